What follows belongs to an exercise in optimizing a design on an open flow for small area; a production flow would make more cautious choices. At most, simulation tests tie the RTL to the original design; equivalence was not proved. Order is by start time. A run may have started before the one above it ended, and the first run may already hold edits. Some runs may be left out. An edit can pass the tests and still lose a function that they never use. Only the layout flow was run in run 2; the RTL was not checked for function there. Power figures rest on the tool's default switching activity, not on a simulated workload.

$ cat flow/run.sh
#!/bin/bash
# synth_recipe.tcl (not shown) runs the flow's synth.tcl, then flattens the netlist and writes it again
# the make line also repeats each setting of config.mk as NAME=value (left out here)
make -C /OpenROAD-flow-scripts/flow DESIGN_CONFIG=/design/flow/config.mk WORK_HOME=/design/flow/orfs CLKGATE_MAP_FILE= SYNTH_SCRIPT=/design/flow/synth_recipe.tcl finish
$ cat flow/config.mk
export PLATFORM = sky130hd
export DESIGN_NAME = brick_color_table
export DESIGN_NICKNAME = brick_color_table
export VERILOG_FILES = /design/flow/design.v
export SDC_FILE = /design/flow/constraint.sdc
export NUM_CORES = 4
export LEC_CHECK = 0
export CAP_MARGIN = 40
export CORE_MARGIN = 2
export CORE_UTILIZATION = 40
export SLEW_MARGIN = 40
$ cat flow/constraint.sdc
create_clock -name core_clock -period 8.0 [get_ports {clk}]
set_input_delay 1.6000 -clock core_clock [delete_from_list [all_inputs] [get_ports {clk}]]
set_output_delay 1.6000 -clock core_clock [all_outputs]
set_load 0.01 [all_outputs]
$ cat flow/design.v
module brick_color_table #(
   parameter logic [7:0]  DEFAULT_COLOR = 8'hFF,
   parameter logic [15:0] STALL_LIMIT   = 16'd1000
) (
   input  logic       clk,
   input  logic       resetN,
   input  logic       newSeq,
   input  logic [7:0] colorIn,
   input  logic [7:0] colorCount,
   input  logic       rdReq,
   input  logic [7:0] brickIndex,
   output logic [7:0] brickColor,
   output logic       rdValid,
   output logic       tableReady,
   output logic [7:0] fillCount,
   output logic       stallErr
);
   typedef enum logic [1:0] {
      IDLE  = 2'd0,
      FILL  = 2'd1,
      READY = 2'd2
   } state_t;
   state_t      state_r, state_s;
   logic [7:0]  mem_r [0:255];
   logic [7:0]  prev_count_r, prev_count_s;
   logic [15:0] stall_cnt_r, stall_cnt_s;
   logic [7:0]  fill_count_r, fill_count_s;
   logic        table_ready_r, table_ready_s;
   logic        stall_err_r, stall_err_s;
   logic        wr_en_s;
   logic [7:0]  wr_addr_s;
   logic        advance_s;
   logic [7:0]  brick_color_r;
   logic        rd_valid_r;
   assign advance_s = (colorCount != prev_count_r);
   always_comb begin
      state_s       = state_r;
      prev_count_s  = prev_count_r;
      stall_cnt_s   = stall_cnt_r;
      fill_count_s  = fill_count_r;
      table_ready_s = table_ready_r;
      stall_err_s   = stall_err_r;
      wr_en_s       = 1'b0;
      wr_addr_s     = colorCount - 8'd1;
      if (newSeq) begin
         state_s       = FILL;
         prev_count_s  = colorCount;
         stall_cnt_s   = 16'd0;
         fill_count_s  = 8'd0;
         table_ready_s = 1'b0;
         stall_err_s   = 1'b0;
      end else begin
         case (state_r)
            IDLE: begin
               state_s = IDLE;
            end
            FILL: begin
               if (advance_s) begin
                  wr_en_s      = 1'b1;
                  prev_count_s = colorCount;
                  stall_cnt_s  = 16'd0;
                  if (fill_count_r == 8'd255) begin
                     fill_count_s = fill_count_r;
                  end else begin
                     fill_count_s = fill_count_r + 8'd1;
                  end
                  if (colorCount == 8'd255) begin
                     state_s       = READY;
                     table_ready_s = 1'b1;
                  end else begin
                     state_s = FILL;
                  end
               end else begin
                  stall_cnt_s = stall_cnt_r + 16'd1;
                  if (stall_cnt_s >= STALL_LIMIT) begin
                     state_s       = READY;
                     table_ready_s = 1'b1;
                     stall_err_s   = 1'b1;
                  end else begin
                     state_s = FILL;
                  end
               end
            end
            READY: begin
               state_s = READY;
            end
            default: begin
               state_s = IDLE;
            end
         endcase
      end
   end
   always_ff @(posedge clk or negedge resetN) begin
      if (!resetN) begin
         state_r       <= IDLE;
         prev_count_r  <= 8'd0;
         stall_cnt_r   <= 16'd0;
         fill_count_r  <= 8'd0;
         table_ready_r <= 1'b0;
         stall_err_r   <= 1'b0;
      end else begin
         state_r       <= state_s;
         prev_count_r  <= prev_count_s;
         stall_cnt_r   <= stall_cnt_s;
         fill_count_r  <= fill_count_s;
         table_ready_r <= table_ready_s;
         stall_err_r   <= stall_err_s;
      end
   end
   always_ff @(posedge clk or negedge resetN) begin
      if (!resetN) begin
         for (int i = 0; i < 256; i++) begin
            mem_r[i] <= DEFAULT_COLOR;
         end
      end else if (wr_en_s) begin
         mem_r[wr_addr_s] <= colorIn;
      end
   end
   always_ff @(posedge clk or negedge resetN) begin
      if (!resetN) begin
         brick_color_r <= DEFAULT_COLOR;
         rd_valid_r    <= 1'b0;
      end else begin
         rd_valid_r <= rdReq;
         if (rdReq) begin
            brick_color_r <= table_ready_r ? mem_r[brickIndex] : DEFAULT_COLOR;
         end
      end
   end
   assign brickColor = brick_color_r;
   assign rdValid    = rd_valid_r;
   assign tableReady = table_ready_r;
   assign fillCount  = fill_count_r;
   assign stallErr   = stall_err_r;
endmodule
==> summary.md, run 1 <==
| Metric | Value |
|---|---|
| Design area | roughly 0.11 mm2 |
| Total Neg Setup Slack | 0 ns |
| Synth-to-layout area growth | 18.7% |
| DRT Pass-1 Iters | 9 |
| CTS buffer count | about 230 |
| Post_cts resized | 0 |
| Maximum clock rate | roughly 180 MHz |
| CORE AREA | 0.240 mm2 |
| Synth warnings | 2 |
| Setup crit end kind | flip-flop |
| Vias/cell | 7.52 |
| Post-place instance area | ~0.11 mm2 |
| DR iter-0 viols | between 10k and 15k |
| H-tree depth | 4 |
| Synth cell types | 81 |
| CP peak stage delay | about 0.83 ns |
| Worst Path Class, Setup | primary input to flip-flop |
| Cells after Synth | about 7k |
| WHS Path Cells | 2 |
| Largest family of logic cells by synthesized area | multiplexers |
| Vias in the first global route | approximately 75k |
| Synth Cell Area | about 0.097 mm2 |
| Power Density | 219 mW/mm2 |
| Mean Syn Cell Area | approximately 13 um2 |
| Data arrival, critical path | roughly 6.4 ns |
| Total Power | about 25 mW |
| Status | timing/DRC/antenna clean |
| Vias | around 83k |
| Routed Antenna Nets | 0 |
| Final hold violations | 0 |
| Initial antenna violation count | 122 |
| Hold WC Path Type | flip-flop to flip-flop |
| Post-DP HPWL | 482 mm |
| Hold-fix buffers, CTS | 0 |
| Total of max-cap violations | 0 |
| Io pins | 47 |
| R2R Path End | mem_r[17][1] |
| FF-to-FF setup slack | 3.77 ns |
| Share of layout cells above drive strength 1 | 71.8% |
| Ys flop type | dfstp_2 |
| Final net count | between 7k and 8k |
| GRT Residual Overflow | 0 |
| Most frequent CP cell | buf_4 |
| Crit start category | primary input |
| Critical path origin | brickIndex[5] |
| Wire per inst | 61.6 um |
| Drc violations | 0 |
| Critical Path RT | approximately 9 ns |
| Die Width | slightly below 500 um |
| Depth of the worst register-to-register path | 8 |
| Post-synth EDFFs | 0 |
| Ys async rst share | 100% |
| Slew headroom | about a quarter |
| Compound-cell area share of the yosys netlist | roughly a tenth |
| Starting density of the core | 40.2% |
| Lkg Pwr | 44.4 nW |
| End of the critical path | brick_color_r[5] |
| Final wirelength | between 600 and 700 mm |
| Later-pin clock latency in the skew report | ~0.94 ns |
| Clock root buffer master | clkbuf_16 |
| Final slew viol count | 0 |
| Post-CTS setup buffer count | 0 |
| CTS Sinks | approximately 2.1k |
| #FFs+latches synth | 2,093 |
| Worst Skew | 0.0485 ns |
| RSZ-0062 raised after global routing | no |
| Sequential share of the synthesized area | 56.9% |
| Die area | roughly 0.25 mm2 |
| Xor and xnor area share after synthesis | less than 1% |
| Worst Path Max Fanout | 25 |
| Final min period | 5.61 ns |
| Simple-gate share of the synthesized area | 5.85% |
| Mux contribution to synthesized area | approximately a quarter |
| Largest net degree at the start of global routing | between 100 and 150 |
| Row cnt | 180 |
| Die H | a little under 500 um |
| Setup-failing EPs final | 0 |
| CTS tree | built |
| Fin crit share | about 70% |
| Placer congestion estimate | about 1.2 |
| First-pass GRT wire length | around 850 mm |
| Adder-cell share of the synthesized area | 0.0519% |
| Maximum clock path buffer count | 3 |
| Worst VDD drop | roughly 0.00020 V |
| PortBufs | 46 |
| Cells along the critical path | buf_2, buf_4, nand4bb_2, buf_4, nor2_1, buf_4, a32oi_1, nand2_1, nor4_1, nand4_1, nor3_1, a31oi_1 |
| Worst-path clk slew | about 0.06 ns |
| Total GRT Usage | 54.2% |
| Worst-Margin Slew | 1.12 ns |
| CP max-delay cell | nor4_1 |
| Worst r2r src | state_r[1] |
-- worst min-delay path by stage --
stage / startpoint / to / slack [ns]
2_1_floorplan: mem_r[0][0] / brick_color_r[0] / 0.46
5_1_grt: stall_err_r / stall_err_r / 0.51
3_5_place_dp: stall_err_r / stall_err_r / 0.49
3_3_place_gp: stall_err_r / stall_err_r / 0.48
4_1_cts: stall_err_r / stall_err_r / 0.50
6_report: stall_err_r / stall_err_r / 0.50
-- stage by stage --
stage / std cells / worst slack, ns / utilization (%) / hold slack, ns
detailed placement: 10441 / 1.95 / 44.1 / 0.488
global route: 10909 / 2.63 / 47.6 / 0.515
finish: 11002 / 2.39 / 47.7 / 0.497
global placement: 10356 / 1.33 / 43.3 / 0.479
CTS: 10874 / 2.89 / 47.4 / 0.501
floorplan: 7166 / 4.08 / - / 0.463
-- cell type report --
type | instances | area [um2]
Timing Repair Buffer | 689 | 6730
Sequential cell | 2093 | 54900
Antenna cell | 112 | 280
Fill cell | 21157 | 126000
Clock inverter | 88 | 1150
Clock buffer | 345 | 6740
Inverter | 11 | 41.3
Tap cell | 3185 | 3990
Multi-Input combinational cell | 4479 | 40700
-- synthesized netlist by cell type, types with 9 or more instances --
master / instances / area (um2)
nand4_1: 80 / 500
buf_2: 164 / 821
a32o_1: 17 / 170
buf_1: 32 / 120
nand2b_1: 10 / 62.6
nor2_4: 10 / 113
clkbuf_1: 371 / 1390
nor4bb_1: 10 / 100
a22o_1: 69 / 604
o211ai_1: 13 / 97.6
nor2_2: 103 / 644
a21oi_1: 69 / 345
nand4b_1: 14 / 123
dfrtp_1: 37 / 926
nand3_1: 111 / 556
o21ai_0: 38 / 190
nor4_1: 62 / 388
nor2b_1: 11 / 68.8
nand2_1: 258 / 968
a32oi_1: 176 / 1540
buf_4: 11 / 82.6
o22ai_1: 166 / 1040
inv_1: 11 / 41.3
and4b_1: 14 / 140
a221oi_1: 41 / 359
or4_1: 9 / 67.6
and3_1: 13 / 81.3
nor3_1: 64 / 320
a2111oi_0: 10 / 87.6
mux2_2: 2052 / 23100
a222oi_1: 71 / 711
nand4bb_1: 11 / 124
a22oi_1: 559 / 4200
xnor2_1: 12 / 105
dfstp_2: 2056 / 54000
a31oi_1: 24 / 150
nor2_1: 261 / 980
-- layout by cell type (no fill, tap or decap), drive strengths merged, types with 65 or more instances in the layout --
cell,instances
diode,112
nand2,258
a21oi,69
a22oi,560
o22ai,166
clkbuf,349
nor3,65
nand3,111
mux2,2058
a22o,69
buf,654
nand4,80
nor2,374
a222oi,71
a32oi,176
dfstp,2056
-- registers in the layout, indices dropped and copies added (netlist names) --
register       count
mem_r           2048
prev_count_r       8
brick_color_r      8
table_ready_r      1
stall_cnt_r       16
rd_valid_r         1
state_r            2
fill_count_r       8
stall_err_r        1
-- metal layers --
| metal | GRT usage (%) | vias to the layer above | part of all wire [%] |
|---|---|---|---|
| li1 | - | 28067 | - |
| met1 | 62.7 | 43942 | 36 |
| met3 | 30.1 | 2617 | 15 |
| met5 | 4.52 | - | 0.19 |
| met2 | 71.0 | 8098 | 38 |
| met4 | 46.8 | 50 | 11 |
-- cell families (layout without fill, tap and decap cells) --
logic type / count (synthesis) / in the layout
flops: 2093 / 2093
mux: 2061 / 2061
compound gates: 1309 / 1309
simple gates: 1085 / 1085
buf+inv: 594 / 1133
xor+xnor: 20 / 20
fa+ha+maj: 4 / 4
other cells: 0 / 112
-- worst max-delay path: cells and delay by family --
family,cells,cell delay (ns)
buffers and inverters,4,1.37
and+or+nand+nor,6,2.79
AOI/OAI and AO/OA,2,0.61
-- power by group --
| part | leakage (nW) | internal (mW) | switching, mW |
|---|---|---|---|
| registers | 21.7 | 11.5 | 0.390 |
| logic | 18.8 | 0.560 | 1.22 |
| clock network | 3.87 | 6.47 | 4.94 |
| total | 44.4 | 18.5 | 6.55 |
==> run 2: changes to the inputs <==
==> flow/design.v (replaced) <==
module brick_color_table #(
   parameter logic [7:0]  DEFAULT_COLOR = 8'hFF,
   parameter logic [15:0] STALL_LIMIT   = 16'd1000
) (
   input  logic       clk,
   input  logic       resetN,
   input  logic       newSeq,
   input  logic [7:0] colorIn,
   input  logic [7:0] colorCount,
   input  logic       rdReq,
   input  logic [7:0] brickIndex,
   output logic [7:0] brickColor,
   output logic       rdValid,
   output logic       tableReady,
   output logic [7:0] fillCount,
   output logic       stallErr
);
   logic       fill_r, ready_r, stall_err_r;
   logic [7:0] fill_count_r;
   logic [7:0] prev_r;
   logic [9:0] stall_r;         
   logic       advance_s, wr_en_s, stall_hit_s, full_s;
   always_ff @(posedge clk) prev_r <= colorCount;
   assign advance_s = (colorCount != prev_r);
   assign wr_en_s   = fill_r & ~newSeq & advance_s;
   assign full_s    = (colorCount == 8'd255);
   function automatic logic [9:0] lfsr_after(input int n);
      logic [9:0] s;
      s = 10'd0;
      for (int k = 0; k < n; k++) s = {s[8:0], ~(s[9] ^ s[6])};
      lfsr_after = s;
   endfunction
   localparam logic [9:0] STALL_LAST = lfsr_after(int'(STALL_LIMIT) - 1);
   always_ff @(posedge clk) begin
      if (newSeq | advance_s) stall_r <= 10'd0;
      else                    stall_r <= {stall_r[8:0], ~(stall_r[9] ^ stall_r[6])};
   end
   assign stall_hit_s = fill_r & ~advance_s & (stall_r == STALL_LAST);
   always_ff @(posedge clk or negedge resetN) begin
      if (!resetN) begin
         fill_r       <= 1'b0;
         ready_r      <= 1'b0;
         stall_err_r  <= 1'b0;
         fill_count_r <= 8'd0;
      end else if (newSeq) begin
         fill_r       <= 1'b1;
         ready_r      <= 1'b0;
         stall_err_r  <= 1'b0;
         fill_count_r <= 8'd0;
      end else begin
         if ((wr_en_s & full_s) | stall_hit_s) begin
            fill_r  <= 1'b0;
            ready_r <= 1'b1;
         end
         if (stall_hit_s) stall_err_r <= 1'b1;
         if (wr_en_s && fill_count_r != 8'd255) fill_count_r <= fill_count_r + 8'd1;
      end
   end
   logic [255:0]      we_s;
   logic [255:0]      valid_r;
   logic [255:0][7:0] mem_r;
   logic [255:0]      hold_s;
   logic              wr_dis_s;
   assign wr_dis_s = ~fill_r | newSeq | ~advance_s;
   for (genvar e = 0; e < 256; e++) begin : g_entry
      assign we_s[e]   = wr_en_s & (colorCount == 8'(e + 1));
      assign hold_s[e] = wr_dis_s | (colorCount != 8'(e + 1));
      logic [7:0] mem_d;
      assign mem_d = ({8{we_s[e]}} & colorIn) | ({8{hold_s[e]}} & mem_r[e]);
      always_ff @(posedge clk) mem_r[e] <= mem_d;
      always_ff @(posedge clk or negedge resetN) begin
         if (!resetN)      valid_r[e] <= 1'b0;
         else if (we_s[e]) valid_r[e] <= 1'b1;
      end
   end
   logic [15:0] rd_lo_s, rd_hi_s;
   for (genvar j = 0; j < 16; j++) begin : g_dec
      assign rd_lo_s[j] = (brickIndex[3:0] == 4'(j));
      assign rd_hi_s[j] = (brickIndex[7:4] == 4'(j));
   end
   logic [15:0][8:0] grp_s;
   for (genvar g = 0; g < 16; g++) begin : g_grp
      always_comb begin
         grp_s[g] = '0;
         for (int j = 0; j < 16; j++)
            grp_s[g] = grp_s[g] | ({9{rd_lo_s[j]}} & {valid_r[16*g+j], mem_r[16*g+j]});
      end
   end
   logic [8:0] rd_s;
   always_comb begin
      rd_s = '0;
      for (int g = 0; g < 16; g++)
         rd_s = rd_s | ({9{rd_hi_s[g]}} & grp_s[g]);
   end
   logic [7:0] brick_color_r;
   logic       rd_valid_r;
   always_ff @(posedge clk or negedge resetN) begin
      if (!resetN) begin
         brick_color_r <= DEFAULT_COLOR;
         rd_valid_r    <= 1'b0;
      end else begin
         rd_valid_r <= rdReq;
         if (rdReq) brick_color_r <= (ready_r & rd_s[8]) ? rd_s[7:0] : DEFAULT_COLOR;
      end
   end
   assign brickColor = brick_color_r;
   assign rdValid    = rd_valid_r;
   assign tableReady = ready_r;
   assign fillCount  = fill_count_r;
   assign stallErr   = stall_err_r;
endmodule
--- a/flow/config.mk
+++ b/flow/config.mk
@@ -7,5 +7,5 @@
 export LEC_CHECK = 0
-export CAP_MARGIN = 40
+export CAP_MARGIN = 10
 export CORE_MARGIN = 2
-export CORE_UTILIZATION = 40
-export SLEW_MARGIN = 40
+export CORE_UTILIZATION = 65
+export SLEW_MARGIN = 10
==> run 2 against run 1 <==
The layout now fails its checks (max-capacitance violations, max-slew violations). Sequential share of layout area rose by 22 points. Clock power fell by 8%. First-iteration DRC count rose by 0.27%. Hold slack got worse by 0.040 ns. Register-to-register slack got worse by 0.22 ns. Critical endpoint is now brick_color_r[1]. Highest routed layer unchanged.
==> summary.md, run 2 <==
| Metric | Value |
|---|---|
| Post-synth top cells | edfxtp_1 (2,048), a22oi_1 (512), nor2_1 (356) |
| Hold WC Path Type | flip-flop to flip-flop |
| Worst hold slack | 0.456 ns (-0.0402 ns) |
| Synth area leaders | edfxtp_1 (70%), dfrtp_1 (7.6%), a22oi_1 (4.4%) |
| Ys flop type | edfxtp_1 |
| Post-DP HPWL | 202 mm (-58%) |
| Data arrival, critical path | 6.40 ns (about the same) |
| Clock root buffer master | clkbuf_16 |
| CP delay by family, top | simple AND/OR/NAND/NOR gates |
| Io pins | 47 (unchanged) |
| CP peak stage delay | 1.14 ns (+0.31 ns) |
| RSZ-0062 raised after global routing | no |
| Ys async rst share | 11.8% (-88 points) |
| First-pass GRT wire length | 451 mm (-47%) |
| DRT Pass-1 Iters | 10 (+1) |
| Critical Path RT | 8.77 ns (-0.03 ns) |
| Synth area leader | edfxtp_1 |
| Worst r2r src | prev_r[4] |
| Worst Path Class, Setup | primary input to flip-flop |
| Die Width | 371 um (-25%) |
| Final min period | 5.63 ns (+0.0225 ns) |
| Power Density | 258 mW/mm2 (+18%) |
| Cells along the critical path | buf_6, nand2b_2, nor3_1, a21oi_1, nand4_1, o21ai_0, nand4_1, nor4_1, a31oi_1 |
| Met1 Track Usage GR | 63.4% (+0.72 points) |
| Share of layout cells above drive strength 1 | 17.4% (-54 points) |
| Worst VDD drop | 0.000216 V (+6.3%) |
| PortBufs | 46 (unchanged) |
| Top cell type's share of synthesized area | 70.1% (+14 points) |
| Slew headroom | -2.53% (-28 points) |
| Cells after Synth | 5,195 (-28%) |
| Final wirelength | 334 mm (-51%) |
| Most frequent CP cell | nand4_1 |
| Total of max-cap violations | 3 (+3) |
| Total Neg Setup Slack | 0 ns (unchanged) |
| Vias in the first global route | 53.9k (-28%) |
| Die H | 371 um (-25%) |
| Synth-to-layout area growth | 12.3% |
| Worst Hold Launch | stall_r[1] |
| Worst-Margin Slew | 1.53 ns (+0.408 ns) |
| Row cnt | 134 (-26%) |
| Post_cts resized | 0 (unchanged) |
| Total GRT Usage | 48.8% (-5.3 points) |
| Status | finished with violations |
| Drc violations | 0 (unchanged) |
| Most frequent cells in the layout | edfxtp_1 (2,048), a22oi_1 (512), nor2_1 (346) |
| Met3 usage | 21.2% (-8.8 points) |
| Synth Cell Area | 0.0877 mm2 (-9.2%) |
| GRT Residual Overflow | 0 (unchanged) |
| Post-CTS setup buffer count | 0 (unchanged) |
| CORE AREA | 0.134 mm2 (-44%) |
| CTS tree | built |
| Fin util | 73.7% (+26 points) |
| CP max-delay cell | o21ai_0 |
| Lkg Pwr | 33.3 nW (-25%) |
| Placer congestion estimate | 1.07 (-11%) |
| Largest net degree at the start of global routing | 168 (+30%) |
| Sequential share of the synthesized area | 78.4% (+22 points) |
| Depth of the worst register-to-register path | 9 (+1) |
| Final slew viol count | 10 (+10) |
| Hold-fix buffers, CTS | 0 (unchanged) |
| Wire per inst | 45.5 um (-26%) |
| FF-to-FF setup slack | 3.55 ns (-0.22 ns) |
| Synth warnings | 1 (-1) |
| Worst Skew | 0.0313 ns (-0.0173 ns) |
| Initial antenna violation count | 31 (-75%) |
| Final hold violations | 0 (unchanged) |
| Die area | 0.138 mm2 (-44%) |
| CTS buffer count | 221 (-4.7%) |
| Starting density of the core | 65.6% (+25 points) |
| Worst Hold End | stall_r[2] |
| Worst path buffer plus inverter count | 1 (-3) |
| Fin crit share | 70.4% (+0.28 points) |
| Cell with the most instances after synthesis | edfxtp_1 |
| Synth cell types | 83 (+2.5%) |
| H-tree depth | 4 (unchanged) |
| Failed Checks | max-capacitance violations, max-slew violations |
| Maximum clock rate | 178 MHz (-0.40%) |
| Setup crit end kind | flip-flop |
| Later-pin clock latency in the skew report | 0.86 ns (-0.08 ns) |
| Routed Antenna Nets | 0 (unchanged) |
| Met2 GRT Util | 67.4% (-3.6 points) |
| Post-synth EDFFs | 2,048 (+2,048) |
| Crit start category | primary input |
| Worst Path Max Fanout | 58 (+130%) |
| WHS Path Cells | 1 (-1) |
| GRT busiest layer | met2 |
| Total Power | 25.4 mW (+1.3%) |
| #FFs+latches synth | 2,342 (+12%) |
| Vias/cell | 7.92 (+5.3%) |
| Vias | 58.2k (-30%) |
| Worst-path clk slew | 0.06 ns (about the same) |
| DR iter-0 viols | 13.2k (+0.27%) |
| Setup-failing EPs final | 0 (unchanged) |
| Final net count | 5,384 (-29%) |
| Commonest non-fill, non-tap cell in the layout | edfxtp_1 |
| Maximum clock path buffer count | 3 (unchanged) |
| CTS Sinks | 2,342 (+12%) |
| Mean Syn Cell Area | 16.9 um2 (+25%) |
==> run 2: cell count changes after synthesis, moves of 101 or more <==
cell      previous run  this run
nand2_1            258       100
dfrtp_1             37       268
a22o_1              69       170
mux2i_1              3       105
dfstp_2           2056         8
a32oi_1            176        18
edfxtp_1             0      2048
clkbuf_1           371       127
mux2_2            2052        63
o22ai_1            166        32
or2_2                2       258
==> run 2: how the worst max path moves through the flow <==
stage	end	slack (ns)	from	depth (start not counted)
5_1_grt	flip-flop	2.42	colorCount[4]	10
4_1_cts	flip-flop	2.66	colorCount[4]	10
3_5_place_dp	flip-flop	1.82	colorCount[4]	10
2_1_floorplan	flip-flop	4.14	colorCount[5]	9
6_report	brick_color_r[1]	2.37	brickIndex[2]	9
3_3_place_gp	brick_color_r[5]	1.61	brickIndex[0]	10
==> run 2: stage by stage <==
step / std cells / instance area, um2 / setup slack, ns
floorplan: 5195 / 87700 / 4.14
global placement: 6897 / 91100 / 1.61
detailed placement: 6898 / 91100 / 1.82
CTS: 7315 / 98400 / 2.66
global route: 7320 / 98400 / 2.42
finish: 7341 / 98400 / 2.37
==> run 2: layer usage <==
layer	routed length, um	vias to the layer above
met5	286	-
met4	27600	24
met3	59500	1468
met2	139000	6496
met1	107000	28748
li1	-	21439
==> run 2: worst reg2reg max path: stages, from the launching register on <==
cell and delay (ns):
dfxtp_1 0.33, xor2_1 0.20, nor4_2 0.13, buf_4 0.20, nand2_1 0.15, nand3b_1 0.17
nor3_1 0.69, nand2_1 0.72, buf_4 0.53, nor2_1 0.95
==> run 2: where the power goes <==
part	total, mW	internal [mW]	switching [mW]
registers	13.5	13.4	0.0637
clock network	10.5	5.93	4.54
logic	1.44	0.356	1.08
total	25.4	19.7	5.68
==> run 2: cells by family after synthesis <==
family / after synthesis / synth area share, %
muxes: 170 / 2.06
DFF: 2342 / 78.4
and+or+nand+nor: 1032 / 6.04
buffers and inverters: 335 / 1.76
adders and majority gates: 1 / 0.0143
xor gates and xnor gates: 16 / 0.160
AOI/OAI and AO/OA: 1299 / 11.5
==> run 2: layout make-up <==
| cell class | count | area, um2 |
|---|---|---|
| Inverter | 11 | 41.3 |
| Timing Repair Buffer | 261 | 2440 |
| Antenna cell | 24 | 60.1 |
| Tap cell | 1768 | 2210 |
| Multi-Input combinational cell | 2518 | 17700 |
| Fill cell | 8198 | 35200 |
| Sequential cell | 2342 | 68800 |
| Clock inverter | 105 | 881 |
| Clock buffer | 312 | 6360 |
==> run 3: changes to the inputs <==
--- a/flow/design.v
+++ b/flow/design.v
@@ -58,37 +58,37 @@
    end
-   logic [255:0]      we_s;
+   logic clr_r;
+   always_ff @(posedge clk or negedge resetN) begin
+      if (!resetN) clr_r <= 1'b1;
+      else         clr_r <= 1'b0;
+   end
+   logic [255:0]      we_s, hold_s;
    logic [255:0]      valid_r;
-   logic [255:0][7:0] mem_r;
-   logic [255:0]      hold_s;
-   logic              wr_dis_s;
-   assign wr_dis_s = ~fill_r | newSeq | ~advance_s;
+   logic [255:0][7:0] mem_r, mem_d;
    for (genvar e = 0; e < 256; e++) begin : g_entry
       assign we_s[e]   = wr_en_s & (colorCount == 8'(e + 1));
-      assign hold_s[e] = wr_dis_s | (colorCount != 8'(e + 1));
-      logic [7:0] mem_d;
-      assign mem_d = ({8{we_s[e]}} & colorIn) | ({8{hold_s[e]}} & mem_r[e]);
-      always_ff @(posedge clk) mem_r[e] <= mem_d;
-      always_ff @(posedge clk or negedge resetN) begin
-         if (!resetN)      valid_r[e] <= 1'b0;
-         else if (we_s[e]) valid_r[e] <= 1'b1;
-      end
+      assign hold_s[e] = ~we_s[e];
+      bct_ao22x8 u_ld (.a(we_s[e]), .b(hold_s[e]), .x(colorIn), .y(mem_r[e]), .z(mem_d[e]));
+      always_ff @(posedge clk) mem_r[e] <= mem_d[e];
+      always_ff @(posedge clk) valid_r[e] <= we_s[e] | (valid_r[e] & ~clr_r);
    end
-   logic [15:0] rd_lo_s, rd_hi_s;
-   for (genvar j = 0; j < 16; j++) begin : g_dec
-      assign rd_lo_s[j] = (brickIndex[3:0] == 4'(j));
-      assign rd_hi_s[j] = (brickIndex[7:4] == 4'(j));
+   logic [255:0]      rd_sel_s;
+   logic [255:0][8:0] rd_word_s;
+   for (genvar e = 0; e < 256; e++) begin : g_rsel
+      assign rd_sel_s[e]  = (brickIndex == 8'(e));
+      assign rd_word_s[e] = {valid_r[e], mem_r[e]};
    end
-   logic [15:0][8:0] grp_s;
-   for (genvar g = 0; g < 16; g++) begin : g_grp
-      always_comb begin
-         grp_s[g] = '0;
-         for (int j = 0; j < 16; j++)
-            grp_s[g] = grp_s[g] | ({9{rd_lo_s[j]}} & {valid_r[16*g+j], mem_r[16*g+j]});
-      end
+   localparam int NT = 86;      
+   logic [NT-1:0][8:0] rd_part_n;
+   for (genvar t = 0; t < 85; t++) begin : g_rd3
+      bct_aoi222x9 u_rd (.s0(rd_sel_s[3*t]),   .a(rd_word_s[3*t]),
+                         .s1(rd_sel_s[3*t+1]), .b(rd_word_s[3*t+1]),
+                         .s2(rd_sel_s[3*t+2]), .c(rd_word_s[3*t+2]),
+                         .yn(rd_part_n[t]));
    end
+   bct_nand2x9 u_rd_last (.s(rd_sel_s[255]), .a(rd_word_s[255]), .yn(rd_part_n[85]));
    logic [8:0] rd_s;
    always_comb begin
-      rd_s = '0;
-      for (int g = 0; g < 16; g++)
-         rd_s = rd_s | ({9{rd_hi_s[g]}} & grp_s[g]);
+      rd_s = '1;
+      for (int t = 0; t < NT; t++) rd_s = rd_s & rd_part_n[t];
+      rd_s = ~rd_s;
    end
@@ -111 +111,28 @@
 endmodule
+module bct_ao22x8 (
+   input  logic       a,
+   input  logic       b,
+   input  logic [7:0] x,
+   input  logic [7:0] y,
+   output logic [7:0] z
+);
+   assign z = ({8{a}} & x) | ({8{b}} & y);
+endmodule
+module bct_aoi222x9 (
+   input  logic       s0,
+   input  logic       s1,
+   input  logic       s2,
+   input  logic [8:0] a,
+   input  logic [8:0] b,
+   input  logic [8:0] c,
+   output logic [8:0] yn
+);
+   assign yn = ~(({9{s0}} & a) | ({9{s1}} & b) | ({9{s2}} & c));
+endmodule
+module bct_nand2x9 (
+   input  logic       s,
+   input  logic [8:0] a,
+   output logic [8:0] yn
+);
+   assign yn = ~({9{s}} & a);
+endmodule
--- a/flow/config.mk
+++ b/flow/config.mk
@@ -7,5 +7,10 @@
 export LEC_CHECK = 0
-export CAP_MARGIN = 10
+export CAP_MARGIN = 20
 export CORE_MARGIN = 2
-export CORE_UTILIZATION = 65
-export SLEW_MARGIN = 10
+export CORE_UTILIZATION = 50
+export CTS_BUF_LIST = sky130_fd_sc_hd__clkbuf_8
+export CTS_CLUSTER_DIAMETER = 40
+export CTS_CLUSTER_SIZE = 16
+export SLEW_MARGIN = 20
+export SYNTH_HIERARCHICAL = 1
+export SYNTH_MINIMUM_KEEP_SIZE = 0
==> run 3 against run 2 <==
The run now finishes clean. Synthesized cell count rose by 52%. Clock skew rose by 0.033 ns. Via count rose by 24%. Largest power group unchanged. Critical endpoint is now brick_color_r[0]. Largest cell class unchanged. Worst setup slack got worse by 0.53 ns. Fmax fell by 8.5%. Critical path type unchanged.
==> summary.md, run 3 <==
| Metric | Value |
|---|---|
| Status | timing/DRC/antenna clean |
| Cell with the most instances after synthesis | dfxtp_1 |
| Slew headroom | 13.7% (+16 points) |
| Largest family of logic cells by synthesized area | compound AO/OA/AOI/OAI gates |
| Post-synth EDFFs | 0 (-100%) |
| Cells after DPL | 9,477 (+37%) |
| Maximum clock rate | 162 MHz (-8.5%) |
| Maximum clock path buffer count | 4 (+1) |
| Io pins | 47 (unchanged) |
| Mean Syn Cell Area | 11.3 um2 (-33%) |
| Biggest regs | mem_r (2048), valid_r (256), stall_r (10) |
| Vias | 71.9k (+24%) |
| Synth Cell Area | 0.0895 mm2 (+2.1%) |
| Routed Antenna Nets | 0 (unchanged) |
| Worst Path Max Fanout | 9 (-84%) |
| Later-pin clock latency in the skew report | 1.08 ns (+0.22 ns) |
| Clock root buffer master | clkbuf_8 |
| Final net count | 7,481 (+39%) |
| Synth cell types | 47 (-43%) |
| Mux contribution to synthesized area | 0.0349% (-2.0 points) |
| Share of layout cells above drive strength 1 | 14.0% (-3.4 points) |
| Commonest non-fill, non-tap cell in the layout | dfxtp_1 |
| First-pass GRT wire length | 486 mm (+7.8%) |
| Post-route insts no fill | 10.1k (+37%) |
| Simple-gate share of the synthesized area | 6.53% (+0.49 points) |
| Die area | 0.182 mm2 (+32%) |
| Vias in the first global route | 67.0k (+24%) |
| Final min period | 6.16 ns (+0.526 ns) |
| Compound-cell area share of the yosys netlist | 31.7% (+20 points) |
| Post-DP HPWL | 219 mm (+8.4%) |
| RSZ-0062 raised after global routing | no |
| Total GRT Usage | 36.0% (-13 points) |
| Worst Hold End | stall_r[8] |
| Synth area leaders | dfxtp_1 (52%), a22o_1 (20%), a222oi_1 (8.6%) |
| CTS tree | built |
| Total of max-cap violations | 0 (-3) |
| Final hold violations | 0 (unchanged) |
| Cells along the critical path | clkdlybuf4s50_1, nor2b_1, nand2_2, buf_4, nor2_1, a222oi_1, nand4_1, nor4_1, nand4_1, o211ai_1, o22a_1 |
| Total Neg Setup Slack | 0 ns (unchanged) |
| CP max-delay cell | a222oi_1 |
| Post-synth top cells | dfxtp_1 (2,322), a22o_1 (2,048), a222oi_1 (765) |
| Drc violations | 0 (unchanged) |
| Crit start category | primary input |
| Synth-to-layout area growth | 6.18% |
| Synth area leader | dfxtp_1 |
| CTS Sinks | 2,343 (+0.043%) |
| Ys flop type | dfxtp_1 |
| Die Width | 427 um (+15%) |
| Final slew viol count | 0 (-10) |
| CP peak stage delay | 1.05 ns (-0.09 ns) |
| Worst VDD drop | 0.000225 V (+3.9%) |
| Post-CTS setup buffer count | 0 (unchanged) |
| Lkg Pwr | 34.4 nW (+3.2%) |
| CP Depth | 11 (+2) |
| GRT Residual Overflow | 0 (unchanged) |
| Critical Path RT | 9.03 ns (+0.26 ns) |
| PortBufs | 46 (unchanged) |
| Hold WC Path Type | flip-flop to flip-flop |
| DRT Pass-1 Iters | 13 (+3) |
| Worst path buffer plus inverter count | 2 (+1) |
| Vias/cell | 7.14 (-9.9%) |
| Most frequent cells in the layout | dfxtp_1 (2,322), a22o_1 (2,048), a222oi_1 (765) |
| Power Density | 256 mW/mm2 (-0.63%) |
| Largest reg by FF count | mem_r |
| Worst Skew | 0.0644 ns (+0.0331 ns) |
| Xor and xnor area share after synthesis | 0.0880% (-0.072 points) |
| Fin crit share | 77.0% (+6.6 points) |
| DR iter-0 viols | 12.6k (-4.9%) |
| Cells after Synth | 7,907 (+52%) |
| H-tree depth | 5 (+1) |
| Worst Path Class, Setup | primary input to flip-flop |
| Placer congestion estimate | 0.978 (-8.7%) |
| Row cnt | 155 (+16%) |
| #FFs+latches synth | 2,343 (+0.043%) |
| Largest net degree at the start of global routing | 152 (-9.5%) |
| Top cell type's share of synthesized area | 51.9% (-18 points) |
| CP delay by family, top | simple AND/OR/NAND/NOR gates |
| Die H | 427 um (+15%) |
| Initial antenna violation count | 29 (-6.5%) |
| Setup crit end kind | flip-flop |
| R2R Path End | brick_color_r[0] |
| CTS buffer count | 327 (+48%) |
| Max reg flops | ~2k |
| Data arrival, critical path | 7.19 ns (+0.79 ns) |
| Post_cts resized | 0 (unchanged) |
| Setup-failing EPs final | 0 (unchanged) |
| Hold-fix buffers, CTS | 0 (unchanged) |
| Worst Hold Launch | stall_r[7] |
| Worst-path clk slew | 0.09 ns (+0.03 ns) |
| CORE AREA | 0.178 mm2 (+33%) |
| WHS Path Cells | 1 (unchanged) |
| FF-to-FF setup slack | 4.19 ns (+0.64 ns) |
| Wire per inst | 34.0 um (-25%) |
| Most frequent CP cell | nand4_1 |
| Worst r2r src | valid_r[87] |
| Synth warnings | 7 (+6) |
| Starting density of the core | 50.2% (-15 points) |
| Final wirelength | 342 mm (+2.5%) |
| Depth of the worst register-to-register path | 6 (-3) |
| Adder-cell share of the synthesized area | 0.0140% (-0.00029 points) |
| Sequential share of the synthesized area | 52.5% (-26 points) |
| Ys async rst share | 0.896% (-11 points) |
| Worst-Margin Slew | 1.29 ns (-0.238 ns) |
run 3: cell count changes after synthesis, sizes merged, moves of 214 or more:
cell,change
inv,+251
buf,+649
dfxtp,+2304
a22o,+1878
nand2,+214
a22oi,-512
or2,-256
a222oi,+654
edfxtp,-2048
o22ai,+223
dfrtp,-256
run 3: report_power, final:
group	internal [mW]	switching, mW
clock network	5.55	5.18
logic	0.408	0.716
registers	12.2	0.329
total	18.1	6.23
run 3: Yosys stat by module (local to each module, per instance):
module | flops+latches | area [um2] | cells inside | copies in the design
bct_aoi222x9 | 0 | 111 | 12 | 85
bct_ao22x8 | 0 | 86.3 | 10 | 256
brick_color_table | 2343 | 57900 | 4317 | 1
bct_nand2x9 | 0 | 45.0 | 10 | 1
run 3: logic make-up (layout without fill, tap and decap cells):
kind of cell | count (synthesis) | count (layout)
flip-flops | 2343 | 2343
adder cells (fa/ha/maj) | 1 | 1
XOR/XNOR | 9 | 9
AO/OA/AOI/OAI | 3090 | 3090
other | 1 | 16
AND/OR/NAND/NOR | 1212 | 1212
buffers and inverters | 1248 | 1044
multiplexers | 3 | 3
run 3: cell type report:
class | instances | area, um2
Timing Repair Buffer | 202 | 1770
Inverter | 262 | 983
Clock inverter | 216 | 2450
Fill cell | 15433 | 83200
Antenna cell | 15 | 37.5
Tap cell | 2355 | 2950
Clock buffer | 364 | 5010
Sequential cell | 2343 | 47000
Multi-Input combinational cell | 4316 | 34800
run 3: worst max path at each step:
stage	startpoint	to	slack, ns
after detailed placement	brickIndex[4]	brick_color_r[0]	0.94
after floorplan	brickIndex[5]	brick_color_r[0]	4.13
after global routing	brickIndex[4]	brick_color_r[1]	1.87
after CTS	brickIndex[4]	brick_color_r[0]	2.09
after global placement	brickIndex[4]	brick_color_r[5]	0.94
final	brickIndex[3]	brick_color_r[0]	1.84
run 3: routing by layer:
| layer | vias to the layer above | track usage (%) | part of all wire, % |
|---|---|---|---|
| met4 | 14 | 19.5 | 6.0 |
| met5 | - | 0.820 | 0.084 |
| met3 | 914 | 9.26 | 12 |
| li1 | 30478 | - | - |
| met2 | 4878 | 51.4 | 41 |
| met1 | 35602 | 49.6 | 41 |
run 3: stage by stage:
step	hold WS (ns)	power (mW)	instance area, um2	setup WS [ns]	util, %
final	0.447	24.4	95100	1.84	53.3
after global routing	0.466	25.0	95000	1.87	53.3
after CTS	0.454	24.4	95000	2.09	53.3
after detailed placement	0.437	13.8	87600	0.936	49.1
after global placement	0.427	13.8	87500	0.939	49.1
after floorplan	0.420	13.2	89500	4.13	-
==> run 4: changes to the inputs <==
--- a/flow/config.mk
+++ b/flow/config.mk
@@ -10,5 +10,2 @@
 export CORE_UTILIZATION = 50
-export CTS_BUF_LIST = sky130_fd_sc_hd__clkbuf_8
-export CTS_CLUSTER_DIAMETER = 40
-export CTS_CLUSTER_SIZE = 16
 export SLEW_MARGIN = 20
==> run 4 against run 3 <==
Still clean. Synthesized cell count stayed put. Sequential power hardly changed. Register-to-register slack barely moved. Die area stayed put. Via count down 0.20%. Non-clock buffer count did not move. Fmax down 3.4%. Utilization up 0.49 points. Sequential share of layout area is 0.45 points lower. First-iteration DRC count increased by 7.0%. Synthesized area unchanged. Sequential cell count unchanged. Largest cell class unchanged. Largest power group unchanged.
==> summary.md, run 4 <==
| Metric | Value |
|---|---|
| Status | timing/DRC/antenna clean |
| Die H | 427 um (unchanged) |
| RSZ-0062 raised after global routing | no |
| Wire per inst | 34.4 um (+1.1%) |
| Register area | 0.0470 mm2 (unchanged) |
| Worst VDD drop | 0.000202 V (-10%) |
| Post-DP HPWL | 219 mm (unchanged) |
| Vias/cell | 7.23 (+1.3%) |
| Placer congestion estimate | 0.978 (unchanged) |
| Routed Antenna Nets | 0 (unchanged) |
| Maximum clock rate | 157 MHz (-3.4%) |
| CTS buffer count | 232 (-29%) |
| Ys flop type | dfxtp_1 |
| Synth warnings | 7 (unchanged) |
| Post-synth top cells | dfxtp_1 (2,322), a22o_1 (2,048), a222oi_1 (765) |
| #FFs+latches synth | 2,343 (unchanged) |
| Data arrival, critical path | 7.19 ns (about the same) |
| FILL cells | 15.3k (-1.2%) |
| Lkg Pwr | 34.7 nW (+0.81%) |
| CTS Sinks | 2,343 (unchanged) |
| Drc violations | 0 (unchanged) |
| Worst-path clk slew | 0.06 ns (-0.03 ns) |
| PortBufs | 46 (unchanged) |
| Commonest non-fill, non-tap cell in the layout | dfxtp_1 |
| R2R Path End | brick_color_r[0] |
| Synth cell types | 47 (unchanged) |
| Worst Hold End | stall_r[9] |
| Setup-failing EPs final | 0 (unchanged) |
| Max reg flops | 2,048 (unchanged) |
| Later-pin clock latency in the skew report | 0.87 ns (-0.21 ns) |
| WHS Path Cells | 1 (unchanged) |
| Hold-fix buffers, CTS | 0 (unchanged) |
| Clock root buffer master | clkbuf_16 |
| Vias in the first global route | 66.2k (-1.2%) |
| Cells after Synth | 7,907 (unchanged) |
| Setup Slack @ Placement | 0.936 ns (unchanged) |
| Mean Syn Cell Area | 11.3 um2 (unchanged) |
| Slew headroom | 16.1% (+2.4 points) |
| Setup crit end kind | flip-flop |
| Starting density of the core | 50.2% (unchanged) |
| Final wirelength | 341 mm (-0.38%) |
| Power Density | 266 mW/mm2 (+3.7%) |
| Crit start category | primary input |
| Die area | 0.182 mm2 (unchanged) |
| Worst-Margin Slew | 1.26 ns (-0.0358 ns) |
| Final setup margin | 1.63 ns (-0.214 ns) |
| Most frequent CP cell | nand4_1 |
| Depth of the worst register-to-register path | 6 (unchanged) |
| Met2 GRT Util | 52.1% (+0.73 points) |
| Total Power | 25.5 mW (+4.6%) |
| DRT Pass-1 Iters | 13 (unchanged) |
| CTS tree | built |
| GRT Residual Overflow | 0 (unchanged) |
| Cell with the most instances after synthesis | dfxtp_1 |
| Ys async rst share | 0.896% (unchanged) |
| Post-place instance area | 0.0876 mm2 (unchanged) |
| Total of max-cap violations | 0 (unchanged) |
| Worst Hold Launch | stall_r[8] |
| CORE AREA | 0.178 mm2 (unchanged) |
| Synth-to-layout area growth | 7.15% |
| Cells along the critical path | clkdlybuf4s50_1, nor2b_1, nand2_1, nor2_1, a222oi_1, nand4_1, nor4_1, nand4_1, o211ai_1, o22a_1 |
| Met3 usage | 8.32% (-0.94 points) |
| CP peak stage delay | 1.11 ns (+0.06 ns) |
| H-tree depth | 4 (-1) |
| First-pass GRT wire length | 483 mm (-0.58%) |
| Post-CTS setup buffer count | 0 (unchanged) |
| Synth area leaders | dfxtp_1 (52%), a22o_1 (20%), a222oi_1 (8.6%) |
| Worst Skew | 0.0376 ns (-0.0267 ns) |
| Biggest regs | mem_r (2048), valid_r (256), stall_r (10) |
| Die Width | 427 um (unchanged) |
| Synth area leader | dfxtp_1 |
| Final min period | 6.37 ns (+0.214 ns) |
| Area of the multi-input gates | 0.0348 mm2 (unchanged) |
| Largest reg by FF count | mem_r |
| Critical Path RT | 8.82 ns (-0.21 ns) |
| Worst Path Class, Setup | primary input to flip-flop |
| Top cell type's share of synthesized area | 51.9% (unchanged) |
| Post-synth EDFFs | 0 (unchanged) |
| CP max-delay cell | a222oi_1 |
| Largest net degree at the start of global routing | 152 (unchanged) |
| Total Neg Setup Slack | 0 ns (unchanged) |
| Worst r2r src | valid_r[87] |
| Row cnt | 155 (unchanged) |
| FF-to-FF setup slack | 4.19 ns (about the same) |
| Share of layout cells above drive strength 1 | 12.3% (-1.7 points) |
| Met1 Track Usage GR | 50.1% (+0.44 points) |
| Io pins | 47 (unchanged) |
| GRT busiest layer | met2 |
| Most frequent cells in the layout | dfxtp_1 (2,322), a22o_1 (2,048), a222oi_1 (765) |
| Final slew viol count | 0 (unchanged) |
| Hold WC Path Type | flip-flop to flip-flop |
| Total GRT Usage | 35.9% (-0.15 points) |
| Design area | 0.0959 mm2 (+0.91%) |
| Maximum clock path buffer count | 3 (-1) |
| Post_cts resized | 0 (unchanged) |
| Synth Cell Area | 0.0895 mm2 (unchanged) |
| Vias | 71.7k (-0.20%) |
| DR iter-0 viols | 13.4k (+7.0%) |
| Initial antenna violation count | 23 (-21%) |
| Post-route insts no fill | 9,926 (-1.5%) |
| Sequential share of the synthesized area | 52.5% (unchanged) |
| Fin crit share | 79.7% (+2.7 points) |
| Worst Path Max Fanout | 16 (+7) |
| Final hold violations | 0 (unchanged) |
| Final net count | 7,386 (-1.3%) |
| Cells after DPL | 9,477 (unchanged) |
-- run 4: cell counts after synthesis --
Identical to the previous run, type by type.
-- run 4: per-module statistics from Yosys, one instance, submodules excluded --
module,flops+latches,copies in the design,area [um2],cells
brick_color_table,2343,1,57900,4317
bct_nand2x9,0,1,45.0,10
bct_aoi222x9,0,85,111,12
bct_ao22x8,0,256,86.3,10
-- run 4: power breakdown --
group | internal (mW) | total, mW | switching, mW
logic | 0.408 | 1.12 | 0.715
registers | 12.2 | 12.5 | 0.330
clock network | 6.97 | 11.8 | 4.87
-- run 4: layout make-up --
cell class	count	share of cell area [%]
tap	2355	3.07
inverter	262	1.03
clock buffer	324	7.01
antenna	8	0.0209
multi-input combinational	4316	36.3
timing repair buffer	202	1.85
clock inverter	116	1.69
sequential	2343	49.0
-- run 4: routing by layer --
layer  up-vias  share of wire, %  wire length [um]
met2      4879                42            143000
met4        12               5.4             18400
li1      30253                 -                 -
met1     35728                41            140000
met5         -             0.029                98
met3       869                12             39400
-- run 4: per-stage QoR --
step | util, % | hold WS, ns
2_1_floorplan | - | 0.420
3_3_place_gp | 49.1 | 0.427
3_5_place_dp | 49.1 | 0.437
4_1_cts | 53.8 | 0.455
5_1_grt | 53.8 | 0.477
6_report | 53.8 | 0.454
-- run 4: worst max-delay path by stage --
stage / startpoint / end / depth (start not counted)
2_1_floorplan: brickIndex[5] / brick_color_r[0] / 11
6_report: brickIndex[4] / brick_color_r[0] / 10
3_3_place_gp: brickIndex[4] / brick_color_r[5] / 10
3_5_place_dp: brickIndex[4] / brick_color_r[0] / 10
4_1_cts: brickIndex[4] / brick_color_r[0] / 10
5_1_grt: brickIndex[4] / brick_color_r[1] / 10
-- run 4: worst max-delay path: cells and delay by family --
family | cells | cell delay, ns
AND/OR/NAND/NOR | 6 | 3.01
AO/OA/AOI/OAI | 3 | 1.99
buffers and inverters | 1 | 0.54
-- run 4: cells by family (layout without fill, tap and decap cells) --
logic type | count (synthesis) | in the layout | share of synthesized area [%]
AO/OA/AOI/OAI | 3090 | 3090 | 31.7
XOR/XNOR | 9 | 9 | 0.0881
adder cells (fa/ha/maj) | 1 | 1 | 0.0140
buffers and inverters | 1248 | 904 | 9.06
flip-flops | 2343 | 2343 | 52.5
multiplexers | 3 | 3 | 0.0349
other | 1 | 9 | 0.00419
AND/OR/NAND/NOR | 1212 | 1212 | 6.53
==> run 5: changes to the inputs <==
==> flow/flow/run.sh (new file) <==
#!/bin/bash
set -euo pipefail
export CTS_ARGS="-sink_clustering_enable -repair_clock_nets -dont_use_dummy_load -sink_clustering_size 16 -sink_clustering_max_diameter 45 -buf_list sky130_fd_sc_hd__clkbuf_8"
bash standard.sh > standard_sh.log 2>&1
==> flow/standard.sh (new file) <==
#!/bin/bash
# synth_recipe.tcl (not shown) runs the flow's synth.tcl, then flattens the netlist and writes it again
# the make line also repeats each setting of config.mk as NAME=value (left out here)
make -C /OpenROAD-flow-scripts/flow DESIGN_CONFIG=/design/flow/config.mk WORK_HOME=/design/flow/orfs CLKGATE_MAP_FILE= SYNTH_SCRIPT=/design/flow/synth_recipe.tcl "${@:-finish}"
--- a/flow/config.mk
+++ b/flow/config.mk
@@ -9,3 +9,3 @@
 export CORE_MARGIN = 2
-export CORE_UTILIZATION = 50
+export CORE_UTILIZATION = 65
 export SLEW_MARGIN = 20
removed: flow/run.sh
==> run 5 against run 4 <==
Still clean on timing, DRC and antenna. Routed wire length fell by 8.6%. Total power is 23% lower. Register-to-register slack worse by 0.30 ns. Fmax down 7.0%. Worst setup slack worse by 0.48 ns. Synthesized cell count unchanged. Via count decreased by 1.2%. Clock skew up 0.019 ns. Sequential power hardly changed. First-iteration DRC count is 1.3% lower. Critical endpoint is now brick_color_r[6]. Largest power group unchanged.
==> summary.md, run 5 <==
| Metric | Value |
|---|---|
| Largest reg by FF count | mem_r |
| Post-DP HPWL | 199 mm (-8.8%) |
| Mux contribution to synthesized area | 0.0349% (unchanged) |
| Slew headroom | 14.4% (-1.7 points) |
| Worst-path clk slew | 0.08 ns (+0.02 ns) |
| Final slew viol count | 0 (unchanged) |
| Cells after Synth | 7,907 (unchanged) |
| CORE AREA | 0.137 mm2 (-23%) |
| Mean Syn Cell Area | 11.3 um2 (unchanged) |
| Worst VDD drop | 0.000223 V (+10%) |
| Share of layout cells above drive strength 1 | 9.19% (-3.1 points) |
| Worst Skew | 0.0566 ns (+0.0190 ns) |
| Maximum clock path buffer count | 3 (unchanged) |
| End of the critical path | brick_color_r[6] |
| Wire per inst | 34.3 um (-0.21%) |
| Clk pwr share | 30.3% (-16 points) |
| Combinational power share | 5.6% (+1.2 points) |
| Critical Path RT | 8.88 ns (+0.06 ns) |
| Switch Pwr | 4.73 mW (-20%) |
| GRT Residual Overflow | 0 (unchanged) |
| Fin crit share | 85.7% (+6.0 points) |
| Crit start category | primary input |
| Critical path origin | brickIndex[0] |
| Biggest regs | mem_r (2048), valid_r (256), stall_r (10) |
| Largest family of logic cells by synthesized area | compound AO/OA/AOI/OAI gates |
| Ys async rst share | 0.896% (unchanged) |
| CTS buffer count | 198 (-15%) |
| Largest net degree at the start of global routing | 134 (-12%) |
| Setup crit end kind | flip-flop |
| Synth Cell Area | 0.0895 mm2 (unchanged) |
| Vias in the first global route | 65.1k (-1.6%) |
| Synth cell types | 47 (unchanged) |
| Setup-failing EPs final | 0 (unchanged) |
| Synth-to-layout area growth | -0.358% |
| Later-pin clock latency in the skew report | 0.98 ns (+0.11 ns) |
| Post-place instance area | 0.0864 mm2 (-1.3%) |
| Design area | 0.0892 mm2 (-7.0%) |
| DR iter-0 viols | 13.3k (-1.3%) |
| H-tree depth | 4 (unchanged) |
| Total of max-cap violations | 0 (unchanged) |
| Adder-cell share of the synthesized area | 0.0140% (unchanged) |
| Initial antenna violation count | 14 (-39%) |
| Final net count | 7,313 (-0.99%) |
| Die Width | 375 um (-12%) |
| Post-CTS setup buffer count | 0 (unchanged) |
| Hold-fix buffers, CTS | 0 (unchanged) |
| Fin util | 65.0% (+11 points) |
| Io pins | 47 (unchanged) |
| Placer congestion estimate | 1.00 (+2.5%) |
| #FFs+latches synth | 2,343 (unchanged) |
| Top cell type's share of synthesized area | 51.9% (unchanged) |
| Xor and xnor area share after synthesis | 0.0880% (unchanged) |
| Starting density of the core | 65.3% (+15 points) |
| Row cnt | 136 (-12%) |
| Clock root buffer master | clkbuf_8 |
| Cell with the most instances after synthesis | dfxtp_1 |
| Commonest non-fill, non-tap cell in the layout | dfxtp_1 |
| Depth of the worst register-to-register path | 6 (unchanged) |
| Most frequent cells in the layout | dfxtp_1 (2,322), a22o_1 (2,048), a222oi_1 (765) |
| Lkg Pwr | 31.7 nW (-8.4%) |
| Worst Path Max Fanout | 9 (-7) |
| Synth warnings | 7 (unchanged) |
| CTS Sinks | 2,343 (unchanged) |
| Maximum clock rate | 146 MHz (-7.0%) |
| Post-synth EDFFs | 0 (unchanged) |
| Die area | 0.141 mm2 (-23%) |
| Drc violations | 0 (unchanged) |
| Compound-cell area share of the yosys netlist | 31.7% (unchanged) |
| Status | timing/DRC/antenna clean |
| Post_cts resized | 0 (unchanged) |
| DRT Pass-1 Iters | 13 (unchanged) |
| CTS tree | built |
| Final min period | 6.85 ns (+0.479 ns) |
| Sequential Power Share | 64.1% (+15 points) |
| Power Density | 219 mW/mm2 (-18%) |
| Ys flop type | dfxtp_1 |
| Vias | 70.9k (-1.2%) |
| R2R Path End | brick_color_r[6] |
| First-pass GRT wire length | 448 mm (-7.2%) |
| Final hold violations | 0 (unchanged) |
| Sequential share of the synthesized area | 52.5% (unchanged) |
| Routed Antenna Nets | 0 (unchanged) |
| Worst-Margin Slew | 1.28 ns (+0.0220 ns) |
| RSZ-0062 raised after global routing | no |
| Hold WC Path Type | flip-flop to flip-flop |
| Total GRT Usage | 42.4% (+6.5 points) |
| Worst Path Class, Setup | primary input to flip-flop |
| Synth area leaders | dfxtp_1 (52%), a22o_1 (20%), a222oi_1 (8.6%) |
| Simple-gate share of the synthesized area | 6.53% (unchanged) |
| Worst r2r src | valid_r[78] |
| P_int | 14.8 mW (-24%) |
| FF-to-FF setup slack | 3.89 ns (-0.30 ns) |
| Data arrival, critical path | 7.73 ns (+0.54 ns) |
| PortBufs | 46 (unchanged) |
| Total Neg Setup Slack | 0 ns (unchanged) |
| Post-synth top cells | dfxtp_1 (2,322), a22o_1 (2,048), a222oi_1 (765) |
| Final wirelength | 312 mm (-8.6%) |
| Net Sw Frac | 24.2% (+1.0 points) |
| Synth area leader | dfxtp_1 |
| Max reg flops | 2,048 (unchanged) |
| Die H | 375 um (-12%) |
| Vias/cell | 7.80 (+7.9%) |
==> run 5: worst min path at each step <==
stage,from,endpoint,cells past startpoint
2_1_floorplan,stall_r[8],stall_r[9],1
3_3_place_gp,stall_r[8],stall_r[9],1
3_5_place_dp,stall_r[8],stall_r[9],1
4_1_cts,stall_r[8],stall_r[9],1
5_1_grt,valid_r[77],valid_r[77],2
6_report,stall_r[8],stall_r[9],1
==> run 5: cells by family after synthesis <==
kind of cell / Yosys count
AND/OR/NAND/NOR: 1212
flip-flops: 2343
AO/OA/AOI/OAI: 3090
multiplexers: 3
adder cells (fa/ha/maj): 1
buffers and inverters: 1248
other: 1
XOR/XNOR: 9
==> run 5: area by class of cell <==
cell class / instances / area (um2)
diodes: 16 / 40.0
clock buffers: 198 / 2730
fillers: 10766 / 47900
inverters: 262 / 983
multi-input cells: 4316 / 34700
flip-flops and latches: 2343 / 47000
well taps: 1794 / 2240
repair buffers: 163 / 1480
==> run 5: metrics by stage <==
stage	power, mW	cells	hold WS [ns]	worst slack (ns)
floorplan	13.2	7907	0.420	4.13
global placement	13.8	8872	0.427	0.854
detailed placement	13.8	8876	0.438	0.822
CTS	19.4	9074	0.457	1.82
global route	20.0	9078	0.479	1.44
finish	19.5	9092	0.454	1.15
==> run 5: metal layers <==
metal  up-vias  global-route usage (%)  part of all wire (%)
li1      29858                       -                     -
met1     34882                    59.1                    40
met2      5228                    59.6                    41
met3       920                    12.4                    14
met4        10                    21.2                   5.6
met5         -                  0.0343                 0.022
==> run 5: critical path, cell delays in order <==
cell,delay (ns)
clkdlybuf4s50_1,0.63
nor2b_1,0.30
nand2_1,0.85
buf_4,0.38
nor2_1,0.18
a222oi_1,1.05
nand4_1,0.45
nor4_1,1.09
nand2_1,0.28
o211ai_1,0.66
o22a_1,0.25
==> run 5: power by group through the flow <==
stage	Clock (mW)	Combinational [mW]	Sequential, mW
after floorplan	0	0.564	12.6
after global placement	0	1.01	12.7
after detailed placement	0	1.04	12.7
after CTS	5.92	1.04	12.5
after global routing	6.36	1.12	12.6
final	5.91	1.08	12.5
==> run 5: Yosys stat by module, one instance, submodules excluded <==
module | flops+latches | times used | cells | cell area [um2]
brick_color_table | 2343 | 1 | 4317 | 57900
bct_nand2x9 | 0 | 1 | 10 | 45.0
bct_aoi222x9 | 0 | 85 | 12 | 111
bct_ao22x8 | 0 | 256 | 10 | 86.3
==> run 6: changes to the inputs <==
--- a/flow/design.v
+++ b/flow/design.v
@@ -63,2 +63,4 @@
    end
+   logic              keep_s;
+   assign keep_s = ~clr_r;
    logic [255:0]      we_s, hold_s;
@@ -71,3 +73,5 @@
       always_ff @(posedge clk) mem_r[e] <= mem_d[e];
-      always_ff @(posedge clk) valid_r[e] <= we_s[e] | (valid_r[e] & ~clr_r);
+      logic valid_d;
+      bct_ao21 u_vld (.a(valid_r[e]), .b(keep_s), .c(we_s[e]), .z(valid_d));
+      always_ff @(posedge clk) valid_r[e] <= valid_d;
    end
@@ -120,2 +124,10 @@
 endmodule
+module bct_ao21 (
+   input  logic a,
+   input  logic b,
+   input  logic c,
+   output logic z
+);
+   assign z = (a & b) | c;
+endmodule
 module bct_aoi222x9 (
==> run 6 against run 5 <==
Largest power group unchanged. Sequential share of layout area up 1.3 points. Hold slack gained 0.0049 ns. First-iteration DRC count increased by 5.5%. Total power down 0.37%. Combinational power decreased by 5%. Critical endpoint is now brick_color_r[5]. Still clean on timing, DRC and antenna. Critical path depth is the same. Synthesized cell count down 4.4%. Via count fell by 1.4%. Clock power about the same.
==> summary.md, run 6 <==
| Metric | Value |
|---|---|
| Top cell type's share of synthesized area | 53.4% (+1.5 points) |
| Worst-path clk slew | 0.10 ns (+0.02 ns) |
| Synth Cell Area | 0.0870 mm2 (-2.8%) |
| Power Density | 223 mW/mm2 (+2.0%) |
| Die area | 0.137 mm2 (-2.8%) |
| Total Power | 19.4 mW (-0.37%) |
| Setup-failing EPs final | 0 (unchanged) |
| Wire per inst | 35.4 um (+3.2%) |
| Die H | 370 um (-1.4%) |
| Final hold violations | 0 (unchanged) |
| Largest reg by FF count | mem_r |
| Synth-to-layout area growth | 0.148% |
| Post-CTS setup buffer count | 0 (unchanged) |
| Cells along the critical path | clkdlybuf4s50_1, nor2b_1, nand2_2, buf_4, nor2_1, a222oi_1, nand4_1, nor4_1, nand4_1, o211ai_1, o22a_1 |
| Worst VDD drop | 0.000200 V (-10%) |
| Most frequent CP cell | nand4_1 |
| Initial antenna violation count | 24 (+10) |
| Data arrival, critical path | 6.85 ns (-0.88 ns) |
| Post-route insts no fill | 8,811 (-3.1%) |
| H-tree depth | 4 (unchanged) |
| Post-DP HPWL | 200 mm (+0.14%) |
| CTS buffer count | 198 (unchanged) |
| Max reg flops | 2,048 (unchanged) |
| Maximum clock path buffer count | 3 (unchanged) |
| Total Neg Setup Slack | 0 ns (unchanged) |
| Worst Path Class, Setup | primary input to flip-flop |
| Worst Skew | 0.0874 ns (+0.0308 ns) |
| Io pins | 47 (unchanged) |
| Total GRT Usage | 43.8% (+1.5 points) |
| Biggest regs | mem_r (2048), valid_r (256), stall_r (10) |
| Ys flop type | dfxtp_1 |
| Largest net degree at the start of global routing | 128 (-4.5%) |
| CTS Sinks | 2,343 (unchanged) |
| Drc violations | 0 (unchanged) |
| FILL cells | 10.4k (-3.2%) |
| Hold WC Path Type | flip-flop to flip-flop |
| Maximum clock rate | 168 MHz (+15%) |
| Mean Syn Cell Area | 11.5 um2 (+1.6%) |
| Row cnt | 134 (-1.5%) |
| DR iter-0 viols | 14.0k (+5.5%) |
| Status | timing/DRC/antenna clean |
| Post-synth EDFFs | 0 (unchanged) |
| Synth cell types | 47 (unchanged) |
| RSZ-0062 raised after global routing | no |
| Crit start category | primary input |
| Final min period | 5.97 ns (-0.889 ns) |
| Critical path origin | brickIndex[3] |
| Setup crit end kind | flip-flop |
| Synth area leader | dfxtp_1 |
| Cells after Synth | 7,558 (-4.4%) |
| CTS tree | built |
| Final wirelength | 312 mm (about the same) |
| Fin crit share | 74.6% (-11 points) |
| PortBufs | 46 (unchanged) |
| Cell with the most instances after synthesis | dfxtp_1 |
| CORE AREA | 0.133 mm2 (-2.9%) |
| Die Width | 370 um (-1.4%) |
| Final slew viol count | 0 (unchanged) |
| Worst Hold Launch | stall_r[8] |
| #FFs+latches synth | 2,343 (unchanged) |
| Vias in the first global route | 62.6k (-3.8%) |
| Most frequent cells in the layout | dfxtp_1 (2,322), a22o_1 (2,048), a222oi_1 (765) |
| Final net count | 7,054 (-3.5%) |
| Vias/cell | 7.94 (+1.8%) |
| Worst-Margin Slew | 1.34 ns (+0.0583 ns) |
| Worst Path Max Fanout | 9 (unchanged) |
| Cells after DPL | 8,591 (-3.2%) |
| CP delay by family, top | simple AND/OR/NAND/NOR gates |
| Starting density of the core | 65.3% (about the same) |
| Routed Antenna Nets | 0 (unchanged) |
| Worst r2r src | prev_r[5] |
| DRT Pass-1 Iters | 15 (+2) |
| Synth area leaders | dfxtp_1 (53%), a22o_1 (21%), a222oi_1 (8.8%) |
| Worst path buffer plus inverter count | 2 (unchanged) |
| Post_cts resized | 0 (unchanged) |
| Synth warnings | 7 (unchanged) |
| GRT Residual Overflow | 0 (unchanged) |
| Sequential share of the synthesized area | 54.1% (+1.5 points) |
| Later-pin clock latency in the skew report | 0.97 ns (about the same) |
| First-pass GRT wire length | 447 mm (-0.28%) |
| Hold-fix buffers, CTS | 0 (unchanged) |
| Share of layout cells above drive strength 1 | 5.47% (-3.7 points) |
| CP max-delay cell | a222oi_1 |
| Post-synth top cells | dfxtp_1 (2,322), a22o_1 (2,048), a222oi_1 (765) |
| Commonest non-fill, non-tap cell in the layout | dfxtp_1 |
| Ys async rst share | 0.896% (unchanged) |
| Slew headroom | 10.8% (-3.6 points) |
| Vias | 69.9k (-1.4%) |
| Placer congestion estimate | 1.07 (+6.9%) |
| Lkg Pwr | 34.1 nW (+7.5%) |
| Clock root buffer master | clkbuf_8 |
| Total of max-cap violations | 0 (unchanged) |
| Critical Path RT | 8.89 ns (about the same) |
| CP peak stage delay | 0.96 ns (-0.13 ns) |
==> run 6: path summary, 6_finish.rpt <==
kind / endpoint / slack [ns] / cells past startpoint
setup / recovery: brick_color_r[5] / 2.03 / 11
hold / removal: stall_r[9] / 0.46 / 1
setup reg to reg: mem_r[1417] / 4.33 / 6
hold reg to reg: stall_r[9] / 0.46 / 1
max in group asynchronous: fill_count_r[4] / 6.89 / 1
min in group asynchronous: rd_valid_r / 0.68 / 1
==> run 6: per-module statistics from Yosys (local to each module, per instance) <==
module             times used  cells  area (um2)
bct_ao21                  256      1        7.51
bct_ao22x8                256     10        86.3
bct_aoi222x9               85     12         111
bct_nand2x9                 1     10        45.0
brick_color_table           1   3712       53400
==> run 6: layout make-up <==
cell class | instances | area (um2) | area share (%)
sequential | 2343 | 47000 | 54.0
multi-input combinational | 4309 | 33600 | 38.6
clock buffer | 198 | 2730 | 3.13
tap | 1768 | 2210 | 2.54
timing repair buffer | 154 | 1410 | 1.61
inverter | 19 | 78.8 | 0.0905
antenna | 20 | 50.0 | 0.0575
==> run 6: through the flow <==
stage	cell area (um2)	worst slack [ns]	utilization, %	hold WS [ns]
4_1_cts	87000	2.40	65.4	0.459
3_3_place_gp	84300	1.41	63.3	0.428
5_1_grt	87100	2.04	65.4	0.471
6_report	87100	2.03	65.4	0.459
3_5_place_dp	84300	1.39	63.3	0.435
2_1_floorplan	87000	3.76	-	0.420
==> run 6: where the power goes <==
| group | switching, mW | internal [mW] | total (mW) |
|---|---|---|---|
| clock network | 3.71 | 2.20 | 5.91 |
| registers | 0.330 | 12.2 | 12.5 |
| logic | 0.648 | 0.378 | 1.03 |
==> run 6: kinds of logic after synthesis <==
family	share of synthesized area, %
AO/OA/AOI/OAI	31.9
XOR/XNOR	0.111
adder cells (fa/ha/maj)	0.0144
buffers and inverters	7.62
flip-flops	54.1
multiplexers	0.0460
other	0.00431
AND/OR/NAND/NOR	6.23
==> run 6: per-layer routing <==
layer / vias to the layer above / part of all wire, % / wire length, um / track usage (%)
li1: 29071 / - / - / -
met5: - / 0.085 / 265 / 0.280
met1: 34195 / 38 / 120000 / 59.8
met2: 5556 / 40 / 125000 / 60.3
met4: 34 / 7.1 / 22200 / 26.9
met3: 1060 / 14 / 44600 / 13.8
==> run 7: changes to the inputs <==
--- a/flow/design.v
+++ b/flow/design.v
@@ -77,23 +77,32 @@
    end
-   logic [255:0]      rd_sel_s;
+   logic [127:0]      rd_sel_s;
    logic [255:0][8:0] rd_word_s;
-   for (genvar e = 0; e < 256; e++) begin : g_rsel
-      assign rd_sel_s[e]  = (brickIndex == 8'(e));
+   for (genvar k = 0; k < 128; k++) begin : g_rsel
+      assign rd_sel_s[k] = (brickIndex[6:0] == 7'(k));
+   end
+   for (genvar e = 0; e < 256; e++) begin : g_rword
       assign rd_word_s[e] = {valid_r[e], mem_r[e]};
    end
-   localparam int NT = 86;      
-   logic [NT-1:0][8:0] rd_part_n;
-   for (genvar t = 0; t < 85; t++) begin : g_rd3
-      bct_aoi222x9 u_rd (.s0(rd_sel_s[3*t]),   .a(rd_word_s[3*t]),
-                         .s1(rd_sel_s[3*t+1]), .b(rd_word_s[3*t+1]),
-                         .s2(rd_sel_s[3*t+2]), .c(rd_word_s[3*t+2]),
-                         .yn(rd_part_n[t]));
+   localparam int NT = 43;      
+   logic [1:0][NT-1:0][8:0] rd_part_n;
+   logic [1:0][8:0]         rd_half_s;
+   for (genvar h = 0; h < 2; h++) begin : g_half
+      for (genvar t = 0; t < 42; t++) begin : g_rd3
+         bct_aoi222x9 u_rd (.s0(rd_sel_s[3*t]),   .a(rd_word_s[128*h+3*t]),
+                            .s1(rd_sel_s[3*t+1]), .b(rd_word_s[128*h+3*t+1]),
+                            .s2(rd_sel_s[3*t+2]), .c(rd_word_s[128*h+3*t+2]),
+                            .yn(rd_part_n[h][t]));
+      end
+      bct_aoi222x9 u_rd_last (.s0(rd_sel_s[126]), .a(rd_word_s[128*h+126]),
+                              .s1(rd_sel_s[127]), .b(rd_word_s[128*h+127]),
+                              .s2(1'b0),          .c(9'd0),
+                              .yn(rd_part_n[h][42]));
+      always_comb begin
+         rd_half_s[h] = '1;
+         for (int t = 0; t < NT; t++) rd_half_s[h] = rd_half_s[h] & rd_part_n[h][t];
+         rd_half_s[h] = ~rd_half_s[h];
+      end
    end
-   bct_nand2x9 u_rd_last (.s(rd_sel_s[255]), .a(rd_word_s[255]), .yn(rd_part_n[85]));
    logic [8:0] rd_s;
-   always_comb begin
-      rd_s = '1;
-      for (int t = 0; t < NT; t++) rd_s = rd_s & rd_part_n[t];
-      rd_s = ~rd_s;
-   end
+   assign rd_s = brickIndex[7] ? rd_half_s[1] : rd_half_s[0];
    logic [7:0] brick_color_r;
@@ -143,8 +152 @@
 endmodule
-module bct_nand2x9 (
-   input  logic       s,
-   input  logic [8:0] a,
-   output logic [8:0] yn
-);
-   assign yn = ~({9{s}} & a);
-endmodule
==> run 7 against run 6 <==
Hold slack got worse by 0.014 ns. Worst setup slack improved by 0.26 ns. Still clean. Synthesized cell count decreased by 1.8%. Cell area increased by 0.48%. Critical path depth unchanged. Routed wire length decreased by 1.0%. Global-route usage decreased by 0.32 points. Utilization increased by 0.40 points. Clock skew decreased by 0.0046 ns. Total power decreased by 0.21%. Highest routed layer unchanged. Sequential share of layout area decreased by 0.26 points.
==> summary.md, run 7 <==
| Metric | Value |
|---|---|
| Status | timing/DRC/antenna clean |
| Synth area leaders | dfxtp_1 (54%), a22o_1 (21%), a222oi_1 (8.9%) |
| Largest family of logic cells by synthesized area | compound AO/OA/AOI/OAI gates |
| Critical Path RT | 8.85 ns (-0.04 ns) |
| Ys flop type | dfxtp_1 |
| RSZ-0062 raised after global routing | no |
| Synth cell types | 53 (+13%) |
| Worst Path Max Fanout | 18 (+9) |
| DRT Pass-1 Iters | 14 (-1) |
| #FFs+latches synth | 2,343 (unchanged) |
| Sequential share of the synthesized area | 54.2% (+0.16 points) |
| CORE AREA | 0.133 mm2 (-0.13%) |
| Slew headroom | 15.1% (+4.4 points) |
| Crit start category | primary input |
| Largest reg by FF count | mem_r |
| Share of layout cells above drive strength 1 | 7.32% (+1.9 points) |
| CP max-delay cell | a222oi_1 |
| Cells after Synth | 7,420 (-1.8%) |
| Maximum clock rate | 175 MHz (+4.6%) |
| CP delay by family, top | simple AND/OR/NAND/NOR gates |
| Depth of the worst register-to-register path | 7 (+1) |
| Cells along the critical path | clkdlybuf4s50_1, nor2_1, nand2_1, nor2_2, a222oi_1, nand4_1, nor4_1, and3_1, a311oi_1, buf_4, a31oi_1 |
| Register area | 0.0470 mm2 (unchanged) |
| Initial antenna violation count | 20 (-17%) |
| Worst-Margin Slew | 1.26 ns (-0.0770 ns) |
| Worst Skew | 0.0828 ns (-0.00462 ns) |
| Setup Slack @ Placement | 1.57 ns (+0.174 ns) |
| CP peak stage delay | 1.10 ns (+0.14 ns) |
| Routed Antenna Nets | 0 (unchanged) |
| Synth Cell Area | 0.0867 mm2 (-0.30%) |
| CTS Sinks | 2,343 (unchanged) |
| Worst path buffer plus inverter count | 2 (unchanged) |
| Final hold violations | 0 (unchanged) |
| Synth warnings | 7 (unchanged) |
| Vias | 69.2k (-1.1%) |
| Hold-fix buffers, CTS | 0 (unchanged) |
| Worst Path Class, Setup | primary input to flip-flop |
| Later-pin clock latency in the skew report | 0.96 ns (about the same) |
| Vias/cell | 7.87 (-0.83%) |
| Post-DP HPWL | 199 mm (-0.12%) |
| R2R Path End | mem_r[1372] |
| Adder-cell share of the synthesized area | 0.0144% (+0.000043 points) |
| Placer congestion estimate | 1.01 (-6.0%) |
| PortBufs | 46 (unchanged) |
| FF-to-FF setup slack | 4.34 ns (about the same) |
| Ys async rst share | 0.896% (unchanged) |
| Largest net degree at the start of global routing | 151 (+18%) |
| Mean Syn Cell Area | 11.7 um2 (+1.6%) |
| Post_cts resized | 0 (unchanged) |
| Final min period | 5.70 ns (-0.261 ns) |
| Xor and xnor area share after synthesis | 0.111% (+0.00033 points) |
| Final setup margin | 2.30 ns (+0.261 ns) |
| Synth area leader | dfxtp_1 |
| FILL cells | 10.4k (-0.13%) |
| Wire per inst | 35.1 um (-0.77%) |
| Mux contribution to synthesized area | 0.0231% (-0.023 points) |
| Final net count | 7,035 (-0.27%) |
| Post-CTS setup buffer count | 0 (unchanged) |
| Total of max-cap violations | 0 (unchanged) |
| Power Density | 222 mW/mm2 (-0.69%) |
| CTS buffer count | 198 (unchanged) |
| Synth-to-layout area growth | 0.932% |
| Hold WC Path Type | flip-flop to flip-flop |
| Total GRT Usage | 43.5% (-0.32 points) |
| Cells after DPL | 8,574 (-0.20%) |
| Die Width | 369 um (-0.15%) |
| Post-route insts no fill | 8,791 (-0.23%) |
| Setup-failing EPs final | 0 (unchanged) |
| Max reg flops | 2,048 (unchanged) |
| Data arrival, critical path | 6.55 ns (-0.30 ns) |
| Most frequent cells in the layout | dfxtp_1 (2,322), a22o_1 (2,048), a222oi_1 (774) |
| Total Neg Setup Slack | 0 ns (unchanged) |
| GRT Residual Overflow | 0 (unchanged) |
| Die area | 0.136 mm2 (-0.29%) |
| Final slew viol count | 0 (unchanged) |
| Final wirelength | 309 mm (-1.0%) |
| Io pins | 47 (unchanged) |
| Top cell type's share of synthesized area | 53.6% (+0.16 points) |
| Setup crit end kind | flip-flop |
| Critical path origin | brickIndex[0] |
| Die H | 369 um (-0.15%) |
| Compound-cell area share of the yosys netlist | 32.1% (+0.20 points) |
| Lkg Pwr | 34.3 nW (+0.56%) |
| CP Depth | 11 (unchanged) |
| Starting density of the core | 65.2% (-0.11 points) |
| Post-synth EDFFs | 0 (unchanged) |
| First-pass GRT wire length | 445 mm (-0.41%) |
| H-tree depth | 4 (unchanged) |
| Clock root buffer master | clkbuf_8 |
| Drc violations | 0 (unchanged) |
| Area of the multi-input gates | 0.0334 mm2 (-0.76%) |
| Simple-gate share of the synthesized area | 5.94% (-0.29 points) |
| Maximum clock path buffer count | 3 (unchanged) |
| DR iter-0 viols | 13.2k (-5.5%) |
| Worst-path clk slew | 0.10 ns (about the same) |
| End of the critical path | brick_color_r[7] |
| CTS tree | built |
| Vias in the first global route | 63.5k (+1.4%) |
| Fin crit share | 71.3% (-3.3 points) |
| Commonest non-fill, non-tap cell in the layout | dfxtp_1 |
| Cell with the most instances after synthesis | dfxtp_1 |
| Post-synth top cells | dfxtp_1 (2,322), a22o_1 (2,048), a222oi_1 (774) |
| Worst VDD drop | 0.000240 V (+20%) |
| Biggest regs | mem_r (2048), valid_r (256), stall_r (10) |
| Row cnt | 134 (unchanged) |
| Worst r2r src | prev_r[5] |
-- run 7: cell count changes in the layout (fill, tap and decap cells not counted), moves of 15 or more --
cell / delta
buf_4: +98
conb_1: +20
inv_1: -15
nor2_1: -157
nor2_2: +47
or4_1: -23
-- run 7: stage by stage --
| step | total power, mW | area [um2] | utilization (%) | hold slack, ns |
|---|---|---|---|---|
| floorplan | 13.2 | 86800 | - | 0.430 |
| global placement | 13.7 | 84600 | 63.7 | 0.435 |
| detailed placement | 13.7 | 84700 | 63.7 | 0.442 |
| CTS | 19.3 | 87500 | 65.8 | 0.445 |
| global route | 19.9 | 87500 | 65.8 | 0.471 |
| finish | 19.4 | 87500 | 65.8 | 0.444 |
-- run 7: routing by layer --
metal	GRT usage [%]	wire, um	part of all wire (%)	vias up
li1	-	-	-	28940
met1	57.7	116000	38	34120
met2	63.3	130000	42	5177
met3	12.1	40700	13	929
met4	26.2	21700	7.0	12
met5	0	80	0.026	-
-- run 7: how the worst min path moves through the flow --
stage,start,to,slack [ns],cells past startpoint
after floorplan,valid_r[36],valid_r[36],0.43,1
after global placement,valid_r[25],valid_r[25],0.44,1
after detailed placement,valid_r[43],valid_r[43],0.44,1
after CTS,stall_r[8],stall_r[9],0.44,1
after global routing,valid_r[88],valid_r[88],0.47,1
final,stall_r[8],stall_r[9],0.44,1
-- run 7: logic make-up (layout without fill, tap and decap cells) --
logic type      count (synthesis)  count (layout)
flops                        2343            2343
fa+ha+maj                       1               1
buf+inv                       889             453
other cells                     1              40
compound gates               3110            3110
mux                             2               2
simple gates                 1063            1063
xor+xnor                       11              11
-- run 7: per-module statistics from Yosys, one instance, submodules excluded --
| module | cells | copies in the design |
|---|---|---|
| brick_color_table | 3572 | 1 |
| bct_aoi222x9 | 12 | 86 |
| bct_ao22x8 | 10 | 256 |
| bct_ao21 | 1 | 256 |
-- run 7: power breakdown --
part           internal [mW]  total [mW]  switching, mW
sequential              12.2        12.5          0.300
clock                   2.20        5.90           3.70
combinational          0.396        1.03          0.630
-- run 7: area by class of cell --
| type | instances | area share, % |
|---|---|---|
| sequential | 2343 | 53.7 |
| multi-input combinational | 4208 | 38.1 |
| clock buffer | 198 | 3.11 |
| tap | 1768 | 2.53 |
| timing repair buffer | 251 | 2.45 |
| antenna | 19 | 0.0543 |
| inverter | 4 | 0.0257 |

[re-timing with driven ports]
The results above use ideal ports. As a check the final layouts listed here were re-extracted and re-timed, cells and wires unchanged. Step 1 assumes that a clkbuf_16 drives the clock port and a buf_2 every other input. Step 2 times the ports against the registers' clock, not the clock port: input delays grow and output delays shrink by t, the midpoint of the rising clock arrivals with the driver on. Slacks: ideal ports / drivers / drivers and shift; pairs: ideal ports / drivers.
run | shift t [ns] | setup slack, ns | hold slack, ns | worst register clock-pin slew, ns
run 1 | 1.020 | 2.389 / 2.477 / 1.457 | 0.497 / 0.497 / 0.497 | 0.08 / 0.08
run 2 | 0.929 | 2.366 / 2.406 / 1.477 | 0.456 / 0.456 / 0.456 | 0.07 / 0.07
run 3 | 1.138 | 1.840 / 1.840 / 0.702 | 0.447 / 0.447 / 0.447 | 0.11 / 0.11
run 4 | 0.947 | 1.626 / 1.629 / 0.682 | 0.454 / 0.454 / 0.454 | 0.07 / 0.07
run 5 | 1.026 | 1.146 / 1.214 / 0.188 | 0.454 / 0.454 / 0.454 | 0.11 / 0.11
run 6 | 1.021 | 2.035 / 2.098 / 1.077 | 0.459 / 0.459 / 0.459 | 0.11 / 0.11
run 7 | 1.001 | 2.296 / 2.223 / 1.222 | 0.444 / 0.444 / 0.444 | 0.11 / 0.11
For run 3, which loses most, drivers alone change the setup slack by 0.000 ns; drivers and shift together by -1.138 ns.
